Context: an optimization exercise on an open-source flow, tuned for small area. The choices shown serve that exercise and are no tape-out recipe.
Where RTL was checked, it was by simulation tests only, not by an equivalence proof against the original.
Runs are listed by start time; runs that overlapped did not see each other's results, and the first one shown may already differ from the original design.
Not every run is shown, and edits may drop behaviour that the tests do not exercise.
Function not checked in runs 2 and 3: the RTL went through the layout flow alone.
Power and IR drop assume default switching activity.

==> design/flow/design.v <==
package regfile_pkg;
  localparam int DATA_W_DEF   = 32;
  localparam int NUM_REGS_DEF = 32;
  localparam int REG_ZERO = 0;
  localparam int REG_RA   = 31;
  function automatic logic is_zero_reg(
    input int   zero_en,
    input logic [31:0] addr
  );
    is_zero_reg = (zero_en != 0) && (addr == 32'(REG_ZERO));
  endfunction
endpackage
module regfile_scoreboard
#(
  parameter int NUM_REGS = regfile_pkg::NUM_REGS_DEF,
  parameter int ZERO_REG = 1,
  localparam int ADDR_W  = $clog2(NUM_REGS)
) (
  input  logic              clk,
  input  logic              reset,
  input  logic              set_en_i,
  input  logic [ADDR_W-1:0] set_addr_i,
  input  logic              clr_en_i,
  input  logic [ADDR_W-1:0] clr_addr_i,
  input  logic              flush_i,
  input  logic [ADDR_W-1:0] lk_addr_a_i,
  input  logic [ADDR_W-1:0] lk_addr_b_i,
  output logic              busy_a_o,
  output logic              busy_b_o
);
  logic [NUM_REGS-1:0] pend_q;
  logic [NUM_REGS-1:0] pend_d;
  always_comb begin
    pend_d = pend_q;
    if (clr_en_i) begin
      pend_d[clr_addr_i] = 1'b0;
    end
    if (set_en_i) begin
      pend_d[set_addr_i] = 1'b1;
    end
    if (flush_i) begin
      pend_d = '0;
    end
    if (ZERO_REG != 0) begin
      pend_d[regfile_pkg::REG_ZERO] = 1'b0;
    end
  end
  always_ff @(posedge clk or posedge reset) begin
    if (reset) begin
      pend_q <= '0;
    end else begin
      pend_q <= pend_d;
    end
  end
  assign busy_a_o = pend_q[lk_addr_a_i];
  assign busy_b_o = pend_q[lk_addr_b_i];
endmodule
module regfile_bypass_sb
#(
  parameter int DATA_W   = regfile_pkg::DATA_W_DEF,
  parameter int NUM_REGS = regfile_pkg::NUM_REGS_DEF,
  parameter int ZERO_REG = 1,
  parameter int BYPASS   = 1,
  localparam int ADDR_W  = $clog2(NUM_REGS)
) (
  input  logic              clk,
  input  logic              reset,
  input  logic [ADDR_W-1:0] rd_addr_a,
  input  logic [ADDR_W-1:0] rd_addr_b,
  output logic [DATA_W-1:0] rd_data_a,
  output logic [DATA_W-1:0] rd_data_b,
  output logic              rd_busy_a,
  output logic              rd_busy_b,
  input  logic              wr_en,
  input  logic [ADDR_W-1:0] wr_addr,
  input  logic [DATA_W-1:0] wr_data,
  input  logic              iss_en,
  input  logic [ADDR_W-1:0] iss_addr,
  input  logic              flush
);
  logic [DATA_W-1:0] regs_q [NUM_REGS];
  logic wr_zero;
  logic iss_zero;
  logic wr_ok;
  logic iss_ok;
  assign wr_zero  = regfile_pkg::is_zero_reg(ZERO_REG, 32'(wr_addr));
  assign iss_zero = regfile_pkg::is_zero_reg(ZERO_REG, 32'(iss_addr));
  assign wr_ok    = wr_en && !wr_zero;
  assign iss_ok   = iss_en && !iss_zero;
  always_ff @(posedge clk or posedge reset) begin
    if (reset) begin
      for (int i = 0; i < NUM_REGS; i++) begin
        regs_q[i] <= '0;
      end
    end else if (wr_ok) begin
      regs_q[wr_addr] <= wr_data;
    end
  end
  logic sb_busy_a;
  logic sb_busy_b;
  regfile_scoreboard #(
    .NUM_REGS (NUM_REGS),
    .ZERO_REG (ZERO_REG)
  ) u_sb (
    .clk         (clk),
    .reset       (reset),
    .set_en_i    (iss_ok),
    .set_addr_i  (iss_addr),
    .clr_en_i    (wr_ok),
    .clr_addr_i  (wr_addr),
    .flush_i     (flush),
    .lk_addr_a_i (rd_addr_a),
    .lk_addr_b_i (rd_addr_b),
    .busy_a_o    (sb_busy_a),
    .busy_b_o    (sb_busy_b)
  );
  logic zero_a;
  logic zero_b;
  logic hit_a;
  logic hit_b;
  assign zero_a = regfile_pkg::is_zero_reg(ZERO_REG, 32'(rd_addr_a));
  assign zero_b = regfile_pkg::is_zero_reg(ZERO_REG, 32'(rd_addr_b));
  assign hit_a = (BYPASS != 0) && wr_en
              && (wr_addr == rd_addr_a);
  assign hit_b = (BYPASS != 0) && wr_en
              && (wr_addr == rd_addr_b);
  always_comb begin
    rd_data_a = regs_q[rd_addr_a];
    rd_busy_a = sb_busy_a;
    if (zero_a) begin
      rd_data_a = '0;
      rd_busy_a = 1'b0;
    end else if (hit_a) begin
      rd_data_a = wr_data;
      rd_busy_a = 1'b0;
    end
  end
  always_comb begin
    rd_data_b = regs_q[rd_addr_b];
    rd_busy_b = sb_busy_b;
    if (zero_b) begin
      rd_data_b = '0;
      rd_busy_b = 1'b0;
    end else if (hit_b) begin
      rd_data_b = wr_data;
      rd_busy_b = 1'b0;
    end
  end
endmodule
==> design/flow/run.sh <==
#!/bin/bash
# synth_recipe.tcl (not shown) runs the flow's synth.tcl, then flattens the netlist and writes it again
# the make line also repeats each setting of config.mk as NAME=value (left out here)
make -C /OpenROAD-flow-scripts/flow DESIGN_CONFIG=/design/flow/config.mk WORK_HOME=/design/flow/orfs CLKGATE_MAP_FILE= SYNTH_SCRIPT=/design/flow/synth_recipe.tcl finish
==> design/flow/config.mk <==
export PLATFORM = sky130hd
export DESIGN_NAME = regfile_bypass_sb
export DESIGN_NICKNAME = regfile_bypass_sb
export VERILOG_FILES = /design/flow/design.v
export SDC_FILE = /design/flow/constraint.sdc
export NUM_CORES = 4
export LEC_CHECK = 0
export CAP_MARGIN = 20
export CORE_MARGIN = 2
export CORE_UTILIZATION = 40
export SETUP_SLACK_MARGIN = 0.3
export SLEW_MARGIN = 20
==> design/flow/constraint.sdc <==
create_clock -name core_clock -period 5.0 [get_ports {clk}]
set_input_delay 1.0000 -clock core_clock [delete_from_list [all_inputs] [get_ports {clk}]]
set_output_delay 1.0000 -clock core_clock [all_outputs]
set_load 0.01 [all_outputs]
==> run notes, run 1 <==
CTS
Counting the buffers created by CTS gives around 110. The number of levels in the clock H-tree is 3. The clock latency on the worst-skew pair is about 0.78 ns. CTS placed an instance of sky130_fd_sc_hd__clkbuf_16 at the clock tree root. The TritonCTS sink count is about 1k. After clock tree synthesis, the clock-pin slew on the worst setup and hold paths is around 0.060 ns. TritonCTS built the clock tree.

The buffer depth of the longest clock path is 3. Hold repair after CTS inserted 0 buffers.

Power
Cell internal power was estimated by the tool at about 17000 uW. Dividing total power by cell area gives a power density of around 360 nW/um^2. The leakage power summed over all cells is between 0.03 and 0.04 uW. The combinational cell fraction of total power is 0.171.

Of the total power, the share spent switching nets is 0.3098. The design draws 24280 uW. The proportion of power drawn by flip-flops and latches is 0.475.

Across the VDD grid, the largest voltage drop is just over 0.3 mV. The share of power burned in the clock network is 0.354. For this design the total switching power over the nets is approximately 7500 uW.

Floorplanning
The region available for standard cell placement spans 133300 sq um. The die width is around 370 microns. The number of placement rows is 134.

For this configuration, the core starts out at a cell density of 0.4024. Measured along the y axis, the die boundary spans around 370 microns. The top-level port count is ~120.

The area of the die is between 100000 and 150000 sq um.

Synthesis
The combined area of all synthesized cells is roughly 54000 sq um. The post-synthesis sequential area ratio is 0.4773. After synthesis, the share of flip-flops with an asynchronous set or reset is 1.000. The simple-gate area share of the yosys netlist is 0.1179.

The multiplexer fraction of the synthesized cell area is 0.2188. The synthesized design contains 1023 register bits. The number of library cell types mapped by synthesis is just over 80. The number of synthesized flops with an enable pin is 0. The compound-gate portion of the synthesized area is 0.1415. Of the total synthesized cell area, the portion taken by XOR and XNOR cells is 0.002940. Of the total synthesized cell area, the portion taken by full adders, half adders and majority gates is 0.002333. The mean instance size in the synthesized netlist is about 11 sq um.

After synthesis, the largest family of logic cells by area is multiplexers. During synthesis, Yosys emitted a total of 3 warnings. In the synthesized netlist the dominant register cell turns out to be sky130_fd_sc_hd__dfrtp_1. When the netlist entered floorplanning its net count stood at around 4.8k. In the synthesized netlist, the number of instances is ~4.8k.

Timing
The setup clock skew after layout is 0 ns. The worst slew margin relative to its limit is 0.4170. The shortest period the worst path allows is 4.795 ns. The slew at the pin closest to its max-slew limit is 0.8725 ns. Setup repair after global routing could not meet its margin everywhere. The final period utilization is 0.9590. For this run, the top clock speed supported by timing is around 0.21 GHz. Setup violations remaining at the end of the flow were counted as 0.

The number of pins exceeding their max-slew limit in the final report is 0. The smallest hold slack is 0.5131 ns. The final hold violation count is 0.

Drt
The met1 wire length is about 120000 microns. The post-detailed-route count of antenna-violating nets is 0. For this block, the initial DRC count from the detailed router was around 9.4k. The detailed route wirelength on metal3 is 44100 microns. Detailed routing inserted a total of around 52k vias. In the routed design, unresolved DRC markers number 0. The routed via count divided by cell count is 7.350. The met2 wire length is 124500 microns. The wire length per cell after detailed routing is about 44 microns. After detailed routing, no signal wire sits above met5.

The total wire length is approximately 310000 microns. The number of iterations in the first detailed-routing pass is 7.

Cells and area
The net count of the finished layout is between 5k and 6k. In the final layout, the share of cells above drive strength 1 is 0.3977. The leading cell type in the layout, fill and taps excluded is sky130_fd_sc_hd__dfrtp_1. The area growth from synthesis to layout is 26.31%. In the layout the commonest cells are sky130_fd_sc_hd__dfrtp_1 (1023), sky130_fd_sc_hd__mux2_2 (990), sky130_fd_sc_hd__a22oi_1 (588).

Global route
The via count of the first global-routing pass is 48.94k. The remaining global-route overflow is 0. The number of antenna violations at the first check in global routing is 36. The maximum number of pins on one net before global-route repair is 105.

The first global-routing pass estimated between 400000 and 500000 microns of wire. For this run, the total global-route usage over all layers was measured as 0.4469.

Critical path
The critical path starts at rd_addr_a[3]. The data arrival time of the critical path is around 3.8 ns. In this run the critical register-to-register path is launched from regs_q[22][23]$_DFFE_PP0P_. The maximum net fanout on the critical path is 15. The data required time at the worst endpoint is approximately 4.0 ns. The kind of end point of the critical path is an output port. The startpoint type of the worst setup path is an input pin. The category of the most critical setup path is input pin to output port.

Place
The HPWL after detailed placement is between 200000 and 250000 microns. The congestion estimate from routability-driven global placement came to a little over 1. Port buffering added approximately 120 buffers.

Min path
The hold path startpoint is regs_q[20][10]$_DFFE_PP0P_. The type of the tightest min-delay check is register to register.

Outcome
The run finished with no timing, DRC or antenna violations.

Job
The tool flagged a number of max-cap violations equal to 0.
## cell type report
type	instances	area, sq um
Antenna cell	19	47.55
Clock buffer	164	3352
Clock inverter	43	362.8
Fill cell	11960	65550
Inverter	13	52.55
Multi-Input combinational cell	3245	27590
Sequential cell	1023	25600
Tap cell	1768	2212
Timing Repair Buffer	752	8523
## cells by family (layout without fill, tap and decap cells)
kind of cell / after synthesis / count (layout)
AOI/OAI and AO/OA: 1063 / 1063
xor gates and xnor gates: 18 / 18
and+or+nand+nor: 1129 / 1129
muxes: 1025 / 1025
other: 0 / 19
DFF: 1023 / 1023
adders and majority gates: 10 / 10
buffers and inverters: 498 / 972
## registers in the layout (all words and copies together) (netlist names)
register,flops
u_sb.pend_q,31
regs_q,992
## per-layer routing
layer | track usage | vias to the layer above
met5 | 0 | -
met4 | 0.3036 | 14
met3 | 0.1710 | 1548
li1 | - | 19060
met2 | 0.6125 | 4799
met1 | 0.5791 | 26230
## worst paths after layout
path                                                   end  cells past startpoint  slack (ns)
worst max-delay path                          rd_data_a[9]                     11        0.21
max in group asynchronous         regs_q[4][1]$_DFFE_PP0P_                      3        3.00
worst min-delay path            regs_q[20][10]$_DFFE_PP0P_                      1        0.51
worst max register to register  regs_q[22][23]$_DFFE_PP0P_                      1        4.00
min in group asynchronous       regs_q[11][29]$_DFFE_PP0P_                      2        0.72
worst min register to register  regs_q[20][10]$_DFFE_PP0P_                      1        0.51
## stage by stage
step | worst slack, ns | utilization | instance area, sq um | TNS (ns) | std cells
after floorplan | -10.10 | - | 53640 | - | 4766
after global placement | -0.7693 | 0.4663 | 62160 | -1.933 | 6731
after detailed placement | -0.1833 | 0.4664 | 62160 | -1.201 | 6731
after CTS | 0.1515 | 0.5015 | 66850 | 0 | 6975
after global routing | 0.2156 | 0.5079 | 67690 | 0 | 7008
final | 0.2051 | 0.5082 | 67740 | 0 | 7027
## synth_stat cells, types with 7 or more instances
library cell | number | area [sq um]
sky130_fd_sc_hd__a2111oi_0 | 109 | 954.7
sky130_fd_sc_hd__or3b_2 | 7 | 61.31
sky130_fd_sc_hd__xor2_1 | 9 | 78.83
sky130_fd_sc_hd__dfrtp_1 | 1023 | 25600
sky130_fd_sc_hd__buf_1 | 42 | 157.7
sky130_fd_sc_hd__nand3b_1 | 18 | 135.1
sky130_fd_sc_hd__o21ai_1 | 22 | 110.1
sky130_fd_sc_hd__nor2_1 | 90 | 337.8
sky130_fd_sc_hd__a31oi_1 | 11 | 68.82
sky130_fd_sc_hd__a221oi_1 | 27 | 236.5
sky130_fd_sc_hd__mux4_2 | 18 | 405.4
sky130_fd_sc_hd__buf_2 | 114 | 570.6
sky130_fd_sc_hd__nand4_1 | 115 | 719.4
sky130_fd_sc_hd__nor3_1 | 21 | 105.1
sky130_fd_sc_hd__nor2_2 | 10 | 62.56
sky130_fd_sc_hd__and3_1 | 359 | 2246
sky130_fd_sc_hd__a22o_1 | 11 | 96.34
sky130_fd_sc_hd__nand2_1 | 184 | 690.7
sky130_fd_sc_hd__a21oi_1 | 91 | 455.4
sky130_fd_sc_hd__nor3b_1 | 10 | 75.07
sky130_fd_sc_hd__nand4b_1 | 9 | 78.83
sky130_fd_sc_hd__inv_1 | 13 | 48.80
sky130_fd_sc_hd__mux2_1 | 7 | 78.83
sky130_fd_sc_hd__mux2i_1 | 10 | 100.1
sky130_fd_sc_hd__mux2_2 | 990 | 11150
sky130_fd_sc_hd__buf_4 | 7 | 52.55
sky130_fd_sc_hd__buf_6 | 9 | 101.4
sky130_fd_sc_hd__or2_2 | 10 | 62.56
sky130_fd_sc_hd__a32oi_1 | 7 | 61.31
sky130_fd_sc_hd__nor4_1 | 60 | 375.4
sky130_fd_sc_hd__nor2b_1 | 10 | 62.56
sky130_fd_sc_hd__o21ai_0 | 144 | 720.7
sky130_fd_sc_hd__nand2b_1 | 17 | 106.4
sky130_fd_sc_hd__and2_1 | 10 | 62.56
sky130_fd_sc_hd__xnor2_1 | 9 | 78.83
sky130_fd_sc_hd__a22oi_1 | 588 | 4414
sky130_fd_sc_hd__clkbuf_1 | 312 | 1171
sky130_fd_sc_hd__ha_1 | 10 | 125.1
sky130_fd_sc_hd__a211oi_1 | 8 | 60.06
sky130_fd_sc_hd__nand3_1 | 165 | 825.8
## timing repair
| item | 4_1_cts | 5_1_grt |
|---|---|---|
| gates resized for setup | 134 | 138 |
| setup buffers | 37 | 33 |
| endpoints found under the setup margin | 64 | 58 |
| pin swaps | 19 | 24 |
## critical path, cell delays in order
cell	delay, ns
sky130_fd_sc_hd__buf_4	0.22
sky130_fd_sc_hd__buf_4	0.28
sky130_fd_sc_hd__nand3b_4	0.18
sky130_fd_sc_hd__buf_12	0.20
sky130_fd_sc_hd__nor2_4	0.28
sky130_fd_sc_hd__buf_12	0.25
sky130_fd_sc_hd__a22oi_1	0.15
sky130_fd_sc_hd__nand4_1	0.19
sky130_fd_sc_hd__nor3_4	0.07
sky130_fd_sc_hd__o21ai_4	0.28
sky130_fd_sc_hd__clkdlybuf4s50_1	0.60
## power groups by stage
stage / clock, uW / sequential (uW) / combinational [uW]
after floorplan: 0 / 10800 / 2360
after global placement: 0 / 11500 / 3790
after detailed placement: 0 / 11500 / 3870
after CTS: 8600 / 11400 / 3980
after global routing: 8930 / 11600 / 4330
final: 8590 / 11500 / 4150
==> inputs of run 2 (changes only) <==
==> design/flow/design.v (replaced) <==
package regfile_pkg;
  localparam int DATA_W_DEF   = 32;
  localparam int NUM_REGS_DEF = 32;
  localparam int REG_ZERO = 0;
  localparam int REG_RA   = 31;
  function automatic logic is_zero_reg(
    input int   zero_en,
    input logic [31:0] addr
  );
    is_zero_reg = (zero_en != 0) && (addr == 32'(REG_ZERO));
  endfunction
endpackage
module regfile_scoreboard
#(
  parameter int NUM_REGS = regfile_pkg::NUM_REGS_DEF,
  localparam int ADDR_W  = $clog2(NUM_REGS)
) (
  input  logic              clk,
  input  logic              reset,
  input  logic              set_en_i,
  input  logic [ADDR_W-1:0] set_addr_i,
  input  logic              clr_en_i,
  input  logic [ADDR_W-1:0] clr_addr_i,
  input  logic              flush_i,
  input  logic [ADDR_W-1:0] lk_addr_a_i,
  input  logic [ADDR_W-1:0] lk_addr_b_i,
  output logic              busy_a_o,
  output logic              busy_b_o
);
  logic [NUM_REGS-1:1] pend_q;
  for (genvar i = 1; i < NUM_REGS; i++) begin : g_pend
    always_ff @(posedge clk or posedge reset) begin
      if (reset) begin
        pend_q[i] <= 1'b0;
      end else if (flush_i) begin
        pend_q[i] <= 1'b0;
      end else if (set_en_i && set_addr_i == ADDR_W'(i)) begin
        pend_q[i] <= 1'b1;
      end else if (clr_en_i && clr_addr_i == ADDR_W'(i)) begin
        pend_q[i] <= 1'b0;
      end
    end
  end
  assign busy_a_o = (lk_addr_a_i != '0) && pend_q[lk_addr_a_i];
  assign busy_b_o = (lk_addr_b_i != '0) && pend_q[lk_addr_b_i];
endmodule
module regfile_wrow #(
  parameter int DATA_W = 32
) (
  input  logic              we,
  input  logic              we_n,
  input  logic [DATA_W-1:0] wd,
  input  logic [DATA_W-1:0] q,
  output logic [DATA_W-1:0] d
);
  assign d = (wd & {DATA_W{we}}) | (q & {DATA_W{we_n}});
endmodule
module regfile_rmux #(
  parameter int DATA_W = 32,
  parameter int N      = 32
) (
  input  logic [N-1:0]      sel,
  input  logic [N-1:0][DATA_W-1:0] din,
  output logic [DATA_W-1:0] dout
);
  always_comb begin
    dout = '0;
    for (int i = 0; i < N; i++) begin
      dout = dout | (din[i] & {DATA_W{sel[i]}});
    end
  end
endmodule
module regfile_bypass_sb
#(
  parameter int DATA_W   = regfile_pkg::DATA_W_DEF,
  parameter int NUM_REGS = regfile_pkg::NUM_REGS_DEF,
  parameter int ZERO_REG = 1,
  parameter int BYPASS   = 1,
  localparam int ADDR_W  = $clog2(NUM_REGS)
) (
  input  logic              clk,
  input  logic              reset,
  input  logic [ADDR_W-1:0] rd_addr_a,
  input  logic [ADDR_W-1:0] rd_addr_b,
  output logic [DATA_W-1:0] rd_data_a,
  output logic [DATA_W-1:0] rd_data_b,
  output logic              rd_busy_a,
  output logic              rd_busy_b,
  input  logic              wr_en,
  input  logic [ADDR_W-1:0] wr_addr,
  input  logic [DATA_W-1:0] wr_data,
  input  logic              iss_en,
  input  logic [ADDR_W-1:0] iss_addr,
  input  logic              flush
);
  logic [DATA_W-1:0]   regs_q [NUM_REGS];
  logic [DATA_W-1:0]   regs_d [NUM_REGS];
  logic [NUM_REGS-1:1] vld_q;
  logic [NUM_REGS-1:1] we;
  assign regs_q[0] = '0;
  assign regs_d[0] = '0;
  for (genvar i = 1; i < NUM_REGS; i++) begin : g_reg
    assign we[i] = wr_en && (wr_addr == ADDR_W'(i));
    regfile_wrow #(.DATA_W(DATA_W)) u_wrow (
      .we   (we[i]),
      .we_n (!we[i]),
      .wd   (wr_data),
      .q    (regs_q[i]),
      .d    (regs_d[i])
    );
    always_ff @(posedge clk) begin
      regs_q[i] <= regs_d[i];
    end
    always_ff @(posedge clk or posedge reset) begin
      if (reset) begin
        vld_q[i] <= 1'b0;
      end else if (we[i]) begin
        vld_q[i] <= 1'b1;
      end
    end
  end
  logic sb_busy_a;
  logic sb_busy_b;
  regfile_scoreboard #(
    .NUM_REGS (NUM_REGS)
  ) u_sb (
    .clk         (clk),
    .reset       (reset),
    .set_en_i    (iss_en),
    .set_addr_i  (iss_addr),
    .clr_en_i    (wr_en),
    .clr_addr_i  (wr_addr),
    .flush_i     (flush),
    .lk_addr_a_i (rd_addr_a),
    .lk_addr_b_i (rd_addr_b),
    .busy_a_o    (sb_busy_a),
    .busy_b_o    (sb_busy_b)
  );
  logic hit_a;
  logic hit_b;
  assign hit_a = wr_en && (wr_addr == rd_addr_a) && (rd_addr_a != '0);
  assign hit_b = wr_en && (wr_addr == rd_addr_b) && (rd_addr_b != '0);
  logic [NUM_REGS-1:0] sel_a;
  logic [NUM_REGS-1:0] sel_b;
  logic [NUM_REGS-1:0][DATA_W-1:0] din;
  assign sel_a[0] = hit_a;
  assign sel_b[0] = hit_b;
  assign din[0]   = wr_data;
  for (genvar i = 1; i < NUM_REGS; i++) begin : g_sel
    assign sel_a[i] = !hit_a && vld_q[i] && (rd_addr_a == ADDR_W'(i));
    assign sel_b[i] = !hit_b && vld_q[i] && (rd_addr_b == ADDR_W'(i));
    assign din[i]   = regs_q[i];
  end
  regfile_rmux #(.DATA_W(DATA_W), .N(NUM_REGS)) u_rmux_a (
    .sel (sel_a), .din (din), .dout (rd_data_a)
  );
  regfile_rmux #(.DATA_W(DATA_W), .N(NUM_REGS)) u_rmux_b (
    .sel (sel_b), .din (din), .dout (rd_data_b)
  );
  assign rd_busy_a = sb_busy_a && !hit_a;
  assign rd_busy_b = sb_busy_b && !hit_b;
endmodule
--- a/design/flow/config.mk
+++ b/design/flow/config.mk
@@ -11,2 +11,3 @@
 export SETUP_SLACK_MARGIN = 0.3
 export SLEW_MARGIN = 20
+export SYNTH_HIERARCHICAL = 1
==> run notes, run 2 <==
Critical path
The kind of end point of the critical path is an output port. The data required time at the worst endpoint is 4.00 ns (about the same). The startpoint type of the worst setup path is an input pin.

The delay of the slowest cell on the worst path is 0.63 ns (+0.03 ns). The path depth of the worst reg2reg path is 1 (unchanged). The number of logic stages on the critical path including buffering was 17 (+6). By instance count, the cell type seen most on the critical path is sky130_fd_sc_hd__buf_6. The data arrival time of the critical path is 4.01 ns (+0.22 ns). By startpoint and endpoint, the worst setup path is classified as input pin to output port. Walking the worst path, the cells encountered are buf_6 -> buf_6 -> nor2_4 -> a211o_1 -> a211oi_4 -> buf_6 -> buf_6 -> buf_6 -> buf_12 -> buf_4 -> nor3_4 -> buf_12 -> buf_4 -> a22oi_2 -> nand4_1 -> or4_4 -> buf_6. The dominant delay contributor by cell family on the critical path is buffers and inverters. The slowest cell on the critical path is sky130_fd_sc_hd__or4_4. The maximum net fanout on the critical path is 7 (-8). The number of buffers and inverters on the critical path is 10 (+5).

Power
The combinational cell fraction of total power came to 0.130 (-0.041). The internal portion of total power was 16910 uW (+0.91%). The total chip power is 23420 uW (-3.5%). The leakage power summed over all cells is 0.02326 uW (-23%).

The proportion of power drawn by flip-flops and latches is 0.491 (+0.016). The total power divided by cell area came to 398.4 nW/um^2 (+11%). The worst voltage drop across the vdd grid is 0.3266 mV (+5.1%). The share of power burned in the clock network was 0.378 (+0.024). The switching power came to 6511 uW (-13%).

The switching share of total power is 0.2780 (-0.03185).

CTS
The number of hold buffers added after CTS is 0 (unchanged). The root buffer cell chosen for the clock tree is sky130_fd_sc_hd__clkbuf_16. The TritonCTS sink count is 1054 (+3.0%). TritonCTS built the clock tree. The clock latency on the worst-skew pair is 0.74 ns (-0.04 ns).

The number of buffers inserted during clock tree synthesis is 114 (unchanged). The number of levels in the clock H-tree was 3 (unchanged). The buffer depth of the longest clock path was 3 (unchanged). The post-CTS clock slew at the launch and capture registers of the worst setup and hold paths came to 0.05 ns (about the same).

Synthesis
The combined area of all synthesized cells is 46110 sq um (-14%). The share of async-settable or async-resettable flops after synthesis is 0.05882 (-0.9412). The post-synthesis sequential area ratio was 0.4644 (-0.01294). The share of the synthesized area in the top cell type was 0.4307 (-0.04659). Among all flip-flop cells after synthesis, the most frequent one is sky130_fd_sc_hd__dfxtp_1.

The number of synthesized flops with an enable pin is 0 (unchanged). By count the netlist is led by sky130_fd_sc_hd__a22oi_1 (1025), sky130_fd_sc_hd__dfxtp_1 (992), sky130_fd_sc_hd__a22o_1 (930). The most common cell in the synthesized netlist is sky130_fd_sc_hd__a22oi_1.

The number of synthesized register bits was 1054 (+3.0%). Sorting the synthesized cells by area gives the leading types as sky130_fd_sc_hd__dfxtp_1 (43%), sky130_fd_sc_hd__a22o_1 (18%), sky130_fd_sc_hd__a22oi_1 (17%). The number of library cell types mapped by synthesis was 57 (-30%).

The mean instance size in the synthesized netlist was 10.73 sq um (-4.6%). The synthesized netlist cell count is 4296 (-9.9%). The total nets after synthesis came to 4355 (-9.9%).

The number of synthesis warnings is 13 (+10). The largest total area in the synthesized netlist belongs to sky130_fd_sc_hd__dfxtp_1.

Outcome
The run finished, with violations left. The run did not pass the layout checks because of setup timing.

Drt
The total wire length came to 228500 microns (-27%). The number of DRC markers in iteration 0 came to 8160 (-13%). The final routed DRC violation total is 0 (unchanged). The number of vias after detailed routing was 46.14k (-11%).

The wire length per cell after detailed routing was 36.11 microns (-19%). The routed via count divided by cell count is 7.292 (-0.78%). The number of iterations in the first detailed-routing pass was 9 (+2).

The post-detailed-route count of antenna-violating nets is 0 (unchanged).

Floorplanning
The chip height is 343.5 microns (-7.2%). The initial cell density of the core is 0.4032 (+0.0008493). The number of placement rows is 124 (-7.5%). The placeable core region was 114300 sq um (-14%). The area of the die is 118000 sq um (-14%). The top-level port count is 123 (unchanged).

The die width is 343.5 microns (-7.2%).

Cells and area
Leaving out fill and tap cells, the most frequent cells in the layout are sky130_fd_sc_hd__dfxtp_1 (992), sky130_fd_sc_hd__a22o_1 (930), sky130_fd_sc_hd__a22oi_1 (837). The area taken by flip-flops and latches is 21410 sq um (-16%). The number of fillers in the final layout is 9936 (-17%). The footprint of the multi-input gates is 23260 sq um (-16%). The layout-stage area growth over the synthesis result is 27.51%. The share of post-route cells with drive strength above 1 was 0.2744 (-0.1233).

The largest registers in the layout are regs_q: 992 flops, u_sb.pend_q: 31 flops, vld_q: 31 flops. The summed area of non-filler cells in the final layout came to 58790 sq um (-13%). The library cell used most frequently in the layout, excluding fill and tap cells, is sky130_fd_sc_hd__dfxtp_1.

The flip-flop count of the largest register, all copies and words added is 992 (unchanged). The register bank with the most flops is regs_q. The number of non-filler instances in the completed layout is 6327 (-10%). The net count of the finished layout is 4782 (-8.3%).

Place
The HPWL after detailed placement was 139500 microns (-31%). The weighted congestion reported at the end of routability-driven placement is 0.9754 (-4.0%). The count of input and output buffers is 122 (unchanged). The post-place instance area is 51480 sq um (-17%). The number of placed instances with taps included came to 5994 (-11%).

Timing
The worst slew margin relative to its limit is 0.2183 (-0.1987). The setup clock skew after layout is 0 ns (unchanged). The smallest hold slack is 0.4952 ns (-0.01784 ns). The worst path setup slack after routing is -0.008521 ns (-0.2136 ns).

The slew at the pin closest to its max-slew limit is 1.166 ns (+0.2937 ns). The final hold violation count was 0 (unchanged). The number of pins exceeding their max-slew limit in the final report is 0 (unchanged). The final period utilization came to 1.002 (+0.04272).

The peak clock frequency supported by timing is 0.1997 GHz (-4.3%). Setup repair after global routing could not meet its margin everywhere. The shortest period the worst path allows came to 5.009 ns (+0.2136 ns). The number of endpoints failing setup at the final stage was 2 (+2).

Global route
The total routing resource utilization after global routing was 0.3678 (-0.07905). The remaining global-route overflow is 0 (unchanged). The maximum number of pins on one net before global-route repair was 35 (-67%). The wire length of the first global-routing pass is 317200 microns (-25%). The number of antenna violations at the first check in global routing was 5 (-86%). The via count of the first global-routing pass is 43.25k (-12%).

Job
The count of maximum capacitance violations came to 0 (unchanged).

Min path
The type of the tightest min-delay check is register to register. The cell depth of the worst min-delay path is 1 (unchanged).
-- run 2: changes by cell type in the layout (fill, tap and decap cells not counted), moves of 188 or more --
cell,delta
sky130_fd_sc_hd__mux2_2,-988
sky130_fd_sc_hd__and3_1,-355
sky130_fd_sc_hd__a22oi_1,+249
sky130_fd_sc_hd__dfrtp_1,-961
sky130_fd_sc_hd__a22o_1,+919
sky130_fd_sc_hd__dfxtp_1,+992
sky130_fd_sc_hd__a22oi_2,+188
-- run 2: per-layer routing --
layer,track usage,up-vias,share of wire,routed length [microns]
li1,-,18530,-,-
met1,0.4666,22400,0.37,84080
met2,0.5314,4089,0.41,93730
met3,0.1171,1118,0.14,31340
met4,0.2508,8,0.084,19270
met5,0,-,0.00023,52
-- run 2: cell type report --
cell class / instances / area share
sequential: 1054 / 0.3642
inverter: 40 / 0.002554
clock inverter: 29 / 0.005959
multi-input combinational: 2798 / 0.3957
antenna: 1 / 0.00004257
clock buffer: 178 / 0.06055
timing repair buffer: 715 / 0.1388
tap: 1512 / 0.03218
-- run 2: timing repair --
| item | in CTS | in global routing |
|---|---|---|
| setup buffers | 77 | 15 |
| pin swaps | 184 | 138 |
| setup endpoints to repair | 66 | 66 |
| resized for setup | 658 | 166 |
| cloned | 22 | 10 |
-- run 2: power groups by stage --
stage | logic (uW) | registers, uW | clock network (uW)
final | 3050 | 11500 | 8860
after global routing | 3190 | 11700 | 9220
after CTS | 2920 | 11400 | 8870
after detailed placement | 2760 | 11500 | 0
after global placement | 2680 | 11500 | 0
after floorplan | 1710 | 11100 | 0
-- run 2: cell families after synthesis --
group / count (synthesis) / synth area share
buf+inv: 452 / 0.07392
xor+xnor: 10 / 0.002225
compound gates: 2099 / 0.3675
fa+ha+maj: 2 / 0.0005427
mux: 20 / 0.008521
flops: 1054 / 0.4644
simple gates: 659 / 0.08288
-- run 2: final timing paths --
kind	start	to	slack [ns]
min in group asynchronous	reset	u_sb.pend_q[6]$_DFFE_PP0P_	0.72
worst max-delay path	rd_addr_a[1]	rd_data_a[18]	-0.009
worst max register to register	vld_q[23]$_DFFE_PP0P_	vld_q[23]$_DFFE_PP0P_	4.14
max in group asynchronous	reset	vld_q[20]$_DFFE_PP0P_	3.91
worst min register to register	vld_q[18]$_DFFE_PP0P_	vld_q[18]$_DFFE_PP0P_	0.50
worst min-delay path	vld_q[18]$_DFFE_PP0P_	vld_q[18]$_DFFE_PP0P_	0.50
-- run 2: metrics by stage --
stage / setup WS [ns] / util / setup TNS [ns]
after floorplan: 0.8550 / - / 0
after global placement: -0.9184 / 0.4498 / -44.78
after detailed placement: -0.7246 / 0.4502 / -41.24
after CTS: 0.05342 / 0.5058 / 0
after global routing: 0.03357 / 0.5141 / 0
final: -0.008521 / 0.5141 / -0.01066
==> inputs of run 3 (changes only) <==
--- a/design/flow/design.v
+++ b/design/flow/design.v
@@ -56,17 +56,40 @@
   assign d = (wd & {DATA_W{we}}) | (q & {DATA_W{we_n}});
 endmodule
+module regfile_ao3 (
+  input  logic [2:0] sel,
+  input  logic [2:0] din,
+  output logic       y_n
+);
+  assign y_n = !(|(sel & din));
+endmodule
 module regfile_rmux #(
   parameter int DATA_W = 32,
-  parameter int N      = 32
+  parameter int N      = 31,
+  localparam int G     = N / 3,
+  localparam int R     = N - 3 * G
 ) (
-  input  logic [N-1:0]      sel,
+  input  logic [N-1:0]             sel,
   input  logic [N-1:0][DATA_W-1:0] din,
-  output logic [DATA_W-1:0] dout
+  output logic [DATA_W-1:0]        dout
 );
-  always_comb begin
-    dout = '0;
-    for (int i = 0; i < N; i++) begin
-      dout = dout | (din[i] & {DATA_W{sel[i]}});
+  for (genvar b = 0; b < DATA_W; b++) begin : g_bit
+    logic [N-1:0] din_b;
+    logic [G:0]   grp_n;
+    for (genvar i = 0; i < N; i++) begin : g_in
+      assign din_b[i] = din[i][b];
     end
+    for (genvar g = 0; g < G; g++) begin : g_grp
+      regfile_ao3 u_ao3 (
+        .sel (sel[3*g +: 3]),
+        .din (din_b[3*g +: 3]),
+        .y_n (grp_n[g])
+      );
+    end
+    if (R > 0) begin : g_rem
+      assign grp_n[G] = !(|(sel[N-1:3*G] & din_b[N-1:3*G]));
+    end else begin : g_norem
+      assign grp_n[G] = 1'b1;
+    end
+    assign dout[b] = !(&grp_n);
   end
 endmodule
@@ -94,12 +117,13 @@
   input  logic              flush
 );
-  logic [DATA_W-1:0]   regs_q [NUM_REGS];
-  logic [DATA_W-1:0]   regs_d [NUM_REGS];
-  logic [NUM_REGS-1:1] vld_q;
-  logic [NUM_REGS-1:1] we;
-  assign regs_q[0] = '0;
-  assign regs_d[0] = '0;
-  for (genvar i = 1; i < NUM_REGS; i++) begin : g_reg
-    assign we[i] = wr_en && (wr_addr == ADDR_W'(i));
+  logic [NUM_REGS-2:0][DATA_W-1:0] regs_q;
+  logic [NUM_REGS-2:0][DATA_W-1:0] regs_d;
+  logic [NUM_REGS-2:0]             vld_q;
+  logic [NUM_REGS-2:0]             vld_d;
+  logic [NUM_REGS-2:0]             we;
+  logic [NUM_REGS-2:0]             sel_a;
+  logic [NUM_REGS-2:0]             sel_b;
+  for (genvar i = 0; i < NUM_REGS - 1; i++) begin : g_reg
+    assign we[i] = wr_en && (wr_addr == ADDR_W'(i + 1));
     regfile_wrow #(.DATA_W(DATA_W)) u_wrow (
       .we   (we[i]),
@@ -112,12 +136,21 @@
       regs_q[i] <= regs_d[i];
     end
+    assign vld_d[i] = vld_q[i] || we[i];
     always_ff @(posedge clk or posedge reset) begin
       if (reset) begin
         vld_q[i] <= 1'b0;
-      end else if (we[i]) begin
-        vld_q[i] <= 1'b1;
+      end else begin
+        vld_q[i] <= vld_d[i];
       end
     end
+    assign sel_a[i] = vld_d[i] && (rd_addr_a == ADDR_W'(i + 1));
+    assign sel_b[i] = vld_d[i] && (rd_addr_b == ADDR_W'(i + 1));
   end
+  regfile_rmux #(.DATA_W(DATA_W), .N(NUM_REGS - 1)) u_rmux_a (
+    .sel (sel_a), .din (regs_d), .dout (rd_data_a)
+  );
+  regfile_rmux #(.DATA_W(DATA_W), .N(NUM_REGS - 1)) u_rmux_b (
+    .sel (sel_b), .din (regs_d), .dout (rd_data_b)
+  );
   logic sb_busy_a;
   logic sb_busy_b;
@@ -137,26 +170,5 @@
     .busy_b_o    (sb_busy_b)
   );
-  logic hit_a;
-  logic hit_b;
-  assign hit_a = wr_en && (wr_addr == rd_addr_a) && (rd_addr_a != '0);
-  assign hit_b = wr_en && (wr_addr == rd_addr_b) && (rd_addr_b != '0);
-  logic [NUM_REGS-1:0] sel_a;
-  logic [NUM_REGS-1:0] sel_b;
-  logic [NUM_REGS-1:0][DATA_W-1:0] din;
-  assign sel_a[0] = hit_a;
-  assign sel_b[0] = hit_b;
-  assign din[0]   = wr_data;
-  for (genvar i = 1; i < NUM_REGS; i++) begin : g_sel
-    assign sel_a[i] = !hit_a && vld_q[i] && (rd_addr_a == ADDR_W'(i));
-    assign sel_b[i] = !hit_b && vld_q[i] && (rd_addr_b == ADDR_W'(i));
-    assign din[i]   = regs_q[i];
-  end
-  regfile_rmux #(.DATA_W(DATA_W), .N(NUM_REGS)) u_rmux_a (
-    .sel (sel_a), .din (din), .dout (rd_data_a)
-  );
-  regfile_rmux #(.DATA_W(DATA_W), .N(NUM_REGS)) u_rmux_b (
-    .sel (sel_b), .din (din), .dout (rd_data_b)
-  );
-  assign rd_busy_a = sb_busy_a && !hit_a;
-  assign rd_busy_b = sb_busy_b && !hit_b;
+  assign rd_busy_a = sb_busy_a && !(wr_en && wr_addr == rd_addr_a);
+  assign rd_busy_b = sb_busy_b && !(wr_en && wr_addr == rd_addr_b);
 endmodule
--- a/design/flow/config.mk
+++ b/design/flow/config.mk
@@ -9,5 +9,5 @@
 export CORE_MARGIN = 2
 export CORE_UTILIZATION = 40
-export SETUP_SLACK_MARGIN = 0.3
+export SETUP_SLACK_MARGIN = 0
 export SLEW_MARGIN = 20
 export SYNTH_HIERARCHICAL = 1
==> run notes, run 3 <==
Drt
The number of DRC markers in iteration 0 came to 10.57k (+29%). The total wire length is 193700 microns (-15%). The number of iterations in the first detailed-routing pass is 11 (+2). The post-detailed-route count of antenna-violating nets is 0 (unchanged).

The wire length per cell after detailed routing is 32.58 microns (-9.8%). The routed via count divided by cell count is 7.263 (-0.41%). The number of vias after detailed routing came to 43.18k (-6.4%). The final routed DRC violation total is 0 (unchanged).

Cells and area
The library cells used most frequently in the layout, excluding fill and tap cells, are sky130_fd_sc_hd__dfxtp_1 (992), sky130_fd_sc_hd__a22o_1 (925), sky130_fd_sc_hd__a222oi_1 (640). The leading cell type in the layout, fill and taps excluded is sky130_fd_sc_hd__dfxtp_1. The number of fillers in the final layout is 9148 (-7.9%).

The antenna diode count is 0 (-1). The layout-stage area growth over the synthesis result is 33.11%. Ranked by flip-flop count, first place goes to regs_q.

The net count of the finished layout is 4506 (-5.8%). The share of post-route cells with drive strength above 1 is 0.2778 (+0.003382). The summed area of non-filler cells in the final layout came to 57720 sq um (-1.8%).

In the final layout, the registers with the most flip-flops are regs_q: 992 flops, u_sb.pend_q: 31 flops, vld_q: 31 flops. The flip-flop count of the largest register, all copies and words added came to 992 (unchanged).

Outcome
The violated checks flagged are setup timing. The flow ran to the end, but the layout failed its checks.

CTS
The TritonCTS sink count is 1054 (unchanged). The clock latency on the worst-skew pair was 0.70 ns (-0.04 ns). The number of levels in the clock H-tree is 3 (unchanged). The clock tree from TritonCTS is done. The post-CTS clock slew at the launch and capture registers of the worst setup and hold paths was 0.06 ns (about the same).

The number of buffers inserted during clock tree synthesis is 111 (-2.6%). The root buffer cell chosen for the clock tree is sky130_fd_sc_hd__clkbuf_16. The buffer depth of the longest clock path is 3 (unchanged).

Power
The switching power came to 6473 uW (-0.58%). The leakage power summed over all cells is 0.02479 uW (+6.6%). The proportion of power drawn by flip-flops and latches is 0.441 (-0.050). The worst voltage drop across the vdd grid is 0.2710 mV (-17%). The total power divided by cell area is 411.4 nW/um^2 (+3.3%). The share of power burned in the clock network is 0.383 (+0.005). The combinational cell fraction of total power came to 0.176 (+0.046). The internal portion of total power is 17270 uW (+2.1%). The switching share of total power came to 0.2726 (-0.005345). The total chip power is 23740 uW (+1.4%).

Critical path
The data arrival time of the critical path is 4.06 ns (+0.05 ns). By startpoint and endpoint, the worst setup path is classified as input pin to output port. STA classifies the critical path endpoint as an output port. The maximum net fanout on the critical path was 6 (-1). The worst setup path is launched from an input pin. The register-to-register setup slack was 3.84 ns (-0.30 ns). The data required time at the worst endpoint came to 4.00 ns (about the same).

Synthesis
The share of async-settable or async-resettable flops after synthesis is 0.05882 (unchanged). The share of the synthesized area in the top cell type was 0.4580 (+0.02727). The mean instance size in the synthesized netlist came to 11.97 sq um (+12%). By count the netlist is led by sky130_fd_sc_hd__dfxtp_1 (992), sky130_fd_sc_hd__a22o_1 (930), sky130_fd_sc_hd__a222oi_1 (640). The number of synthesized flops with an enable pin is 0 (unchanged). The combined area of all synthesized cells came to 43360 sq um (-6.0%). The number of synthesized register bits came to 1054 (unchanged).

The top cell type by total area after synthesis is sky130_fd_sc_hd__dfxtp_1. The number of synthesis warnings was 8 (-5). In the synthesized netlist the dominant register cell turns out to be sky130_fd_sc_hd__dfxtp_1. The number of library cell types mapped by synthesis was 57 (unchanged). Sorting the synthesized cells by area gives the leading types as sky130_fd_sc_hd__dfxtp_1 (46%), sky130_fd_sc_hd__a22o_1 (19%), sky130_fd_sc_hd__a222oi_1 (15%). The synthesized netlist cell count is 3621 (-16%).

The most frequent cell after synthesis is sky130_fd_sc_hd__dfxtp_1. The total nets after synthesis is 3680 (-15%). The post-synthesis sequential area ratio was 0.4938 (+0.02940).

Timing
The number of endpoints failing setup at the final stage came to 11 (+9). The shortest period the worst path allows was 5.062 ns (+0.05377 ns). The peak clock frequency supported by timing is 0.1975 GHz (-1.1%).

The slew at the pin closest to its max-slew limit is 0.8612 ns (-0.3050 ns). The smallest hold slack is 0.4786 ns (-0.01657 ns). The setup clock skew after layout is 0 ns (unchanged).

The number of pins exceeding their max-slew limit in the final report is 0 (unchanged). The worst path setup slack after routing is -0.06230 ns (-0.05377 ns). The final period utilization came to 1.012 (+0.01075). The worst slew margin relative to its limit is 0.4240 (+0.2057). The final hold violation count came to 0 (unchanged).

Global route
The maximum number of pins on one net before global-route repair came to 33 (-5.7%). The number of antenna violations at the first check in global routing was 1 (-4). The via count of the first global-routing pass is 40.63k (-6.1%).

The remaining global-route overflow is 0 (unchanged). The wire length of the first global-routing pass is 279900 microns (-12%). The total routing resource utilization after global routing is 0.3308 (-0.03698).

Floorplanning
The initial cell density of the core is 0.4039 (+0.0006896). The placeable core region is 107400 sq um (-6.1%). The die width is 333.2 microns (-3.0%). The number of placement rows came to 120 (-3.2%). The chip height is 333.2 microns (-3.0%). The top-level port count is 123 (unchanged). The area of the die came to 111000 sq um (-5.9%).

Place
The post-place instance area is 52580 sq um (+2.1%). The count of input and output buffers was 122 (unchanged). The weighted congestion reported at the end of routability-driven placement came to 0.9855 (+1.0%). The worst-case setup slack after placement is -0.7530 ns (-0.02841 ns). The HPWL after detailed placement is 125400 microns (-10%).

Min path
The type of the tightest min-delay check is register to register.

Job
The count of maximum capacitance violations is 0 (unchanged).
run 3: cell families after synthesis:
| group | Yosys count | share of synthesized area |
|---|---|---|
| AO/OA/AOI/OAI | 1810 | 0.3808 |
| flip-flops | 1054 | 0.4938 |
| AND/OR/NAND/NOR | 418 | 0.05133 |
| buffers and inverters | 300 | 0.06094 |
| multiplexers | 24 | 0.009898 |
| XOR/XNOR | 13 | 0.002626 |
| adder cells (fa/ha/maj) | 2 | 0.0005770 |
run 3: power groups by stage:
stage          clock [uW]  sequential [uW]  combinational (uW)
2_1_floorplan           0            10500                2410
3_3_place_gp            0            10600                3930
3_5_place_dp            0            10600                3990
4_1_cts              9120            10400                4010
5_1_grt              9460            10600                4370
6_report             9090            10500                4180
run 3: modules after synthesis, one instance, submodules excluded, a selection:
module / copies in the design / cells inside / area [sq um] / flops+latches
regfile_ao3: 640 / 1 / 10.01 / 0
regfile_bypass_sb: 1 / 1298 / 22070 / 1023
run 3: path summary, 6_finish.rpt:
kind | start | to | cells after the start
setup / recovery | wr_addr[4] | rd_data_b[6] | 12
hold / removal | regs_q[895]$_DFF_P_ | regs_q[895]$_DFF_P_ | 1
setup reg to reg | vld_q[4]$_DFF_PP0_ | vld_q[4]$_DFF_PP0_ | 3
hold reg to reg | regs_q[895]$_DFF_P_ | regs_q[895]$_DFF_P_ | 1
max in group asynchronous | reset | vld_q[11]$_DFF_PP0_ | 3
min in group asynchronous | reset | u_sb.pend_q[28]$_DFFE_PP0P_ | 3
run 3: worst max-delay path: stages:
cell	delay, ns
sky130_fd_sc_hd__buf_8	0.10
sky130_fd_sc_hd__buf_6	0.12
sky130_fd_sc_hd__nor4b_4	0.36
sky130_fd_sc_hd__buf_4	0.20
sky130_fd_sc_hd__nand3_4	0.09
sky130_fd_sc_hd__buf_12	0.16
sky130_fd_sc_hd__buf_16	0.14
sky130_fd_sc_hd__a22o_1	0.23
sky130_fd_sc_hd__a222oi_1	0.64
sky130_fd_sc_hd__nand4_1	0.27
sky130_fd_sc_hd__a2111o_1	0.55
sky130_fd_sc_hd__buf_2	0.19
run 3: area by class of cell:
cell class | count | area, sq um | share of cell area
clock buffers | 162 | 3314 | 0.05743
inverters | 71 | 274.0 | 0.004748
multi-input cells | 2267 | 20130 | 0.3487
clock inverters | 47 | 721.9 | 0.01251
flip-flops and latches | 1054 | 21410 | 0.3710
repair buffers | 942 | 10110 | 0.1752
well taps | 1403 | 1755 | 0.03042
run 3: metrics by stage:
| stage | TNS [ns] | util | cells |
|---|---|---|---|
| after floorplan | 0 | - | 3621 |
| after global placement | -40.59 | 0.4895 | 5664 |
| after global routing | -0.1196 | 0.5376 | 5946 |
| after detailed placement | -42.75 | 0.4898 | 5666 |
| final | -0.2673 | 0.5376 | 5946 |
| after CTS | -0.1069 | 0.5370 | 5943 |
run 3: repair_timing:
action                     4_1_cts  5_1_grt
hold endpoints to repair         0        0
pin swaps                      212       59
hold buffers                     0        0
setup endpoints to repair       66       60
setup buffers                   59        2
resized for setup              258       32
gates cloned                    13        1
run 3: layer usage:
| metal | GRT usage | wire length [microns] |
|---|---|---|
| met4 | 0.1543 | 10350 |
| met3 | 0.07588 | 25210 |
| met1 | 0.4595 | 76940 |
| met5 | 0 | 0 |
| met2 | 0.4848 | 81230 |
==> inputs of run 4 (changes only) <==
--- a/design/flow/design.v
+++ b/design/flow/design.v
@@ -13,35 +13,28 @@
 module regfile_scoreboard
 #(
-  parameter int NUM_REGS = regfile_pkg::NUM_REGS_DEF,
-  localparam int ADDR_W  = $clog2(NUM_REGS)
+  parameter int NUM_REGS = regfile_pkg::NUM_REGS_DEF
 ) (
-  input  logic              clk,
-  input  logic              reset,
-  input  logic              set_en_i,
-  input  logic [ADDR_W-1:0] set_addr_i,
-  input  logic              clr_en_i,
-  input  logic [ADDR_W-1:0] clr_addr_i,
-  input  logic              flush_i,
-  input  logic [ADDR_W-1:0] lk_addr_a_i,
-  input  logic [ADDR_W-1:0] lk_addr_b_i,
-  output logic              busy_a_o,
-  output logic              busy_b_o
+  input  logic                clk,
+  input  logic                reset,
+  input  logic [NUM_REGS-2:0] set_oh_i,
+  input  logic [NUM_REGS-2:0] clr_oh_i,
+  input  logic                flush_i,
+  input  logic [NUM_REGS-2:0] lk_oh_a_i,
+  input  logic [NUM_REGS-2:0] lk_oh_b_i,
+  output logic                busy_a_o,
+  output logic                busy_b_o
 );
-  logic [NUM_REGS-1:1] pend_q;
-  for (genvar i = 1; i < NUM_REGS; i++) begin : g_pend
-    always_ff @(posedge clk or posedge reset) begin
-      if (reset) begin
-        pend_q[i] <= 1'b0;
-      end else if (flush_i) begin
-        pend_q[i] <= 1'b0;
-      end else if (set_en_i && set_addr_i == ADDR_W'(i)) begin
-        pend_q[i] <= 1'b1;
-      end else if (clr_en_i && clr_addr_i == ADDR_W'(i)) begin
-        pend_q[i] <= 1'b0;
-      end
+  logic [NUM_REGS-2:0] pend_q;
+  logic [NUM_REGS-2:0] pend_d;
+  assign pend_d = flush_i ? '0 : (set_oh_i | (pend_q & ~clr_oh_i));
+  always_ff @(posedge clk or posedge reset) begin
+    if (reset) begin
+      pend_q <= '0;
+    end else begin
+      pend_q <= pend_d;
     end
   end
-  assign busy_a_o = (lk_addr_a_i != '0) && pend_q[lk_addr_a_i];
-  assign busy_b_o = (lk_addr_b_i != '0) && pend_q[lk_addr_b_i];
+  assign busy_a_o = |(lk_oh_a_i & pend_q & ~clr_oh_i);
+  assign busy_b_o = |(lk_oh_b_i & pend_q & ~clr_oh_i);
 endmodule
 module regfile_wrow #(
@@ -122,4 +115,7 @@
   logic [NUM_REGS-2:0]             vld_d;
   logic [NUM_REGS-2:0]             we;
+  logic [NUM_REGS-2:0]             dec_a;
+  logic [NUM_REGS-2:0]             dec_b;
+  logic [NUM_REGS-2:0]             iss;
   logic [NUM_REGS-2:0]             sel_a;
   logic [NUM_REGS-2:0]             sel_b;
@@ -144,31 +140,32 @@
       end
     end
-    assign sel_a[i] = vld_d[i] && (rd_addr_a == ADDR_W'(i + 1));
-    assign sel_b[i] = vld_d[i] && (rd_addr_b == ADDR_W'(i + 1));
+    assign dec_a[i] = (rd_addr_a == ADDR_W'(i + 1));
+    assign dec_b[i] = (rd_addr_b == ADDR_W'(i + 1));
+    assign sel_a[i] = vld_q[i] && !we[i] && dec_a[i];
+    assign sel_b[i] = vld_q[i] && !we[i] && dec_b[i];
+    assign iss[i]   = iss_en && (iss_addr == ADDR_W'(i + 1));
   end
-  regfile_rmux #(.DATA_W(DATA_W), .N(NUM_REGS - 1)) u_rmux_a (
-    .sel (sel_a), .din (regs_d), .dout (rd_data_a)
+  logic hit_a;
+  logic hit_b;
+  assign hit_a = wr_en && (wr_addr == rd_addr_a) && (rd_addr_a != '0);
+  assign hit_b = wr_en && (wr_addr == rd_addr_b) && (rd_addr_b != '0);
+  regfile_rmux #(.DATA_W(DATA_W), .N(NUM_REGS)) u_rmux_a (
+    .sel ({sel_a, hit_a}), .din ({regs_q, wr_data}), .dout (rd_data_a)
   );
-  regfile_rmux #(.DATA_W(DATA_W), .N(NUM_REGS - 1)) u_rmux_b (
-    .sel (sel_b), .din (regs_d), .dout (rd_data_b)
+  regfile_rmux #(.DATA_W(DATA_W), .N(NUM_REGS)) u_rmux_b (
+    .sel ({sel_b, hit_b}), .din ({regs_q, wr_data}), .dout (rd_data_b)
   );
-  logic sb_busy_a;
-  logic sb_busy_b;
   regfile_scoreboard #(
     .NUM_REGS (NUM_REGS)
   ) u_sb (
-    .clk         (clk),
-    .reset       (reset),
-    .set_en_i    (iss_en),
-    .set_addr_i  (iss_addr),
-    .clr_en_i    (wr_en),
-    .clr_addr_i  (wr_addr),
-    .flush_i     (flush),
-    .lk_addr_a_i (rd_addr_a),
-    .lk_addr_b_i (rd_addr_b),
-    .busy_a_o    (sb_busy_a),
-    .busy_b_o    (sb_busy_b)
+    .clk       (clk),
+    .reset     (reset),
+    .set_oh_i  (iss),
+    .clr_oh_i  (we),
+    .flush_i   (flush),
+    .lk_oh_a_i (dec_a),
+    .lk_oh_b_i (dec_b),
+    .busy_a_o  (rd_busy_a),
+    .busy_b_o  (rd_busy_b)
   );
-  assign rd_busy_a = sb_busy_a && !(wr_en && wr_addr == rd_addr_a);
-  assign rd_busy_b = sb_busy_b && !(wr_en && wr_addr == rd_addr_b);
 endmodule
==> design/flow/flow/run.sh (new file) <==
#!/bin/bash
set -euo pipefail
bash standard.sh MATCH_CELL_FOOTPRINT=0 \
  "BUFFER_PORTS_ARGS=-buffer_cell sky130_fd_sc_hd__buf_2" \
  finish > flow_make.log 2>&1
==> design/flow/standard.sh (new file) <==
#!/bin/bash
# synth_recipe.tcl (not shown) runs the flow's synth.tcl, then flattens the netlist and writes it again
# the make line also repeats each setting of config.mk as NAME=value (left out here)
make -C /OpenROAD-flow-scripts/flow DESIGN_CONFIG=/design/flow/config.mk WORK_HOME=/design/flow/orfs CLKGATE_MAP_FILE= SYNTH_SCRIPT=/design/flow/synth_recipe.tcl "${@:-finish}"
--- a/design/flow/config.mk
+++ b/design/flow/config.mk
@@ -9,5 +9,5 @@
 export CORE_MARGIN = 2
 export CORE_UTILIZATION = 40
-export SETUP_SLACK_MARGIN = 0
+export SETUP_SLACK_MARGIN = 0.1
 export SLEW_MARGIN = 20
 export SYNTH_HIERARCHICAL = 1
removed: design/flow/run.sh
==> run notes, run 4 <==
Floorplanning
The initial cell density of the core came to 0.4042 (about the same). The number of placement rows came to 121 (+0.83%). The area of the die is 112800 sq um (+1.6%).

The chip height is 335.9 microns (+0.79%). The top-level port count is 123 (unchanged). The die width is 335.9 microns (+0.79%).

The placeable core region came to 109000 sq um (+1.5%).

Synthesis
The share of the synthesized area in the top cell type is 0.4508 (-0.007219). The compound-gate portion of the synthesized area is 0.3648 (-0.01600). Counting instances in the post-synthesis netlist gives the leading cell types as sky130_fd_sc_hd__a22o_1 (994), sky130_fd_sc_hd__dfxtp_1 (992), sky130_fd_sc_hd__a222oi_1 (642). The post-synthesis sequential area ratio is 0.4860 (-0.007783). The number of synthesized register bits was 1054 (unchanged). The number of synthesis warnings is 8 (unchanged).

The most frequent cell after synthesis is sky130_fd_sc_hd__a22o_1. The total nets after synthesis is 3805 (+3.4%). The combined area of all synthesized cells is 44050 sq um (+1.6%). The xor/xnor share of the synthesized area is 0.001789 (-0.0008366). Yosys attributes the largest share of cell area to sky130_fd_sc_hd__dfxtp_1 (45%), sky130_fd_sc_hd__a22o_1 (20%), sky130_fd_sc_hd__a222oi_1 (15%). Summed over all instances, the cell type with the most area after synthesis is sky130_fd_sc_hd__dfxtp_1. The number of synthesized flops with an enable pin is 0 (unchanged). The number of library cell types mapped by synthesis was 49 (-14%). The simple-gate area share of the yosys netlist is 0.08767 (+0.03634). The multiplexer fraction of the synthesized cell area is 0 (-0.009898). In the synthesized netlist the dominant register cell turns out to be sky130_fd_sc_hd__dfxtp_1. The mean instance size in the synthesized netlist is 11.75 sq um (-1.8%).

The adder and majority gate portion of the synthesized area was 0 (-0.0005771). After synthesis, the largest family of logic cells by area is compound AO/OA/AOI/OAI gates. The synthesized netlist cell count is 3748 (+3.5%). The share of async-settable or async-resettable flops after synthesis came to 0.05882 (unchanged).

Drt
The number of vias after detailed routing is 42.24k (-2.2%). The detailed route wirelength on metal3 is 27250 microns (+8.1%). The total wire length is 193600 microns (about the same).

The routed via count divided by cell count came to 7.583 (+4.4%). After detailed routing, no signal wire sits above met5. The wire length per cell after detailed routing is 34.76 microns (+6.7%).

The number of iterations in the first detailed-routing pass is 12 (+1). The number of DRC markers in iteration 0 is 11.26k (+6.5%). The post-detailed-route count of antenna-violating nets came to 0 (unchanged). The met2 wire length is 80070 microns (-1.4%). The met1 wire length is 75370 microns (-2.0%). The final routed DRC violation total is 0 (unchanged).

CTS
The TritonCTS sink count is 1054 (unchanged). The buffer depth of the longest clock path is 3 (unchanged). TritonCTS built the clock tree. The root buffer cell chosen for the clock tree is sky130_fd_sc_hd__clkbuf_16. The number of levels in the clock H-tree is 3 (unchanged). The number of buffers inserted during clock tree synthesis came to 108 (-2.7%). The post-CTS clock slew at the launch and capture registers of the worst setup and hold paths is 0.06 ns (about the same). The clock latency on the worst-skew pair came to 0.69 ns (about the same).

Outcome
The run finished with no timing, DRC or antenna violations.

Place
The count of input and output buffers came to 122 (unchanged). The weighted congestion reported at the end of routability-driven placement was 0.9433 (-4.3%). The post-place instance area is 47490 sq um (-9.7%). The worst-case setup slack after placement was 0.1529 ns (+0.9059 ns).

The number of placed instances with taps included is 5364 (-5.3%). The HPWL after detailed placement is 120300 microns (-4.1%).

Power
The leakage power summed over all cells is 0.02087 uW (-16%). The switching power is 6212 uW (-4.0%). The share of power burned in the clock network is 0.369 (-0.014). The internal portion of total power came to 16270 uW (-5.8%). The proportion of power drawn by flip-flops and latches was 0.505 (+0.064). The total power divided by cell area is 439.1 nW/um^2 (+6.7%). The switching share of total power was 0.2763 (+0.003718).

The combinational cell fraction of total power is 0.126 (-0.050). The worst voltage drop across the vdd grid is 0.3096 mV (+14%).

Critical path
The data arrival time of the critical path came to 3.94 ns (-0.12 ns). The data required time at the worst endpoint is 4.00 ns (about the same). The startpoint type of the worst setup path is an input pin. The worst setup path startpoint is wr_en. The category of the most critical setup path is input pin to output port. The path depth of the worst reg2reg path was 3 (unchanged). The worst register-to-register path begins at u_sb.pend_q[9]$_DFF_PP0_. The kind of end point of the critical path is an output port. The maximum net fanout on the critical path came to 32 (+26).

Timing
The peak clock frequency supported by timing came to 0.2023 GHz (+2.4%). The slew at the pin closest to its max-slew limit is 1.147 ns (+0.2857 ns). The worst path setup slack after routing is 0.05795 ns (+0.1202 ns). The number of pins exceeding their max-slew limit in the final report was 0 (unchanged).

The number of endpoints failing setup at the final stage is 0 (-11). The summed negative setup slack over all endpoints is 0 ns (+0.2673 ns). The shortest period the worst path allows is 4.942 ns (-0.1202 ns).

The final hold violation count is 0 (unchanged). The worst slew margin relative to its limit came to 0.2329 (-0.1911). Setup repair after global routing could not meet its margin everywhere. The setup clock skew after layout is 0 ns (unchanged). The final period utilization is 0.9884 (-0.02405).

Cells and area
The leading cell type in the layout, fill and taps excluded is sky130_fd_sc_hd__a22o_1. The final design utilization was 0.4696 (-0.06798). The share of post-route cells with drive strength above 1 is 0.2050 (-0.07279).

The largest registers in the layout are regs_q: 992 flops, u_sb.pend_q: 31 flops, vld_q: 31 flops. The flip-flop count of the largest register, all copies and words added is 992 (unchanged). The summed area of non-filler cells in the final layout is 51190 sq um (-11%).

The number of non-filler instances in the completed layout was 5571 (-6.3%). Compared with the post-synthesis result, the final layout area differs by 16.20%. The net count of the finished layout is 4122 (-8.5%). The top cell types in the final layout, fill and taps aside, are sky130_fd_sc_hd__a22o_1 (994), sky130_fd_sc_hd__dfxtp_1 (992), sky130_fd_sc_hd__a222oi_1 (642). The register bank with the most flops is regs_q.

Job
The count of maximum capacitance violations is 0 (unchanged).

Global route
The number of antenna violations at the first check in global routing is 11 (+10). The via count of the first global-routing pass is 39.37k (-3.1%). The maximum number of pins on one net before global-route repair was 36 (+9.1%). The total routing resource utilization after global routing is 0.3259 (-0.004963). The remaining global-route overflow is 0 (unchanged). The wire length of the first global-routing pass was 275900 microns (-1.5%).

Min path
The worst hold path belongs to the class input pin to async pin.
## run 4: changes by cell type after synthesis, moves of 18 or more
cell / delta
sky130_fd_sc_hd__inv_1: -18
sky130_fd_sc_hd__a2111o_1: -64
sky130_fd_sc_hd__nand3b_1: +31
sky130_fd_sc_hd__nor2_1: +130
sky130_fd_sc_hd__or4_4: +62
sky130_fd_sc_hd__a22o_1: +64
sky130_fd_sc_hd__nand2_1: -48
sky130_fd_sc_hd__a21oi_1: -39
## run 4: layout make-up
type / count / area [sq um]
antenna: 1 / 2.502
clock buffer: 160 / 3172
clock inverter: 41 / 445.4
fill: 9974 / 57810
inverter: 53 / 198.9
multi-input combinational: 2409 / 20420
sequential: 1054 / 21410
tap: 1414 / 1769
timing repair buffer: 439 / 3770
## run 4: worst paths after layout
kind | to | slack [ns]
max | rd_data_b[13] | 0.06
min | u_sb.pend_q[9]$_DFF_PP0_ | 0.42
max reg2reg | u_sb.pend_q[9]$_DFF_PP0_ | 4.01
min reg2reg | vld_q[13]$_DFF_PP0_ | 0.46
max in group asynchronous | vld_q[20]$_DFF_PP0_ | 4.20
min in group core_clock | vld_q[13]$_DFF_PP0_ | 0.46
## run 4: critical path, cell delays in order
cell                       delay (ns)
sky130_fd_sc_hd__buf_2           0.19
sky130_fd_sc_hd__buf_4           0.17
sky130_fd_sc_hd__and4bb_2        0.32
sky130_fd_sc_hd__nand2_2         0.08
sky130_fd_sc_hd__and3_2          0.56
sky130_fd_sc_hd__a222oi_1        0.56
sky130_fd_sc_hd__nand4_1         0.34
sky130_fd_sc_hd__or4_4           0.51
sky130_fd_sc_hd__buf_2           0.16
## run 4: through the flow
step                      hold slack [ns]  total power (uW)
after floorplan                    0.4275             12900
final                              0.4167             22480
after detailed placement           0.4479             14150
after global placement             0.4428             14060
after CTS                          0.4112             22340
after global routing               0.4381             23170
## run 4: per-layer routing
metal  vias up  track usage
met5         -            0
met4         8       0.1656
met3       614      0.08610
met2      3837       0.4677
met1     20690       0.4482
li1      17100            -
## run 4: what timing repair did
| item | in CTS | in global routing |
|---|---|---|
| hold buffers | 0 | 0 |
| resized for setup | 0 | 3 |
| setup buffers | 0 | 4 |
| endpoints found under the setup margin | 0 | 8 |
## run 4: cell families after synthesis
family          Yosys count
xor+xnor                  9
flops                  1054
compound gates         1755
simple gates            645
buf+inv                 285
## run 4: power groups by stage
stage | clock network [uW] | registers, uW | logic [uW]
finish | 8290 | 11400 | 2830
global route | 8670 | 11500 | 2990
CTS | 8320 | 11300 | 2750
detailed placement | 0 | 11400 | 2750
global placement | 0 | 11400 | 2670
floorplan | 0 | 11100 | 1820
## run 4: per-module statistics from Yosys (local to each module, per instance), a selection
| module | flip-flops and latches | area (sq um) | times used |
|---|---|---|---|
| regfile_ao3 | 0 | 10.01 | 640 |
| regfile_bypass_sb | 1023 | 22650 | 1 |
==> inputs of run 5 (changes only) <==
--- a/design/flow/config.mk
+++ b/design/flow/config.mk
@@ -9,4 +9,7 @@
 export CORE_MARGIN = 2
 export CORE_UTILIZATION = 40
+export CTS_BUF_LIST = sky130_fd_sc_hd__clkbuf_16
+export CTS_CLUSTER_DIAMETER = 80
+export CTS_CLUSTER_SIZE = 24
 export SETUP_SLACK_MARGIN = 0.1
 export SLEW_MARGIN = 20
==> run notes, run 5 <==
Outcome
The run finished with no timing, DRC or antenna violations.

Synthesis
The share of the synthesized area in the top cell type is 0.4508 (unchanged). The number of synthesized flops with an enable pin is 0 (unchanged). The xor/xnor share of the synthesized area was 0.001789 (unchanged). The simple-gate area share of the yosys netlist was 0.08767 (unchanged). The number of synthesis warnings is 8 (unchanged). The number of synthesized register bits is 1054 (unchanged). The multiplexer fraction of the synthesized cell area is 0 (unchanged).

By area the synthesized netlist is led by sky130_fd_sc_hd__dfxtp_1 (45%), sky130_fd_sc_hd__a22o_1 (20%), sky130_fd_sc_hd__a222oi_1 (15%). The largest total area in the synthesized netlist belongs to sky130_fd_sc_hd__dfxtp_1. Sorting the synthesized cells by how often they occur yields sky130_fd_sc_hd__a22o_1 (994), sky130_fd_sc_hd__dfxtp_1 (992), sky130_fd_sc_hd__a222oi_1 (642). The total nets after synthesis is 3805 (unchanged). The combined area of all synthesized cells came to 44050 sq um (unchanged). The compound-gate portion of the synthesized area is 0.3648 (unchanged).

The number of library cell types mapped by synthesis is 49 (unchanged). The post-synthesis sequential area ratio was 0.4860 (unchanged). After synthesis, the largest family of logic cells by area is compound AO/OA/AOI/OAI gates. The adder and majority gate portion of the synthesized area came to 0 (unchanged). For this run, the leading register cell type out of synthesis is sky130_fd_sc_hd__dfxtp_1. The most frequent cell after synthesis is sky130_fd_sc_hd__a22o_1. The synthesized netlist cell count is 3748 (unchanged). The share of async-settable or async-resettable flops after synthesis is 0.05882 (unchanged). The mean instance size in the synthesized netlist is 11.75 sq um (unchanged).

Cells and area
The library cell used most frequently in the layout, excluding fill and tap cells, is sky130_fd_sc_hd__a22o_1. The register bank with the most flops is regs_q. In the final layout, the registers with the most flip-flops are regs_q: 992 flops, u_sb.pend_q: 31 flops, vld_q: 31 flops. The flip-flop count of the largest register, all copies and words added was 992 (unchanged).

The share of post-route cells with drive strength above 1 was 0.1838 (-0.02117). The net count of the finished layout is 4063 (-1.4%). From synthesis to final layout, the design area changed by 11.25%. The summed area of non-filler cells in the final layout is 49010 sq um (-4.3%). In the layout the commonest cells are sky130_fd_sc_hd__a22o_1 (994), sky130_fd_sc_hd__dfxtp_1 (992), sky130_fd_sc_hd__a222oi_1 (642).

Drt
The routed via count divided by cell count is 7.663 (+1.1%). The number of vias after detailed routing is 41.66k (-1.4%). The number of iterations in the first detailed-routing pass is 13 (+1). The number of DRC markers in iteration 0 came to 10.84k (-3.7%). The total wire length is 191900 microns (-0.91%). The wire length per cell after detailed routing is 35.29 microns (+1.5%). The post-detailed-route count of antenna-violating nets is 0 (unchanged). The final routed DRC violation total is 0 (unchanged).

Power
The total power divided by cell area is 389.0 nW/um^2 (-11%). The total chip power is 19060 uW (-15%). The leakage power summed over all cells came to 0.01978 uW (-5.2%). The worst voltage drop across the vdd grid was 0.2808 mV (-9.3%).

Place
The weighted congestion reported at the end of routability-driven placement is 0.9433 (unchanged). The post-place instance area is 47490 sq um (unchanged). The count of input and output buffers was 122 (unchanged). The HPWL after detailed placement is 120300 microns (unchanged).

Timing
The final period utilization is 0.9888 (about the same). The number of pins exceeding their max-slew limit in the final report came to 0 (unchanged). The setup clock skew after layout came to 0 ns (unchanged). The summed negative setup slack over all endpoints is 0 ns (unchanged).

The final hold violation count is 0 (unchanged). The peak clock frequency supported by timing was 0.2023 GHz (about the same). The worst slew margin relative to its limit is 0.2113 (-0.02164).

The shortest period the worst path allows was 4.944 ns (+0.001842 ns). The number of endpoints failing setup at the final stage is 0 (unchanged). The slew at the pin closest to its max-slew limit is 1.179 ns (+0.03236 ns).

Setup repair after global routing left no endpoint under its margin. The smallest hold slack is 0.4199 ns (+0.003205 ns).

Floorplanning
The die width is 335.9 microns (unchanged). The chip height came to 335.9 microns (unchanged). The top-level port count is 123 (unchanged). The placeable core region is 109000 sq um (unchanged). The initial cell density of the core is 0.4042 (unchanged).

The number of placement rows is 121 (unchanged). The area of the die was 112800 sq um (unchanged).

CTS
The tree is rooted in a sky130_fd_sc_hd__clkbuf_16. The number of hold buffers added after CTS was 0 (unchanged). The number of levels in the clock H-tree is 2 (-1). The number of buffers inserted during clock tree synthesis is 52 (-52%). The TritonCTS sink count was 1054 (unchanged).

The clock latency on the worst-skew pair came to 0.67 ns (-0.02 ns). TritonCTS built the clock tree. The post-CTS clock slew at the launch and capture registers of the worst setup and hold paths is 0.10 ns (+0.04 ns). The post-CTS setup buffer count was 0 (unchanged). The buffer depth of the longest clock path is 3 (unchanged). The post-cts repair resize count is 0 (unchanged).

Critical path
STA classifies the critical path endpoint as an output port. The maximum net fanout on the critical path is 17 (-47%). The startpoint type of the worst setup path is an input pin. The data required time at the worst endpoint is 4.00 ns (about the same). The category of the most critical setup path is input pin to output port. The data arrival time of the critical path is 3.94 ns (about the same).

Job
The count of maximum capacitance violations is 0 (unchanged).

Global route
The wire length of the first global-routing pass was 273000 microns (-1.0%). The total routing resource utilization after global routing is 0.3224 (-0.003510). The number of antenna violations at the first check in global routing is 11 (unchanged). The via count of the first global-routing pass is 38.61k (-1.9%). The remaining global-route overflow is 0 (unchanged). The maximum number of pins on one net before global-route repair is 36 (unchanged).

Min path
The path class of the tightest hold or removal check is input pin to async pin.
-- run 5: cell counts after synthesis --
Identical to the previous run, type by type.
-- run 5: logic make-up (layout without fill, tap and decap cells) --
logic type,after synthesis,after routing
AOI/OAI and AO/OA,1755,1755
xor gates and xnor gates,9,9
buffers and inverters,285,557
DFF,1054,1054
other,0,3
and+or+nand+nor,645,645
-- run 5: worst paths after layout --
| path | from | end | slack (ns) | depth (start not counted) |
|---|---|---|---|---|
| worst max-delay path | rd_addr_a[1] | rd_data_a[7] | 0.06 | 8 |
| worst min-delay path | reset | u_sb.pend_q[11]$_DFF_PP0_ | 0.42 | 3 |
| worst max register to register | u_sb.pend_q[9]$_DFF_PP0_ | u_sb.pend_q[9]$_DFF_PP0_ | 4.00 | 3 |
| worst min register to register | vld_q[5]$_DFF_PP0_ | vld_q[5]$_DFF_PP0_ | 0.47 | 1 |
| max in group asynchronous | reset | vld_q[20]$_DFF_PP0_ | 4.20 | 3 |
| min in group core_clock | vld_q[5]$_DFF_PP0_ | vld_q[5]$_DFF_PP0_ | 0.47 | 1 |
-- run 5: power breakdown --
group          internal (uW)  switching (uW)  total (uW)
sequential             10000            1310       11300
combinational           1500            1320        2830
clock                   1990            2900        4890
-- run 5: layout make-up --
type	instances	area (sq um)
well taps	1414	1769
flip-flops and latches	1054	21410
multi-input cells	2409	20420
inverters	53	198.9
repair buffers	436	3726
clock inverters	15	148.9
clock buffers	53	1326
diodes	3	7.507
fillers	10130	60000
-- run 5: routing by layer --
metal  routed length (microns)  GRT usage
met1                     75210     0.4471
met2                     79280     0.4640
met3                     26440    0.07889
met4                     10930     0.1616
met5                        25          0
-- run 5: Yosys stat by module (local to each module, per instance), excerpt --
module,cells inside,times used,cell area [sq um],flip-flops and latches
regfile_bypass_sb,1406,1,22650,1023
regfile_ao3,1,640,10.01,0
-- run 5: critical path: stages --
cell and delay, ns:
sky130_fd_sc_hd__buf_2 0.20, sky130_fd_sc_hd__or3b_1 0.55, sky130_fd_sc_hd__nor3_4 1.00, sky130_fd_sc_hd__buf_4 0.35, sky130_fd_sc_hd__a222oi_1 0.16, sky130_fd_sc_hd__nand4_1 0.28
sky130_fd_sc_hd__or4_4 0.24, sky130_fd_sc_hd__buf_2 0.15
-- run 5: through the flow --
stage,setup slack (ns),util,std cells
2_1_floorplan,0.1101,-,3748
5_1_grt,0.1019,0.4496,5436
3_5_place_dp,0.1529,0.4357,5364
6_report,0.05610,0.4496,5437
3_3_place_gp,0.1488,0.4357,5364
4_1_cts,0.1538,0.4492,5432
==> inputs of run 6 (changes only) <==
--- a/design/flow/config.mk
+++ b/design/flow/config.mk
@@ -8,5 +8,5 @@
 export CAP_MARGIN = 20
 export CORE_MARGIN = 2
-export CORE_UTILIZATION = 40
+export CORE_UTILIZATION = 50
 export CTS_BUF_LIST = sky130_fd_sc_hd__clkbuf_16
 export CTS_CLUSTER_DIAMETER = 80
==> run notes, run 6 <==
Power
The switching power is 5763 uW (+4.1%). The leakage power summed over all cells is 0.02011 uW (+1.7%). The switching share of total power is 0.2970 (+0.006734).

The worst voltage drop across the vdd grid is 0.3114 mV (+11%). The internal portion of total power was 13640 uW (+0.82%). The share of power burned in the clock network was 0.263 (+0.006). The total chip power was 19400 uW (+1.8%).

The total power divided by cell area is 395.7 nW/um^2 (+1.7%). The combinational cell fraction of total power came to 0.151 (+0.003). The proportion of power drawn by flip-flops and latches is 0.587 (-0.008).

Critical path
The startpoint type of the worst setup path is an input pin. Grouping stages by cell kind, the critical path spends the most delay in simple AND/OR/NAND/NOR gates. STA classifies the critical path endpoint as an output port. The register-to-register setup slack is 4.10 ns (+0.10 ns).

The worst setup path is of the input pin to output port kind. The delay of the slowest cell on the worst path came to 0.88 ns (-0.12 ns). The reg-to-reg endpoint is u_sb.pend_q[4]$_DFF_PP0_. The number of logic stages on the critical path including buffering is 9 (+1). The startpoint identified for the worst register-to-register timing path is u_sb.pend_q[4]$_DFF_PP0_. The path depth of the worst reg2reg path was 3 (unchanged).

The maximum net fanout on the critical path came to 12 (-5). The slowest cell on the critical path is sky130_fd_sc_hd__a222oi_1. The data required time at the worst endpoint was 4.00 ns (about the same). In this run the worst setup path begins at rd_addr_b[4]. The data arrival time of the critical path came to 4.04 ns (+0.10 ns). The number of buffers and inverters on the critical path is 3 (unchanged). The capture point of the critical path is rd_data_b[13]. The most used cell along the critical path is sky130_fd_sc_hd__buf_2. Traced cell by cell, the critical path runs through buf_2 -> or2_2 -> nor2_1 -> and3_2 -> buf_4 -> a222oi_1 -> nand4_1 -> or4_4 -> buf_2.

Global route
The number of antenna violations at the first check in global routing is 11 (unchanged). The remaining global-route overflow is 0 (unchanged). The maximum number of pins on one net before global-route repair came to 36 (unchanged). The total routing resource utilization after global routing is 0.4650 (+0.1427). The wire length of the first global-routing pass was 307700 microns (+13%). The via count of the first global-routing pass is 42.09k (+9.0%).

CTS
The number of buffers inserted during clock tree synthesis is 54 (+3.8%). The root buffer cell is sky130_fd_sc_hd__clkbuf_16. The TritonCTS sink count came to 1054 (unchanged). The buffer depth of the longest clock path is 3 (unchanged). TritonCTS built the clock tree. The number of hold buffers added after CTS is 0 (unchanged). The number of levels in the clock H-tree is 2 (unchanged).

The clock latency on the worst-skew pair is 0.68 ns (about the same). The post-CTS clock slew at the launch and capture registers of the worst setup and hold paths is 0.09 ns (about the same).

Cells and area
The net count of the finished layout is 4102 (+0.96%). The number of non-filler instances in the completed layout is 5230 (-3.8%). The summed area of non-filler cells in the final layout is 49040 sq um (about the same).

The final design utilization is 0.5635 (+0.1139). The register bank with the most flops is regs_q. The library cells used most frequently in the layout, excluding fill and tap cells, are sky130_fd_sc_hd__a22o_1 (994), sky130_fd_sc_hd__dfxtp_1 (992), sky130_fd_sc_hd__a222oi_1 (642). The flip-flop count of the largest register, all copies and words added is 992 (unchanged). The layout-stage area growth over the synthesis result is 11.31% (about the same). The share of post-route cells with drive strength above 1 was 0.1903 (+0.006481). In the final layout, the registers with the most flip-flops are regs_q: 992 flops, u_sb.pend_q: 31 flops, vld_q: 31 flops. The library cell used most frequently in the layout, excluding fill and tap cells, is sky130_fd_sc_hd__a22o_1.

Timing
The shortest period the worst path allows came to 5.040 ns (+0.09568 ns). The number of pins exceeding their max-slew limit in the final report is 0 (unchanged). The final hold violation count is 0 (unchanged). The slew at the pin closest to its max-slew limit is 1.136 ns (-0.04301 ns). The final period utilization was 1.008 (+0.01914).

The worst path setup slack after routing is -0.03958 ns (-0.09568 ns). The setup clock skew after layout is 0 ns (unchanged). The number of endpoints failing setup at the final stage is 1 (+1). The peak clock frequency supported by timing is 0.1984 GHz (-1.9%).

Setup repair after global routing left no endpoint under its margin. The worst slew margin relative to its limit is 0.2400 (+0.02877).

Drt
The detailed route wirelength on metal3 is 34040 microns (+29%). The met2 wire length is 90630 microns (+14%). The wire length per cell after detailed routing is 42.27 microns (+20%). The number of vias after detailed routing is 44.60k (+7.1%). The met1 wire length is 78660 microns (+4.6%). Signal routing reaches up to met5.

The number of DRC markers in iteration 0 is 12.22k (+13%). The total wire length was 221100 microns (+15%). The number of iterations in the first detailed-routing pass came to 17 (+4). The post-detailed-route count of antenna-violating nets was 0 (unchanged). The final routed DRC violation total is 0 (unchanged). The routed via count divided by cell count is 8.528 (+11%).

Outcome
The run finished, with violations left. The violated checks flagged are setup timing.

Synthesis
The number of library cell types mapped by synthesis is 49 (unchanged). The number of synthesis warnings was 8 (unchanged). The main flop type after synthesis is sky130_fd_sc_hd__dfxtp_1. Of all cell types, the one taking the most synthesized area is sky130_fd_sc_hd__dfxtp_1.

By count the netlist is led by sky130_fd_sc_hd__a22o_1 (994), sky130_fd_sc_hd__dfxtp_1 (992), sky130_fd_sc_hd__a222oi_1 (642). The synthesized netlist cell count is 3748 (unchanged). The share of async-settable or async-resettable flops after synthesis was 0.05882 (unchanged). The total nets after synthesis is 3805 (unchanged). The number of synthesized flops with an enable pin is 0 (unchanged).

Yosys attributes the largest share of cell area to sky130_fd_sc_hd__dfxtp_1 (45%), sky130_fd_sc_hd__a22o_1 (20%), sky130_fd_sc_hd__a222oi_1 (15%). The post-synthesis sequential area ratio is 0.4860 (unchanged). The combined area of all synthesized cells came to 44050 sq um (unchanged). In the post-synthesis netlist, the cell with the most instances is sky130_fd_sc_hd__a22o_1.

The share of the synthesized area in the top cell type is 0.4508 (unchanged). The number of synthesized register bits is 1054 (unchanged). The mean instance size in the synthesized netlist is 11.75 sq um (unchanged).

Floorplanning
The die width is 300.8 microns (-10%). The number of placement rows is 108 (-11%). The initial cell density of the core is 0.5062 (+0.1021). The chip height is 300.8 microns (-10%). The top-level port count came to 123 (unchanged). The area of the die came to 90500 sq um (-20%). The placeable core region is 87020 sq um (-20%).

Place
The worst-case setup slack after placement is -0.02868 ns (-0.1816 ns). The post-place instance area was 47250 sq um (-0.51%). The count of input and output buffers is 122 (unchanged).

The weighted congestion reported at the end of routability-driven placement came to 0.9949 (+5.5%). The HPWL after detailed placement is 132100 microns (+9.9%). The number of placed instances with taps included is 5131 (-4.3%).

Min path
The type of the tightest min-delay check is input pin to async pin.

Job
The count of maximum capacitance violations is 0 (unchanged).
run 6: cell counts after synthesis:
Identical to the previous run, type by type.
run 6: what timing repair did:
action / 4_1_cts / 5_1_grt
gates cloned: 0 / 0
setup endpoints to repair: 20 / 58
pin swaps: 4 / 23
gates resized for setup: 5 / 22
setup buffers: 2 / 11
run 6: power groups by stage:
stage | registers (uW) | logic, uW | clock network [uW]
3_3_place_gp | 11300 | 2690 | 0
6_report | 11400 | 2920 | 5100
2_1_floorplan | 11100 | 1820 | 0
3_5_place_dp | 11400 | 2790 | 0
5_1_grt | 11500 | 3030 | 5350
4_1_cts | 11300 | 2800 | 5060
run 6: metal layers:
| layer | vias up | track usage |
|---|---|---|
| li1 | 17010 | - |
| met1 | 21930 | 0.5908 |
| met2 | 4627 | 0.6615 |
| met3 | 1029 | 0.1567 |
| met4 | 6 | 0.3246 |
| met5 | - | 0.004233 |
run 6: layout make-up:
| type | count | area, sq um |
|---|---|---|
| diodes | 8 | 20.02 |
| clock buffers | 55 | 1376 |
| clock inverters | 23 | 217.7 |
| fillers | 7375 | 37990 |
| inverters | 53 | 198.9 |
| multi-input cells | 2409 | 20440 |
| flip-flops and latches | 1054 | 21410 |
| well taps | 1155 | 1445 |
| repair buffers | 473 | 3929 |
run 6: worst min-delay path: stages:
cell and delay (ns):
sky130_fd_sc_hd__buf_2 0.10, sky130_fd_sc_hd__inv_1 0.04, sky130_fd_sc_hd__buf_4 0.38
run 6: cell families (layout without fill, tap and decap cells):
| logic type | count (synthesis) | count (layout) | synth area share |
|---|---|---|---|
| xor gates and xnor gates | 9 | 9 | 0.001789 |
| AOI/OAI and AO/OA | 1755 | 1755 | 0.3648 |
| and+or+nand+nor | 645 | 645 | 0.08767 |
| DFF | 1054 | 1054 | 0.4860 |
| buffers and inverters | 285 | 604 | 0.05970 |
| other | 0 | 8 | 0 |
run 6: metrics by stage:
stage	hold slack (ns)	setup TNS, ns
floorplan	0.4275	0
global placement	0.4429	0
detailed placement	0.4467	-0.02868
CTS	0.4247	0
global route	0.4608	0
finish	0.4115	-0.03958
run 6: per-module statistics from Yosys, one instance, submodules excluded, excerpt:
module / cell area (sq um) / flip-flops and latches / times used
regfile_ao3: 10.01 / 0 / 640
regfile_bypass_sb: 22650 / 1023 / 1
run 6: worst min-delay path by stage:
| stage | startpoint | end | slack [ns] | depth (start not counted) |
|---|---|---|---|---|
| after global routing | reset | u_sb.pend_q[23]$_DFF_PP0_ | 0.46 | 3 |
| after floorplan | vld_q[11]$_DFF_PP0_ | vld_q[11]$_DFF_PP0_ | 0.43 | 1 |
| after detailed placement | vld_q[24]$_DFF_PP0_ | vld_q[24]$_DFF_PP0_ | 0.45 | 1 |
| after global placement | vld_q[23]$_DFF_PP0_ | vld_q[23]$_DFF_PP0_ | 0.44 | 1 |
| after CTS | reset | u_sb.pend_q[23]$_DFF_PP0_ | 0.42 | 3 |
| final | reset | u_sb.pend_q[26]$_DFF_PP0_ | 0.41 | 3 |

-- static timing again, ports no longer ideal --
The flow's constraints put no driver on any port. The routed layouts listed below were extracted and timed again, unchanged, in two steps.
Step 1 assumes that a clkbuf_16 drives the clock port and a buf_2 every other input.
Step 2 moves the port delays by t, midway between the first and last clock arrival at a register: inputs arrive t later, outputs are due t later. That takes back most of the time a late clock gives input paths.
a / b / c = no drivers / after step 1 / after step 2; a / b = the first two.
| run | t (ns) | setup slack, ns | worst register clock-pin slew, ns |
|---|---|---|---|
| run 1 | 0.853 | 0.205 / 0.118 / 0.118 | 0.07 / 0.07 |
| run 2 | 0.800 | -0.009 / -0.053 / -0.053 | 0.07 / 0.07 |
| run 3 | 0.774 | -0.062 / -0.102 / -0.102 | 0.07 / 0.07 |
| run 4 | 0.768 | 0.058 / 0.029 / 0.029 | 0.07 / 0.07 |
| run 5 | 0.747 | 0.056 / 0.036 / 0.036 | 0.10 / 0.10 |
| run 6 | 0.748 | -0.040 / -0.086 / -0.086 | 0.10 / 0.10 |
The setup slack of run 1, which loses most, moves by -0.087 ns with the drivers and by -0.087 ns with both steps.
